This is an optimization exercise on Yosys and OpenROAD, whose aim is small area, not a production implementation.
In this exercise RTL edits were held to simulation tests only and were not proved equivalent to the original.
Runs are listed by start time; runs that overlapped did not see each other's results, and the first one shown may already differ from the original design.
Not every run is shown, and edits may drop behaviour that the tests do not exercise.

**run.sh**
```bash
#!/bin/bash
# synth_recipe.tcl (not shown) runs the flow's synth.tcl, then flattens the netlist and writes it again
# the make line also repeats each setting of config.mk as NAME=value (left out here)
make -C /OpenROAD-flow-scripts/flow DESIGN_CONFIG=/design/flow/config.mk WORK_HOME=/design/flow/orfs CLKGATE_MAP_FILE= SYNTH_SCRIPT=/design/flow/synth_recipe.tcl finish
```
**config.mk**
```make
export PLATFORM = sky130hd
export DESIGN_NAME = pcm_format_gain_mixer
export DESIGN_NICKNAME = pcm_format_gain_mixer
export VERILOG_FILES = /design/flow/design.v
export SDC_FILE = /design/flow/constraint.sdc
export NUM_CORES = 4
export LEC_CHECK = 0
export CAP_MARGIN = 20
export CORE_MARGIN = 2
export CORE_UTILIZATION = 40
export SLEW_MARGIN = 20
```
**constraint.sdc**
```tcl
create_clock -name core_clock -period 8.0 [get_ports {clk}]
set_input_delay 1.6000 -clock core_clock [delete_from_list [all_inputs] [get_ports {clk}]]
set_output_delay 1.6000 -clock core_clock [all_outputs]
set_load 0.01 [all_outputs]
```
**design.v**
```verilog
package pfgm_pkg;
	localparam int SAMPLE_W = 16;
	localparam int GAIN_W   = 17;
endpackage
module pcm_format_gain_mixer #(
	parameter int GAIN_FRAC_BITS = 16
) (
	input  logic                                 clk,
	input  logic                                 arst_n,
	input  logic                                 psel,
	input  logic                                 penable,
	input  logic                                 pwrite,
	input  logic [2:0]                           paddr,
	input  logic [31:0]                          pwdata,
	output logic [31:0]                          prdata,
	output logic                                 pready,
	input  logic                                 in_valid,
	output logic                                 in_stall,
	input  logic                                 active,
	input  logic [2:0]                           sample_format,
	input  logic [31:0]                          sample_word,
	input  logic [pfgm_pkg::GAIN_W-1:0]          source_gain,
	input  logic                                 last_source,
	output logic                                 out_valid,
	input  logic                                 out_stall,
	output logic signed [pfgm_pkg::SAMPLE_W-1:0] mixed_left,
	output logic signed [pfgm_pkg::SAMPLE_W-1:0] mixed_right,
	output logic                                 clipped
);
	localparam logic [1:0] PH_F = 2'd0;   
	localparam logic [1:0] PH_P = 2'd1;   
	localparam logic [1:0] PH_S = 2'd2;   
	logic [16:0] mg_q;
	logic        mg_set;
	logic [16:0] mg_eff;
	logic        wr_ok;
	assign pready = 1'b1;
	assign wr_ok  = psel & penable & pwrite & ~paddr[2] & (~pwdata[16] | ~(|pwdata[15:0]));
	assign mg_eff = mg_set ? mg_q : 17'h10000;
	assign prdata = {15'd0, paddr[2] ? 17'd0 : mg_eff};
	always_ff @(posedge clk) begin
		if (wr_ok) begin
			mg_q <= pwdata[16:0];
		end
	end
	always_ff @(posedge clk or negedge arst_n) begin
		if (!arst_n) begin
			mg_set <= 1'b0;
		end else if (wr_ok) begin
			mg_set <= 1'b1;
		end
	end
	logic [1:0]  ph;
	logic [1:0]  ch;
	logic [4:0]  i;
	logic [4:0]  j;
	logic signed [20:0] acc;
	logic        sticky;
	logic        cy;
	logic        fresh;
	logic        ov;
	logic        clip_q;
	logic [15:0] sum_l;
	logic [15:0] sum_r;
	logic        run;
	logic        cnt_end;
	logic        accept;
	logic        end_diag;
	logic        fin;
	assign run      = in_valid & ~ov;
	assign cnt_end  = (i == 5'd20);
	assign accept   = (ph == PH_F) & (ch == 2'd2) & cnt_end;
	assign in_stall = ~accept;
	assign end_diag = (j == 5'd0) | (i == 5'd16);
	assign fin      = (i == 5'd16) & (j == 5'd16);
	logic        silent;
	logic        sel_hi;
	logic [7:0]  byte_v;
	logic [15:0] smp;
	assign silent = ~active | sample_format[2];
	assign sel_hi = ch[0] & sample_format[0];
	assign byte_v = sel_hi ? sample_word[15:8] : sample_word[7:0];
	assign smp    = sample_format[1] ? (sel_hi ? sample_word[31:16] : sample_word[15:0])
	                                 : {{3{~byte_v[7]}}, byte_v[6:0], 6'd0};
	logic        pb;
	logic [15:0] term;
	logic signed [20:0] addv;
	logic [15:0] sum_c;
	logic        sb;
	logic        r;
	logic        top_in;
	logic        stream;
	logic        sat;
	assign pb     = (ph == PH_P) & ~silent & mg_eff[i] & source_gain[j];
	assign term   = pb ? smp : 16'd0;
	assign addv   = acc + {{5{term[15]}}, term};
	assign sum_c  = ch[0] ? sum_r : sum_l;
	assign sb     = ~fresh & (i[4] ? sum_c[15] : sum_c[0]);
	assign r      = acc[0] ^ sb ^ cy;
	assign top_in = (ph == PH_P) ? addv[20] : ((ph == PH_S) ? r : 1'b0);
	assign stream = cy ? ((i == 5'd15) ? sticky : ~sticky) : acc[0];
	assign sat    = ~((acc[16] == acc[17]) & (acc[17] == acc[18]));
	always_ff @(posedge clk) begin
		if ((ph == PH_P) & ~(end_diag & ~fin)) begin
			acc <= addv;
		end else begin
			acc <= {top_in, addv[20:1]};
		end
	end
	always_ff @(posedge clk) begin
		case (ph)
			PH_P: begin
				if (fin) begin
					cy <= sticky & smp[15] & ~silent;
				end
				if (end_diag & ~fin) begin
					sticky <= sticky | addv[0];
				end
			end
			PH_S: begin
				if (cnt_end) begin
					cy     <= sat;
					sticky <= acc[18];
				end else begin
					cy     <= (acc[0] & sb) | (acc[0] & cy) | (sb & cy);
				end
			end
			default: begin
				if (cnt_end) begin
					sticky <= 1'b0;
				end
			end
		endcase
	end
	logic en_l, en_r;
	assign en_l = ~i[4] & (((ph == PH_S) & (ch == 2'd0)) | ((ph == PH_F) & (ch == 2'd1)));
	assign en_r = ~i[4] & (((ph == PH_S) & (ch == 2'd1)) | ((ph == PH_F) & (ch == 2'd2)));
	always_ff @(posedge clk) begin
		if (en_l) begin
			sum_l <= {(ph == PH_F) ? stream : sum_l[0], sum_l[15:1]};
		end
		if (en_r) begin
			sum_r <= {(ph == PH_F) ? stream : sum_r[0], sum_r[15:1]};
		end
	end
	always_ff @(posedge clk) begin
		if ((ph == PH_S) & cnt_end) begin
			clip_q <= (clip_q & ~(fresh & (ch == 2'd0))) | sat;
		end
	end
	always_ff @(posedge clk or negedge arst_n) begin
		if (!arst_n) begin
			ph <= PH_F;
			ch <= 2'd0;
			i  <= 5'd0;
		end else if (run) begin
			case (ph)
				PH_P: begin
					if (fin) begin
						ph <= PH_S;
						i  <= 5'd0;
					end else if (end_diag) begin
						if (i == 5'd16) begin
							i <= j + 5'd1;
						end else begin
							i <= 5'd0;
						end
					end else begin
						i <= i + 5'd1;
					end
				end
				PH_S: begin
					if (cnt_end) begin
						ph <= PH_F;
						ch <= ch + 2'd1;
						i  <= 5'd0;
					end else begin
						i <= i + 5'd1;
					end
				end
				default: begin
					if (cnt_end) begin
						i <= 5'd0;
						if (ch == 2'd2) begin
							ch <= 2'd0;
						end else begin
							ph <= PH_P;
						end
					end else begin
						i <= i + 5'd1;
					end
				end
			endcase
		end
	end
	always_ff @(posedge clk) begin
		if (run) begin
			if (ph == PH_P) begin
				if (end_diag) begin
					j <= (i == 5'd16) ? 5'd16 : i + 5'd1;
				end else begin
					j <= j - 5'd1;
				end
			end else begin
				j <= 5'd0;
			end
		end
	end
	always_ff @(posedge clk or negedge arst_n) begin
		if (!arst_n) begin
			ov    <= 1'b0;
			fresh <= 1'b1;
		end else begin
			if (accept & in_valid) begin
				ov    <= last_source;
				fresh <= last_source;
			end else if (~out_stall) begin
				ov <= 1'b0;
			end
		end
	end
	assign out_valid   = ov;
	assign mixed_left  = sum_l;
	assign mixed_right = sum_r;
	assign clipped     = clip_q;
endmodule
```
==> results.json, run 1 <==
{
  "status": "timing/DRC/antenna clean",
  "die_area_um2": 14870,
  "tightestPinTransition_ns": 0.9718,
  "min_path_type": "flip-flop to flip-flop",
  "final_cells": 833,
  "drc": 0,
  "area_delta_synth_final_pct": 30.40,
  "critical_path_class": "input pin to flip-flop",
  "crit_fanout": 17,
  "cts_root_buf": "clkbuf_16",
  "synth_edf_count": 57,
  "antenna_found_initial": 0,
  "drt-wirelength-per-cell_um": 15.80,
  "synth_xor_area_frac": 0.03934,
  "clockBufferDepth": 2,
  "cts_made_buffers": 9,
  "crit_path_start": "source_gain[12]",
  "clock_latency_ns": 0.35,
  "grt.met3_usage": 0.03137,
  "synth-adder-area-share": 0.07914,
  "post-route-period-util": 0.7037,
  "core_area_um2": 13720,
  "rr_startpoint": "ph[1]",
  "synth-compound-area-share": 0.1353,
  "syn_inst": 525,
  "ys_types": 69,
  "ys_ff_latch": 90,
  "syn-cell-area_um2": 5565,
  "regArea_um2": 2434,
  "grt.busiest_layer": "met2",
  "drt_iter0_markers": 155,
  "cts-hold-fix-buffers": 0,
  "timing.fmax_mhz": 177.6,
  "pin_count": 164,
  "async_flop_share": 0.1333,
  "regToRegEndpoint": "acc[19]",
  "reg2reg_depth": 15,
  "dp_hpwl_um": 10200,
  "rrSetupSlack_ns": 3.27,
  "layout.cells.most_common_list": "clkdlybuf4s50_1, edfxtp_1, nand2_1",
  "die_x_um": 122.0,
  "tritoncts": "built",
  "crit_required_ns": 8.24,
  "final_common_cell": "clkdlybuf4s50_1",
  "die_h_um": 122.0,
  "use_met2": 0.3146,
  "setup-violations-final": 0,
  "gp_congestion": 0.8290,
  "vias": 4359,
  "synthSimpleGateAreaFrac": 0.1670,
  "wl_um": 13160,
  "dr.pass1.iters": 4,
  "ys.flop_type": "edfxtp_1",
  "crit_path_end": "acc[15]",
  "initial_core_util": 0.4057,
  "grt_pass1_vias": 4376,
  "multiInputGateArea_um2": 2913,
  "min_period_ns": 5.630,
  "fin_worst_skew_ns": 0.008409,
  "portBuffers": 130,
  "startpoint_type": "input pin",
  "path_clk_slew_ns": 0.07,
  "avgSynthCellArea_um2": 10.60,
  "cts_resized": 0,
  "rows": 43,
  "synth_comb_area_leader": "simple AND/OR/NAND/NOR gates",
  "worstPathArrival_ns": 5.87,
  "met1_usage": 0.2255,
  "rsz0062_at_grt": "false",
  "cts.htree.levels": 3,
  "dpl.cell_count": 817,
  "grt_usage": 0.1801,
  "drive_gt1_frac": 0.07044,
  "synth_warnings": 1,
  "viasPerCell": 5.233,
  "grt_pass1_wl_um": 20980,
  "maxSlewHeadroom": 0.3503,
  "num-nets-final": 778,
  "fillers": 1226,
  "ant_nets": 0,
  "setup_tns_ns": 0,
  "synthMuxAreaShare": 0.09173,
  "cp-end-kind": "flip-flop",
  "hold_viol": 0,
  "cts_sinks": 90,
  "antenna_cells": 0,
  "grt_overflow_total": 0,
  "grt_max_degree": 26,
  "drv_slew": 0,
  "max_cap_viol_count": 0,
  "synth.yosys.seq_area_share": 0.4373,
  "post-cts-setup-buffers": 0
}
==> worst max-delay path: stages <==
cell             delay [ns]
clkdlybuf4s50_1        0.39
mux4_2                 0.46
o22ai_1                0.27
a2111oi_4              0.10
o22ai_4                0.41
nor3_1                 0.15
ha_1                   0.26
fa_1                   0.43
a211oi_1               0.29
o21bai_1               0.11
a21oi_1                0.31
o31ai_1                0.16
a21o_1                 0.24
a31oi_1                0.36
nor2_1                 0.07
o31a_1                 0.24
==> flip-flops by register name, summed over array words and instances (netlist names), 2 cells and up <==
name	flops
acc	21
ch	2
i	5
j	5
mg_q	17
ph	2
sum_l	16
sum_r	16
==> per-layer routing <==
metal | wire length (um) | vias up
met5 | 0 | -
met4 | 190 | 0
met3 | 580 | 10
met2 | 6593 | 112
met1 | 5799 | 2087
li1 | - | 2150
==> kinds of logic after synthesis <==
| group | count (synthesis) |
|---|---|
| AND/OR/NAND/NOR | 187 |
| XOR/XNOR | 25 |
| adder cells (fa/ha/maj) | 34 |
| flip-flops | 90 |
| other | 2 |
| multiplexers | 32 |
| buffers and inverters | 51 |
| AO/OA/AOI/OAI | 104 |
==> cell usage after synthesis, types with 4 or more instances <==
cell,instances,area share
nand2_1,50,0.034
o21ai_1,13,0.012
xnor2_1,15,0.024
clkbuf_1,14,0.0094
mux4_2,15,0.061
nand3_1,16,0.014
dfrtp_1,11,0.049
a31oi_1,5,0.0056
a21o_1,8,0.011
mux2i_1,15,0.027
inv_1,13,0.0088
nor3b_1,6,0.0081
nor4_1,4,0.0045
buf_4,16,0.022
nand4_1,4,0.0045
edfxtp_1,57,0.31
nor2b_1,14,0.016
a21oi_1,20,0.018
buf_2,4,0.0036
xor2_1,10,0.016
a211oi_1,6,0.0081
and2_1,21,0.024
dfxtp_1,21,0.076
nor2_1,35,0.024
nor3_1,17,0.015
and3_1,5,0.0056
ha_1,32,0.072
a21boi_0,4,0.0054
o21ai_0,14,0.013
nand2b_1,8,0.0090
==> cell type report <==
cell class                      instances  area share
Multi-Input combinational cell        398      0.4014
Sequential cell                        90      0.3353
Timing Repair Buffer                  134      0.1834
Clock buffer                            9     0.03103
Tap cell                              180     0.03103
Clock inverter                          7     0.01000
Inverter                               15    0.007759
==> worst min-delay path by stage <==
stage                         start       end  slack (ns)  cells after the start
after floorplan               fresh     fresh        0.45                      2
after global placement    sum_r[10]  sum_r[9]        0.43                      0
after detailed placement   sum_r[3]  sum_r[2]        0.44                      0
after CTS                  sum_r[3]  sum_r[2]        0.45                      0
after global routing       sum_r[1]  sum_r[0]        0.47                      0
final                      sum_r[3]  sum_r[2]        0.45                      0
==> through the flow <==
stage                     hold slack [ns]    util  worst slack (ns)  instance area (um^2)
after floorplan                    0.4466       -             2.877                  5618
after global placement             0.4343  0.5073             2.063                  6959
after detailed placement           0.4355  0.5073             1.952                  6959
after CTS                          0.4492  0.5290             2.320                  7257
after global routing               0.4665  0.5290             2.059                  7257
final                              0.4474  0.5290             2.370                  7257
Power of run 1 is not shown: the default activity estimate is doubtful for this run.
==> inputs of run 2 (changes only) <==
--- a/design.v
+++ b/design.v
@@ -154,5 +154,5 @@
 			ch <= 2'd0;
 			i  <= 5'd0;
-		end else if (run) begin
+		end else begin
 			case (ph)
 				PH_P: begin
@@ -184,5 +184,5 @@
 						if (ch == 2'd2) begin
 							ch <= 2'd0;
-						end else begin
+						end else if ((ch != 2'd0) | run) begin
 							ph <= PH_P;
 						end
@@ -195,14 +195,12 @@
 	end
 	always_ff @(posedge clk) begin
-		if (run) begin
-			if (ph == PH_P) begin
-				if (end_diag) begin
-					j <= (i == 5'd16) ? 5'd16 : i + 5'd1;
-				end else begin
-					j <= j - 5'd1;
-				end
+		if (ph == PH_P) begin
+			if (end_diag) begin
+				j <= (i == 5'd16) ? 5'd16 : i + 5'd1;
 			end else begin
-				j <= 5'd0;
-			end
+				j <= j - 5'd1;
+			end
+		end else begin
+			j <= 5'd0;
 		end
 	end
--- a/config.mk
+++ b/config.mk
@@ -9,3 +9,4 @@
 export CORE_MARGIN = 2
 export CORE_UTILIZATION = 40
+export CTS_BUF_LIST = sky130_fd_sc_hd__clkbuf_4 sky130_fd_sc_hd__clkbuf_8
 export SLEW_MARGIN = 20
==> run 2 against run 1 <==
Critical path depth is the same. Non-clock buffer count is the same. Setup slack lost 0.13 ns. Sequential cell count is the same. Clock skew grew 0.0029 ns. Die area shrank 0.55%. First-iteration DRC count grew 7.1%.
==> results.json, run 2 <==
{
  "die_h_um": 121.6,
  "multiInputGateArea_um2": 2892,
  "synth_edf_count": 52,
  "synthTopCellsByCount": "nand2_1, edfxtp_1, a21oi_1",
  "crit_buf_inv": 1,
  "synth.yosys.seq_area_share": 0.4307,
  "ys.flop_type": "edfxtp_1",
  "drc": 0,
  "cts_root_buf": "clkbuf_8",
  "synth-adder-area-share": 0.07958,
  "clockBufferDepth": 2,
  "cpPeakStageDelay_ns": 0.49,
  "status": "timing/DRC/antenna clean",
  "synthSimpleGateAreaFrac": 0.1488,
  "die_area_um2": 14790,
  "largest_reg_flops": 21,
  "crit_required_ns": 8.26,
  "num-nets-final": 773,
  "critPathTopFamily": "compound AO/OA/AOI/OAI gates",
  "portBuffers": 130,
  "core_area_um2": 13400,
  "synth_xor_area_frac": 0.03640,
  "min_period_ns": 5.763,
  "fillers": 1235,
  "cts-hold-fix-buffers": 0,
  "setup_tns_ns": 0,
  "ant_nets": 0,
  "post-route-period-util": 0.7203,
  "tightestPinTransition_ns": 0.8430,
  "grt_usage": 0.1760,
  "setup-violations-final": 0,
  "grt_pass1_wl_um": 20480,
  "drive_gt1_frac": 0.09414,
  "regMostFlops": "acc",
  "dp_hpwl_um": 9966,
  "post-cts-setup-buffers": 0,
  "synth_top_cell_area_share": 0.2822,
  "vias": 4280,
  "ys_types": 66,
  "synth-compound-area-share": 0.1508,
  "rsz0062_at_grt": "false",
  "final_common_cell": "clkdlybuf4s50_1",
  "viasPerCell": 5.194,
  "synth_comb_area_leader": "compound AO/OA/AOI/OAI gates",
  "crit_slowest_cell": "a21oi_1",
  "synth.most_common_cell": "nand2_1",
  "initial_core_util": 0.4130,
  "synth_warnings": 1,
  "startpoint_type": "input pin",
  "synth_area_leaders": "edfxtp_1, dfxtp_1, ha_1",
  "regArea_um2": 2384,
  "async_flop_share": 0.1333,
  "avgSynthCellArea_um2": 10.64,
  "gp_congestion": 0.8411,
  "area_delta_synth_final_pct": 28.89,
  "rows": 42,
  "grt_max_degree": 19,
  "drt_iter0_markers": 166,
  "pin_count": 164,
  "layout.cells.most_common_list": "clkdlybuf4s50_1, nand2_1, edfxtp_1",
  "drt-wirelength-per-cell_um": 15.40,
  "syn_inst": 520,
  "cp-end-kind": "flip-flop",
  "hold_viol": 0,
  "fin_worst_skew_ns": 0.01128,
  "cts_sinks": 90,
  "grt_pass1_vias": 4238,
  "dr.pass1.iters": 4,
  "max_cap_viol_count": 0,
  "antenna_cells": 0,
  "timing.fmax_mhz": 173.5,
  "cts_resized": 0,
  "tritoncts": "built",
  "clock_latency_ns": 0.37,
  "cts_made_buffers": 9,
  "drv_slew": 0,
  "min_path_type": "flip-flop to flip-flop",
  "cts.htree.levels": 3,
  "critical_path_class": "input pin to flip-flop",
  "maxSlewHeadroom": 0.4380,
  "worstPathArrival_ns": 6.02,
  "syn-cell-area_um2": 5534,
  "critPathMostFrequentCell": "a21oi_1",
  "path_cells": "clkdlybuf4s50_1 > nor2b_1 > nand2_1 > nor3b_1 > a21oi_1 > a21oi_1 > nand2_1 > a21oi_1 > ha_1 > a211o_1 > o211ai_1 > a211oi_4 > a2111oi_4 > o31ai_2 > mux2_1 > or3_1",
  "reg.largest.list": "acc: 21 flops, mg_q: 17 flops",
  "grt_overflow_total": 0,
  "crit_fanout": 8,
  "yosysTopAreaCell": "edfxtp_1",
  "ys_ff_latch": 90,
  "path_clk_slew_ns": 0.09,
  "die_x_um": 121.6,
  "antenna_found_initial": 0,
  "wl_um": 12690,
  "synthMuxAreaShare": 0.09609
}
## run 2: cell type report
cell class	count	share of cell area
clock buffers	10	0.01929
clock inverters	6	0.01316
inverters	20	0.01052
multi-input cells	388	0.4054
flip-flops and latches	90	0.3342
well taps	176	0.03087
repair buffers	134	0.1866
## run 2: logic make-up after synthesis
kind of cell | count (synthesis)
mux | 34
buf+inv | 56
simple gates | 165
xor+xnor | 23
flops | 90
compound gates | 116
fa+ha+maj | 34
other cells | 2
## run 2: final timing paths
kind / depth (start not counted) / to / slack, ns / startpoint
min in group asynchronous: 1 / i[3] / 1.61 / arst_n
max in group asynchronous: 1 / ov / 5.98 / arst_n
setup / recovery: 16 / acc[19] / 2.24 / active
hold reg to reg: 0 / sum_r[6] / 0.46 / sum_r[7]
hold / removal: 0 / sum_r[6] / 0.46 / sum_r[7]
setup reg to reg: 16 / acc[19] / 3.02 / ph[1]
## run 2: routing by layer
metal / routed length, um / track usage
met1: 5976 / 0.2436
met2: 6052 / 0.2837
met3: 506 / 0.02856
met4: 156 / 0.05603
met5: 0 / 0
## run 2: metrics by stage
step	instances	area, um^2	utilization	worst slack [ns]	hold slack [ns]
finish	824	7133	0.5323	2.237	0.4601
CTS	824	7133	0.5323	2.159	0.4633
global route	824	7133	0.5323	1.857	0.4664
floorplan	534	5587	-	2.993	0.4661
global placement	807	6894	0.5145	1.791	0.4338
detailed placement	808	6902	0.5150	1.776	0.4355
Power of run 2 is not shown: the default activity estimate is doubtful for this run.
==> inputs of run 3 (changes only) <==
==> flow/run.sh (new file) <==
#!/bin/bash
# The standard layout, with the port buffers made of the smallest buffer cell
# instead of the resizer's default choice.
set -euo pipefail
bash standard.sh "BUFFER_PORTS_ARGS=-buffer_cell sky130_fd_sc_hd__buf_1" finish > make_finish.log 2>&1
==> standard.sh (new file) <==
#!/bin/bash
# synth_recipe.tcl (not shown) runs the flow's synth.tcl, then flattens the netlist and writes it again
# the make line also repeats each setting of config.mk as NAME=value (left out here)
make -C /OpenROAD-flow-scripts/flow DESIGN_CONFIG=/design/flow/config.mk WORK_HOME=/design/flow/orfs CLKGATE_MAP_FILE= SYNTH_SCRIPT=/design/flow/synth_recipe.tcl "${@:-finish}"
removed: run.sh
==> run 3 against run 2 <==
Area after synthesis stayed put. Utilization is 6.2 points lower. Clock skew grew 0.0011 ns.
==> results.json, run 3 <==
{
  "status": "timing/DRC/antenna clean",
  "core_area_um2": 13400,
  "post-cts-setup-buffers": 0,
  "ant_nets": 0,
  "wl_met3_um": 537,
  "viasPerCell": 5.171,
  "drt_iter0_markers": 169,
  "cts_made_buffers": 9,
  "min_path_type": "flip-flop to flip-flop",
  "critical_path_class": "input pin to flip-flop",
  "cts_sinks": 90,
  "path_clk_slew_ns": 0.10,
  "synth_warnings": 1,
  "crit_buf_inv": 1,
  "startpoint_type": "input pin",
  "avgSynthCellArea_um2": 10.64,
  "cts.htree.levels": 3,
  "cp-end-kind": "flip-flop",
  "hold_viol": 0,
  "synth_top_cell_area_share": 0.2822,
  "crit_required_ns": 8.28,
  "die_h_um": 121.6,
  "syn_inst": 520,
  "regMostFlops": "acc",
  "rows": 42,
  "grt_usage": 0.1681,
  "rsz0062_at_grt": "false",
  "grt_overflow_total": 0,
  "ys_types": 66,
  "syn-cell-area_um2": 5534,
  "wl_met2_um": 5907,
  "synth_edf_count": 52,
  "initial_core_util": 0.4130,
  "synth.most_common_cell": "nand2_1",
  "yosysTopAreaCell": "edfxtp_1",
  "drive_gt1_frac": 0.09428,
  "area_delta_synth_final_pct": 14.00,
  "die_x_um": 121.6,
  "cpPeakStageDelay_ns": 0.50,
  "tritoncts": "built",
  "post-route-period-util": 0.6788,
  "vias": 4256,
  "topRoutingLayerUsed": "met4",
  "final_common_cell": "buf_1",
  "layout.cells.most_common_list": "buf_1, nand2_1, edfxtp_1",
  "antenna_cells": 0,
  "antenna_found_initial": 0,
  "async_flop_share": 0.1333,
  "wl_um": 12200,
  "drt-wirelength-per-cell_um": 14.83,
  "cts-hold-fix-buffers": 0,
  "crit_slowest_cell": "a21oi_1",
  "portBuffers": 130,
  "drv_slew": 0,
  "ys.flop_type": "edfxtp_1",
  "fin_worst_skew_ns": 0.01240,
  "grt_pass1_vias": 4134,
  "wl_met1_um": 5587,
  "tightestPinTransition_ns": 0.8161,
  "cts_root_buf": "clkbuf_8",
  "dr.pass1.iters": 4,
  "reg.largest.list": "acc: 21 flops, mg_q: 17 flops",
  "synth_area_leaders": "edfxtp_1, dfxtp_1, ha_1",
  "timing.fmax_mhz": 184.2,
  "setup_tns_ns": 0,
  "setup-violations-final": 0,
  "dp_hpwl_um": 9529,
  "critPathTopFamily": "compound AO/OA/AOI/OAI gates",
  "drc": 0,
  "pin_count": 164,
  "worstPathArrival_ns": 5.71,
  "num-nets-final": 772,
  "maxSlewHeadroom": 0.4560,
  "synth.yosys.seq_area_share": 0.4307,
  "crit_fanout": 8,
  "clockBufferDepth": 2,
  "max_cap_viol_count": 0,
  "die_area_um2": 14790,
  "path_cells": "buf_1 > nor2b_1 > nand2_1 > nor3b_1 > a21oi_1 > a21oi_1 > nand2_1 > a21oi_1 > ha_1 > a211o_1 > o211ai_1 > a211oi_4 > a2111oi_4 > o31ai_2 > mux2_1 > or3_1",
  "critPathMostFrequentCell": "a21oi_1",
  "grt_max_degree": 19,
  "ys_ff_latch": 90,
  "gp_congestion": 0.8298,
  "clock_latency_ns": 0.38,
  "synthTopCellsByCount": "nand2_1, edfxtp_1, a21oi_1",
  "min_period_ns": 5.430,
  "cts_resized": 0,
  "grt_pass1_wl_um": 19550,
  "largest_reg_flops": 21
}
==> run 3: cell counts after synthesis <==
Identical to the previous run, type by type.
==> run 3: final cells by class <==
cell class	count	area (um^2)
Clock buffer	9	123.9
Fill cell	1309	7092
Clock inverter	7	101.3
Multi-Input combinational cell	388	2894
Inverter	20	75.07
Sequential cell	90	2384
Timing Repair Buffer	133	510.5
Tap cell	176	220.2
==> run 3: kinds of logic (layout without fill, tap and decap cells) <==
family	Yosys count	count (layout)	synth area share
AND/OR/NAND/NOR	165	165	0.1488
AO/OA/AOI/OAI	116	116	0.1508
flip-flops	90	90	0.4307
buffers and inverters	56	169	0.05630
adder cells (fa/ha/maj)	34	34	0.07958
multiplexers	34	34	0.09609
XOR/XNOR	23	23	0.03640
other	2	16	0.001357
==> run 3: per-stage QoR <==
stage          setup WS (ns)    util  hold WS (ns)  cell area, um^2  instances
2_1_floorplan          2.993       -        0.4661             5587        534
3_3_place_gp           2.183  0.4538        0.4321             6081        807
3_5_place_dp           2.149  0.4540        0.4302             6083        807
4_1_cts                2.543  0.4708        0.4505             6309        823
5_1_grt                2.208  0.4708        0.4751             6309        823
6_report               2.570  0.4708        0.4517             6309        823
==> run 3: metal layers <==
| layer | global-route usage | up-vias |
|---|---|---|
| met5 | 0 | - |
| met3 | 0.03605 | 12 |
| met2 | 0.2858 | 106 |
| li1 | - | 2123 |
| met1 | 0.2140 | 2015 |
| met4 | 0.05460 | 0 |
==> run 3: worst paths after layout <==
path | slack (ns) | depth (start not counted) | endpoint | from
max in group asynchronous | 6.27 | 1 | ov | arst_n
worst max-delay path | 2.57 | 16 | acc[19] | active
worst min-delay path | 0.45 | 0 | sum_r[1] | sum_r[2]
worst max register to register | 2.96 | 16 | acc[19] | ph[1]
min in group asynchronous | 1.25 | 1 | ch[0] | arst_n
worst min register to register | 0.45 | 0 | sum_r[1] | sum_r[2]
Power of run 3 is not shown: the default activity estimate is doubtful for this run.
==> inputs of run 4 (changes only) <==
==> flow/run.sh (replaced) <==
#!/bin/bash
# The standard layout with two changes:
#  - synthesis maps the logic with an area-oriented ABC script (flow/abc_map.script)
#    in place of ORFS's speed script; everything else in synthesis is unchanged;
#  - the port buffers are made of the smallest buffer cell.
set -euo pipefail
rm -rf scripts_abc
cp -r "$FLOW_HOME/scripts" scripts_abc
cp flow/abc_map.script scripts_abc/abc_speed.script
bash standard.sh "SCRIPTS_DIR=$PWD/scripts_abc" "BUFFER_PORTS_ARGS=-buffer_cell sky130_fd_sc_hd__buf_1" finish > make_finish.log 2>&1
==> flow/abc_map.script (new file) <==
&get -n
&st
&dch
&nf -R 1000
&put
==> run 4 against run 3 <==
Synthesized cell count is 0.58% lower. Maximum frequency is 15% lower. Setup slack worse by 0.94 ns. Utilization is 0.32 points higher. Sequential cell count stayed put. Still clean on timing, DRC and antenna.
==> results.json, run 4 <==
{
  "status": "timing/DRC/antenna clean",
  "rows": 41,
  "cts.htree.levels": 3,
  "synth.most_common_cell": "nand2_1",
  "reg.largest.list": "acc: 21 flops, mg_q: 17 flops",
  "ys_ff_latch": 90,
  "dp_hpwl_um": 8688,
  "startpoint_type": "input pin",
  "rsz0062_at_grt": "false",
  "num-nets-final": 791,
  "cp-end-kind": "flip-flop",
  "max_cap_viol_count": 0,
  "worstPathArrival_ns": 6.62,
  "cts_root_buf": "clkbuf_8",
  "fin_util": 0.4740,
  "critical_path_class": "input pin to flip-flop",
  "cts_made_buffers": 9,
  "synth.yosys.seq_area_share": 0.4700,
  "layout.cells.most_common_list": "buf_1, nand2_1, a21oi_1",
  "pin_count": 164,
  "rrSetupSlack_ns": 2.09,
  "clockBufferDepth": 2,
  "dr.pass1.iters": 4,
  "wl_um": 11290,
  "synth_warnings": 1,
  "regMostFlops": "acc",
  "largest_reg_flops": 21,
  "ys_types": 43,
  "min_path_type": "flip-flop to flip-flop",
  "viasPerCell": 5.069,
  "final_common_cell": "buf_1",
  "fin_worst_skew_ns": 0.01151,
  "dpl.cell_count": 822,
  "async_flop_share": 0.1333,
  "antenna_found_initial": 0,
  "ant_nets": 0,
  "clock_latency_ns": 0.38,
  "hold_viol": 0,
  "initial_core_util": 0.4051,
  "cts_resized": 0,
  "drv_slew": 0,
  "use_met2": 0.2829,
  "cts-hold-fix-buffers": 0,
  "gp_congestion": 0.8508,
  "drive_gt1_frac": 0.04805,
  "regArea_um2": 2384,
  "setup_tns_ns": 0,
  "drt-wirelength-per-cell_um": 13.48,
  "core_area_um2": 12520,
  "syn_inst": 517,
  "ys.flop_type": "edfxtp_1",
  "grt_pass1_wl_um": 18020,
  "grt_max_degree": 35,
  "grt.met3_usage": 0.04826,
  "setup-violations-final": 0,
  "avgSynthCellArea_um2": 9.809,
  "tritoncts": "built",
  "grt_usage": 0.1687,
  "die_x_um": 116.6,
  "synth_top_cell_area_share": 0.3079,
  "cts_sinks": 90,
  "portBuffers": 130,
  "die_area_um2": 13590,
  "maxSlewHeadroom": 0.4807,
  "final_cells": 838,
  "drt_iter0_markers": 224,
  "tightestPinTransition_ns": 0.7789,
  "post-cts-setup-buffers": 0,
  "syn-cell-area_um2": 5071,
  "crit_fanout": 6,
  "fin_hold_ws_ns": 0.4617,
  "die_h_um": 116.6,
  "drc": 0,
  "min_period_ns": 6.374,
  "synth_edf_count": 52,
  "grt_overflow_total": 0,
  "yosysTopAreaCell": "edfxtp_1",
  "grt_pass1_vias": 3878,
  "vias": 4248,
  "synthTopCellsByCount": "nand2_1, a21oi_1, edfxtp_1",
  "area_delta_synth_final_pct": 17.00,
  "timing.fmax_mhz": 156.9,
  "met1_usage": 0.2160,
  "grt.busiest_layer": "met2",
  "fillers": 1254,
  "post-route-period-util": 0.7967,
  "synth_area_leaders": "edfxtp_1, dfxtp_1, ha_1",
  "path_clk_slew_ns": 0.09,
  "crit_required_ns": 8.24,
  "multiInputGateArea_um2": 2569,
  "antenna_cells": 0
}
## run 4: metrics by stage
step	area [um^2]	setup WS [ns]
3_3_place_gp	5749	1.340
3_5_place_dp	5749	1.314
4_1_cts	5933	1.707
6_report	5933	1.626
2_1_floorplan	5124	2.168
5_1_grt	5933	1.193
## run 4: per-layer routing
layer | share of wire | up-vias
met5 | 0 | -
met4 | 0.0084 | 0
met3 | 0.061 | 8
met2 | 0.47 | 132
met1 | 0.46 | 1976
li1 | - | 2132
## run 4: kinds of logic (layout without fill, tap and decap cells)
kind of cell	Yosys count	in the layout	synth area share
compound gates	140	140	0.1574
fa+ha+maj	34	34	0.08685
mux	16	16	0.05477
buf+inv	31	166	0.03479
simple gates	178	178	0.1498
flops	90	90	0.4700
xor+xnor	26	26	0.04491
other cells	2	16	0.001481
## run 4: layout make-up
class,count,share of cell area
clock inverters,7,0.01012
flip-flops and latches,90,0.4017
repair buffers,135,0.08857
multi-input cells,410,0.4329
inverters,15,0.009490
clock buffers,9,0.02088
well taps,172,0.03627
## run 4: final timing paths
kind | endpoint | from | cells after the start
setup / recovery | acc[20] | source_gain[13] | 22
max in group asynchronous | i[1] | arst_n | 1
hold / removal | sum_r[2] | sum_r[3] | 0
min in group asynchronous | ch[0] | arst_n | 1
hold reg to reg | sum_r[2] | sum_r[3] | 0
setup reg to reg | acc[20] | mg_set | 21
## run 4: critical path: stages
cell and delay [ns]:
buf_1 0.08, mux4_2 0.44, mux4_2 0.48, o21ai_0 0.14, or4_1 0.25, clkinv_1 0.26, nand2_1 0.25, a21oi_1 0.10
ha_1 0.22, fa_1 0.41, nand3_1 0.10, nand2_1 0.09, a31oi_1 0.27, nor2_1 0.07, a211oi_1 0.42, o21ai_0 0.22
a21oi_1 0.30, o21ai_0 0.19, a31oi_1 0.29, o21ai_0 0.14, xor2_1 0.20, a21oi_1 0.09
Power of run 4 is not shown: the default activity estimate is doubtful for this run.
==> inputs of run 5 (changes only) <==
--- a/design.v
+++ b/design.v
@@ -55,5 +55,6 @@
 	logic [4:0]  i;
 	logic [4:0]  j;
-	logic signed [20:0] acc;
+	logic [4:0]  c;
+	logic signed [16:0] acc;
 	logic        sticky;
 	logic        cy;
@@ -69,5 +70,5 @@
 	logic        fin;
 	assign run      = in_valid & ~ov;
-	assign cnt_end  = (i == 5'd20);
+	assign cnt_end  = (i == 5'd16);
 	assign accept   = (ph == PH_F) & (ch == 2'd2) & cnt_end;
 	assign in_stall = ~accept;
@@ -84,26 +85,39 @@
 	                                 : {{3{~byte_v[7]}}, byte_v[6:0], 6'd0};
 	logic        pb;
+	logic [4:0]  u;
+	logic        tk;
 	logic [15:0] term;
-	logic signed [20:0] addv;
+	logic signed [17:0] addv;
 	logic [15:0] sum_c;
 	logic        sb;
 	logic        r;
+	logic        c17;
+	logic        r17;
 	logic        top_in;
 	logic        stream;
 	logic        sat;
 	assign pb     = (ph == PH_P) & ~silent & mg_eff[i] & source_gain[j];
-	assign term   = pb ? smp : 16'd0;
-	assign addv   = acc + {{5{term[15]}}, term};
+	assign u      = c + {4'd0, pb};
+	assign tk     = (ph == PH_P) & u[0];
+	assign term   = tk ? smp : 16'd0;
+	assign addv   = {acc[16], acc} + {term[15], term, 1'b0};
 	assign sum_c  = ch[0] ? sum_r : sum_l;
 	assign sb     = ~fresh & (i[4] ? sum_c[15] : sum_c[0]);
 	assign r      = acc[0] ^ sb ^ cy;
-	assign top_in = (ph == PH_P) ? addv[20] : ((ph == PH_S) ? r : 1'b0);
+	assign c17    = (acc[0] & sb) | (acc[0] & cy) | (sb & cy);
+	assign r17    = acc[0] ^ sb ^ c17;
+	assign top_in = (ph == PH_P) ? addv[17] : ((ph == PH_S) ? r : 1'b0);
 	assign stream = cy ? ((i == 5'd15) ? sticky : ~sticky) : acc[0];
-	assign sat    = ~((acc[16] == acc[17]) & (acc[17] == acc[18]));
-	always_ff @(posedge clk) begin
-		if ((ph == PH_P) & ~(end_diag & ~fin)) begin
-			acc <= addv;
-		end else begin
-			acc <= {top_in, addv[20:1]};
+	assign sat    = ~((acc[16] == r) & (r == r17));
+	always_ff @(posedge clk) begin
+		if (~((ph == PH_P) & ~end_diag)) begin
+			acc <= {top_in, addv[16:1]};
+		end
+	end
+	always_ff @(posedge clk) begin
+		if (ph == PH_P) begin
+			c <= end_diag ? {1'b0, u[4:1]} : u;
+		end else begin
+			c <= 5'd0;
 		end
 	end
@@ -112,8 +126,8 @@
 			PH_P: begin
 				if (fin) begin
-					cy <= sticky & smp[15] & ~silent;
-				end
-				if (end_diag & ~fin) begin
-					sticky <= sticky | addv[0];
+					cy <= (sticky | acc[0]) & smp[15];
+				end
+				if (end_diag) begin
+					sticky <= sticky | acc[0];
 				end
 			end
@@ -121,7 +135,7 @@
 				if (cnt_end) begin
 					cy     <= sat;
-					sticky <= acc[18];
+					sticky <= r17;
 				end else begin
-					cy     <= (acc[0] & sb) | (acc[0] & cy) | (sb & cy);
+					cy     <= c17;
 				end
 			end
==> run 5 against run 4 <==
Clock-buffer cell count rose by 1. Area after synthesis decreased by 1.2%. Still clean on timing, DRC and antenna. Global-route usage is 0.17 points higher. Sequential cell count up 1. Non-clock buffer count shrank 2. Critical endpoint is now acc[16]. Utilization is 1.1 points higher. First-iteration DRC count decreased by 16%. Die area shrank 1.1%. Largest cell class is now sequential cells. Critical path depth fell by 3. Routed wire length down 0.93%. Cell count down 5.5%.
==> results.json, run 5 <==
{
  "status": "timing/DRC/antenna clean",
  "viasPerCell": 5.098,
  "clockBufferDepth": 2,
  "path_clk_slew_ns": 0.09,
  "synth_area_leaders": "edfxtp_1, ha_1, dfrtp_1",
  "core_area_um2": 12110,
  "vias": 4038,
  "hold_path_end": "sum_r[1]",
  "startpoint_type": "input pin",
  "synth_warnings": 1,
  "gp_congestion": 0.7540,
  "worstPathArrival_ns": 5.87,
  "place_ws_ns": 1.873,
  "min_period_ns": 5.745,
  "syn_inst": 477,
  "portBuffers": 130,
  "drc": 0,
  "cts_sinks": 91,
  "grt_pass1_vias": 3833,
  "synth.most_common_cell": "edfxtp_1",
  "cts_made_buffers": 9,
  "crit_required_ns": 8.12,
  "maxSlewHeadroom": 0.3941,
  "pin_count": 164,
  "min_path_type": "flip-flop to flip-flop",
  "synth.yosys.seq_area_share": 0.5135,
  "wl_um": 11190,
  "grt_max_degree": 29,
  "reg2reg_depth": 21,
  "rrSetupSlack_ns": 2.60,
  "grt_usage": 0.1704,
  "rsz0062_at_grt": "false",
  "cts_resized": 0,
  "cts.htree.levels": 3,
  "ys_types": 38,
  "timing.fmax_mhz": 174.1,
  "initial_core_util": 0.4138,
  "crit_fanout": 13,
  "clock_latency_ns": 0.38,
  "synth_top_cell_area_share": 0.4134,
  "hold_depth": 0,
  "postLayoutSetupSlackWorst_ns": 2.255,
  "cts-hold-fix-buffers": 0,
  "critical_path_class": "input pin to flip-flop",
  "fin_util": 0.4848,
  "drv_slew": 0,
  "area_delta_synth_final_pct": 17.15,
  "drt-wirelength-per-cell_um": 14.13,
  "setup_tns_ns": 0,
  "regToRegEndpoint": "acc[16]",
  "syn-cell-area_um2": 5012,
  "dp_hpwl_um": 8496,
  "ys.flop_type": "edfxtp_1",
  "final_common_cell": "buf_1",
  "yosysTopAreaCell": "edfxtp_1",
  "synthTopCellsByCount": "edfxtp_1, nor2_1, a21oi_1",
  "reg.largest.list": "acc: 17 flops, mg_q: 17 flops",
  "ys_ff_latch": 91,
  "die_area_um2": 13440,
  "avgSynthCellArea_um2": 10.51,
  "antenna_cells": 0,
  "die_x_um": 115.9,
  "grt_pass1_wl_um": 18010,
  "rows": 40,
  "post-route-period-util": 0.7181,
  "drt_iter0_markers": 188,
  "ant_nets": 0,
  "setup-violations-final": 0,
  "tritoncts": "built",
  "cts_root_buf": "clkbuf_8",
  "synth_edf_count": 69,
  "fillers": 1145,
  "die_h_um": 115.9,
  "post-cts-setup-buffers": 0,
  "min_from": "sum_r[2]",
  "antenna_found_initial": 0,
  "grt_overflow_total": 0,
  "layout.cells.most_common_list": "buf_1, edfxtp_1, nor2_1",
  "rr_startpoint": "mg_set",
  "num-nets-final": 747,
  "cp-end-kind": "flip-flop",
  "max_cap_viol_count": 0,
  "hold_viol": 0,
  "async_flop_share": 0.1319,
  "drive_gt1_frac": 0.04487,
  "dr.pass1.iters": 4,
  "fin_worst_skew_ns": 0.01063,
  "tightestPinTransition_ns": 0.9066
}
run 5: cell types whose count changed after synthesis, moves of 6 or more:
cell,delta
nand2_1,-39
a21oi_1,-10
o21ai_0,-12
o22ai_1,+6
nor2_1,+13
and2_0,+6
edfxtp_1,+17
dfxtp_1,-16
o32ai_1,+8
run 5: cell families (layout without fill, tap and decap cells):
| logic type | Yosys count | after routing | share of synthesized area |
|---|---|---|---|
| compound gates | 125 | 125 | 0.1488 |
| other cells | 2 | 16 | 0.001498 |
| buf+inv | 33 | 166 | 0.03670 |
| flops | 91 | 91 | 0.5135 |
| simple gates | 163 | 163 | 0.1445 |
| fa+ha+maj | 32 | 32 | 0.08437 |
| xor+xnor | 25 | 25 | 0.04368 |
| mux | 6 | 6 | 0.02696 |
run 5: stage by stage:
step	instance area, um^2	std cells	hold WS (ns)
final	5872	792	0.4569
after global routing	5872	792	0.4714
after CTS	5872	792	0.4605
after global placement	5670	776	0.4327
after floorplan	5065	491	0.4631
after detailed placement	5673	776	0.4326
run 5: worst max-delay path by stage:
| stage | from | end | cells past startpoint |
|---|---|---|---|
| floorplan | source_gain[7] | acc[16] | 18 |
| global placement | source_gain[4] | acc[16] | 19 |
| detailed placement | source_gain[11] | acc[16] | 19 |
| CTS | source_gain[11] | acc[16] | 19 |
| global route | source_gain[9] | acc[16] | 19 |
| finish | source_gain[11] | acc[16] | 19 |
run 5: per-layer routing:
| metal | up-vias | track usage | share of wire |
|---|---|---|---|
| li1 | 2025 | - | - |
| met1 | 1897 | 0.2160 | 0.44 |
| met2 | 108 | 0.2858 | 0.49 |
| met3 | 8 | 0.05387 | 0.059 |
| met4 | 0 | 0.04127 | 0.0085 |
| met5 | - | 0 | 0 |
run 5: critical path: stages:
cell and delay (ns):
buf_1 0.06, mux4_2 0.22, o22ai_1 0.07, a2111oi_0 0.41, a31oi_1 0.13, nor4_1 0.45, ha_1 0.25, nand3_1 0.38
nor2_1 0.23, ha_1 0.21, fa_1 0.23, nand3_1 0.12, a21oi_1 0.16, nor2b_1 0.09, o31ai_1 0.43, a31oi_1 0.24
o31ai_1 0.34, xnor2_1 0.17, a21oi_1 0.08
run 5: final cells by class:
cell class,count,area [um^2],share of cell area
multi-input combinational,367,2315,0.3942
clock buffer,10,131.4,0.02237
timing repair buffer,133,510.5,0.08694
tap,168,210.2,0.03580
inverter,17,63.81,0.01087
sequential,91,2574,0.4383
clock inverter,6,67.56,0.01151
Power of run 5 is not shown: the default activity estimate is doubtful for this run.
==> inputs of run 6 (changes only) <==
--- a/config.mk
+++ b/config.mk
@@ -8,5 +8,7 @@
 export CAP_MARGIN = 20
 export CORE_MARGIN = 2
-export CORE_UTILIZATION = 40
+export CORE_UTILIZATION = 65
 export CTS_BUF_LIST = sky130_fd_sc_hd__clkbuf_4 sky130_fd_sc_hd__clkbuf_8
+export CTS_CLUSTER_DIAMETER = 100
+export CTS_CLUSTER_SIZE = 30
 export SLEW_MARGIN = 20
==> run 6 against run 5 <==
Via count rose by 3.6%. Critical path depth is the same. Synthesized cell count stayed put. Worst hold slack got worse by 0.0033 ns. Clock-buffer cell count shrank 1. Area after synthesis unchanged. Critical path type unchanged.
==> results.json, run 6 <==
{
  "cts.htree.levels": 3,
  "vias": 4184,
  "layout.cells.most_common_list": "buf_1, edfxtp_1, nor2_1",
  "synth.yosys.seq_area_share": 0.5135,
  "antenna_cells": 0,
  "die_area_um2": 8430,
  "synthMuxAreaShare": 0.02696,
  "crit_required_ns": 8.11,
  "antenna_found_initial": 0,
  "rr_startpoint": "mg_set",
  "synth_edf_count": 69,
  "synth-adder-area-share": 0.08437,
  "dp_hpwl_um": 8293,
  "maxSlewHeadroom": 0.4035,
  "synthTopCellsByCount": "edfxtp_1, nor2_1, a21oi_1",
  "wl_um": 10980,
  "rows": 32,
  "rrSetupSlack_ns": 2.56,
  "synth_warnings": 1,
  "timing.fmax_mhz": 171.9,
  "drc": 0,
  "post-route-period-util": 0.7273,
  "cts-hold-fix-buffers": 0,
  "synth.most_common_cell": "edfxtp_1",
  "min_path_type": "flip-flop to flip-flop",
  "tritoncts": "built",
  "grt_overflow_total": 0,
  "gp_congestion": 0.9347,
  "ys_types": 38,
  "tightestPinTransition_ns": 0.8926,
  "cts_made_buffers": 9,
  "grt_pass1_vias": 3969,
  "core_area_um2": 7607,
  "final_common_cell": "buf_1",
  "num-nets-final": 746,
  "cts_sinks": 91,
  "async_flop_share": 0.1319,
  "setup-violations-final": 0,
  "area_delta_synth_final_pct": 15.30,
  "yosysTopAreaCell": "edfxtp_1",
  "drive_gt1_frac": 0.04494,
  "syn-cell-area_um2": 5012,
  "portBuffers": 130,
  "reg.largest.list": "acc: 17 flops, mg_q: 17 flops",
  "min_period_ns": 5.818,
  "rsz0062_at_grt": "false",
  "hold_depth": 0,
  "synth_xor_area_frac": 0.04368,
  "reg2reg_depth": 18,
  "hold_viol": 0,
  "post-cts-setup-buffers": 0,
  "cts_root_buf": "clkbuf_8",
  "regToRegEndpoint": "acc[16]",
  "fin_worst_skew_ns": 0.01178,
  "drt_iter0_markers": 227,
  "ys_ff_latch": 91,
  "drv_slew": 0,
  "crit_fanout": 13,
  "path_clk_slew_ns": 0.10,
  "drt-wirelength-per-cell_um": 15.14,
  "initial_core_util": 0.6589,
  "avgSynthCellArea_um2": 10.51,
  "die_x_um": 91.82,
  "dr.pass1.iters": 4,
  "clock_latency_ns": 0.36,
  "startpoint_type": "input pin",
  "synth_area_leaders": "edfxtp_1, ha_1, dfrtp_1",
  "pin_count": 164,
  "synth-compound-area-share": 0.1488,
  "crit_path_start": "source_gain[9]",
  "ant_nets": 0,
  "max_cap_viol_count": 0,
  "viasPerCell": 5.771,
  "crit_path_end": "acc[16]",
  "synthSimpleGateAreaFrac": 0.1445,
  "synth_top_cell_area_share": 0.4134,
  "syn_inst": 477,
  "synth_comb_area_leader": "compound AO/OA/AOI/OAI gates",
  "critical_path_class": "input pin to flip-flop",
  "ys.flop_type": "edfxtp_1",
  "cp-end-kind": "flip-flop",
  "setup_tns_ns": 0,
  "postLayoutSetupSlackWorst_ns": 2.182,
  "cts_resized": 0,
  "grt_max_degree": 28,
  "place_ws_ns": 1.853,
  "die_h_um": 91.82,
  "worstPathArrival_ns": 5.93,
  "clockBufferDepth": 2,
  "status": "timing/DRC/antenna clean",
  "grt_usage": 0.2736,
  "grt_pass1_wl_um": 18440
}
run 6: cell counts after synthesis:
Identical to the previous run, type by type.
run 6: final cells by class:
| class | count | area (um^2) |
|---|---|---|
| Clock inverter | 7 | 70.07 |
| Tap cell | 102 | 127.6 |
| Fill cell | 580 | 1828 |
| Clock buffer | 9 | 123.9 |
| Inverter | 17 | 63.81 |
| Multi-Input combinational cell | 367 | 2317 |
| Timing Repair Buffer | 132 | 503.0 |
| Sequential cell | 91 | 2574 |
run 6: logic make-up after synthesis:
group / Yosys count
simple gates: 163
compound gates: 125
fa+ha+maj: 32
flops: 91
mux: 6
xor+xnor: 25
buf+inv: 33
other cells: 2
run 6: critical path: stages:
cell       delay [ns]
buf_1            0.07
mux4_2           0.22
o22ai_1          0.07
a2111oi_0        0.41
a31oi_1          0.12
nor4_1           0.47
ha_1             0.25
nand3_1          0.38
nor2_1           0.24
ha_1             0.22
fa_1             0.24
nand3_1          0.14
a21oi_1          0.17
nor2b_1          0.08
o31ai_1          0.39
a31oi_1          0.24
o31ai_1          0.37
xnor2_1          0.16
a21oi_1          0.09
run 6: how the worst min path moves through the flow:
stage | startpoint | to
after floorplan | fresh | fresh
after global placement | sum_l[11] | sum_l[10]
after detailed placement | sum_l[5] | sum_l[4]
after CTS | sum_l[5] | sum_l[4]
after global routing | sum_l[6] | sum_l[5]
final | sum_l[5] | sum_l[4]
run 6: through the flow:
step | utilization | instance area (um^2) | hold WS (ns) | instances
after floorplan | - | 5065 | 0.4631 | 491
after global placement | 0.7336 | 5580 | 0.4318 | 709
after detailed placement | 0.7339 | 5583 | 0.4308 | 709
after CTS | 0.7594 | 5777 | 0.4542 | 725
after global routing | 0.7597 | 5779 | 0.4733 | 725
final | 0.7597 | 5779 | 0.4536 | 725
run 6: routing by layer:
metal,GRT usage,share of wire
met3,0.04355,0.061
met4,0.07338,0.015
met5,0,0
met2,0.4761,0.50
met1,0.3598,0.42
Power of run 6 is not shown: the default activity estimate is doubtful for this run.
==> inputs of run 7 (changes only) <==
==> flow/run.sh (replaced) <==
#!/bin/bash
# The standard layout with three changes:
#  - synthesis maps the logic with an area-oriented ABC script (flow/abc_map.script)
#    in place of ORFS's speed script;
#  - adders are left to ABC instead of being mapped to half/full adder cells first
#    (ADDER_MAP_FILE empty); everything else in synthesis is unchanged;
#  - the port buffers are made of the smallest buffer cell.
set -euo pipefail
rm -rf scripts_abc
cp -r "$FLOW_HOME/scripts" scripts_abc
cp flow/abc_map.script scripts_abc/abc_speed.script
bash standard.sh "SCRIPTS_DIR=$PWD/scripts_abc" "ADDER_MAP_FILE=" "BUFFER_PORTS_ARGS=-buffer_cell sky130_fd_sc_hd__buf_1" finish > make_finish.log 2>&1
==> flow/abc_map.script (replaced) <==
strash
dc2
dch -f
&get -n
&st
&dch
&nf -R 1000
&put
==> run 7 against run 6 <==
Via count is 0.79% lower. Cell count is 1.2% higher. Synthesized cell count rose by 2.1%. Routed wire length decreased by 6.7%. Critical path depth grew 14. First-iteration DRC count increased by 5.7%. Worst hold slack improved by 0.0019 ns. Final area is 4.7% lower. Utilization increased by 1.2 points. Clock skew grew 0.0032 ns. Die area fell by 5.6%. Largest cell class unchanged.
==> results.json, run 7 <==
{
  "status": "timing/DRC/antenna clean",
  "grt_pass1_wl_um": 15350,
  "avgSynthCellArea_um2": 9.686,
  "antenna_found_initial": 0,
  "cp-end-kind": "flip-flop",
  "grt_max_degree": 25,
  "synth_edf_count": 69,
  "critical_path_class": "input pin to flip-flop",
  "synth_top_cell_area_share": 0.4393,
  "crit_slowest_cell": "nor3b_1",
  "timing.fmax_mhz": 151.1,
  "fin_worst_skew_ns": 0.01494,
  "rrSetupSlack_ns": 1.42,
  "synth.yosys.seq_area_share": 0.5456,
  "setup-violations-final": 0,
  "min_period_ns": 6.620,
  "viasPerCell": 5.655,
  "grt_usage": 0.2523,
  "drt-wirelength-per-cell_um": 13.95,
  "vias": 4151,
  "grt_pass1_vias": 3525,
  "min_path_type": "flip-flop to flip-flop",
  "initial_core_util": 0.6609,
  "max_cap_viol_count": 0,
  "synth.most_common_cell": "nand2_1",
  "portBuffers": 130,
  "num-nets-final": 726,
  "die_x_um": 89.19,
  "crit_path_end": "acc[16]",
  "clock_latency_ns": 0.37,
  "yosysTopAreaCell": "edfxtp_1",
  "cts.htree.levels": 3,
  "cts_made_buffers": 9,
  "die_area_um2": 7954,
  "setup_tns_ns": 0,
  "hold_viol": 0,
  "synth_warnings": 1,
  "syn-cell-area_um2": 4717,
  "async_flop_share": 0.1319,
  "crit_path_start": "source_gain[7]",
  "clockBufferDepth": 2,
  "dr.pass1.iters": 5,
  "regToRegEndpoint": "acc[16]",
  "crit_fanout": 23,
  "final_common_cell": "buf_1",
  "post-route-period-util": 0.8275,
  "cts_resized": 0,
  "tritoncts": "built",
  "ys_types": 43,
  "ant_nets": 0,
  "startpoint_type": "input pin",
  "dp_hpwl_um": 7861,
  "tightestPinTransition_ns": 0.9401,
  "path_clk_slew_ns": 0.11,
  "layout.cells.most_common_list": "buf_1, nand2_1, edfxtp_1",
  "reg2reg_depth": 31,
  "ys_ff_latch": 91,
  "maxSlewHeadroom": 0.3718,
  "antenna_cells": 0,
  "worstPathArrival_ns": 6.73,
  "syn_inst": 487,
  "gp_congestion": 0.8762,
  "post-cts-setup-buffers": 0,
  "rsz0062_at_grt": "false",
  "grt_overflow_total": 0,
  "rows": 31,
  "synthTopCellsByCount": "nand2_1, edfxtp_1, nor2_1",
  "drt_iter0_markers": 240,
  "synth_area_leaders": "edfxtp_1, nand2_1, dfrtp_1",
  "reg.largest.list": "acc: 17 flops, mg_q: 17 flops",
  "crit_required_ns": 8.11,
  "cts_sinks": 91,
  "cts_root_buf": "clkbuf_8",
  "drc": 0,
  "cpPeakStageDelay_ns": 0.29,
  "area_delta_synth_final_pct": 16.74,
  "ys.flop_type": "edfxtp_1",
  "drv_slew": 0,
  "wl_um": 10240,
  "drive_gt1_frac": 0.03622,
  "fillers": 513,
  "die_h_um": 89.19,
  "rr_startpoint": "mg_set",
  "cts-hold-fix-buffers": 0,
  "core_area_um2": 7137,
  "pin_count": 164
}
run 7: changes by cell type in the layout (fill, tap and decap cells not counted), sizes merged, moves of 8 or more:
| cell | change |
|---|---|
| nand2 | +27 |
| nand4 | +8 |
| xnor2 | +9 |
| ha | -29 |
| o32ai | -8 |
| o21ai | +10 |
| a21oi | -11 |
run 7: worst min-delay path by stage:
stage	start	endpoint	slack (ns)	cells past startpoint
final	sum_r[13]	sum_r[12]	0.46	0
after global routing	sum_r[12]	sum_r[11]	0.47	0
after CTS	sum_r[13]	sum_r[12]	0.45	0
after detailed placement	sum_l[3]	sum_l[2]	0.43	0
after global placement	sum_l[10]	sum_l[9]	0.43	0
after floorplan	fresh	fresh	0.47	2
run 7: layout make-up:
class | instances | area [um^2] | area share
flip-flops and latches | 91 | 2574 | 0.4674
multi-input cells | 379 | 2022 | 0.3672
repair buffers | 134 | 518.0 | 0.09407
clock buffers | 9 | 123.9 | 0.02249
well taps | 99 | 123.9 | 0.02249
clock inverters | 7 | 88.84 | 0.01613
inverters | 15 | 56.30 | 0.01022
run 7: kinds of logic (layout without fill, tap and decap cells):
group | count (synthesis) | after routing | synth area share
other cells | 2 | 16 | 0.001592
simple gates | 209 | 209 | 0.2011
mux | 1 | 1 | 0.004774
xor+xnor | 32 | 32 | 0.05942
flops | 91 | 91 | 0.5456
compound gates | 119 | 119 | 0.1459
buf+inv | 31 | 165 | 0.03740
fa+ha+maj | 2 | 2 | 0.004244
run 7: routing by layer:
metal	up-vias	GRT usage	share of wire
met5	-	0	0
met4	0	0.08548	0.017
met3	17	0.04801	0.064
met2	178	0.4242	0.50
met1	1926	0.3311	0.42
li1	2030	-	-
run 7: stage by stage:
stage            util  area [um^2]  instances  setup slack (ns)  hold slack [ns]
3_5_place_dp   0.7418         5294        718             1.003           0.4322
5_1_grt        0.7716         5507        734            0.7346           0.4692
3_3_place_gp   0.7404         5284        717             1.221           0.4298
6_report       0.7716         5507        734             1.380           0.4555
4_1_cts        0.7716         5507        734             1.369           0.4534
2_1_floorplan       -         4770        501             1.335           0.4683
run 7: critical path: cells and delay by family:
kind	cells	cell delay, ns
AO/OA/AOI/OAI	15	2.44
adder cells (fa/ha/maj)	2	0.45
buffers and inverters	3	0.42
AND/OR/NAND/NOR	13	1.82
Power of run 7 is not shown: the default activity estimate is doubtful for this run.
==> inputs of run 8 (changes only) <==
==> flow/abc_map.script (replaced) <==
strash
dc2
dch -f
amap
&get -n
&st
&dch
&nf -R 1000
&put
strash
dc2
dch -f
amap
&get -n
&st
&dch
&nf -R 1000
&put
==> run 8 against run 7 <==
Still clean on timing, DRC and antenna. Final area fell by 0.11%. Area after synthesis fell by 0.50%. Synthesized cell count fell by 6.2%.
==> results.json, run 8 <==
{
  "cts_sinks": 91,
  "tightestPinTransition_ns": 0.9989,
  "rows": 30,
  "tritoncts": "built",
  "cpPeakStageDelay_ns": 0.43,
  "crit_fanout": 4,
  "dp_hpwl_um": 7696,
  "min_path_type": "flip-flop to flip-flop",
  "cts_resized": 0,
  "post-route-period-util": 0.9360,
  "reg2reg_depth": 30,
  "grt_overflow_total": 0,
  "synth_comb_area_leader": "simple AND/OR/NAND/NOR gates",
  "cts.htree.levels": 3,
  "drt_iter0_markers": 208,
  "area_delta_synth_final_pct": 17.20,
  "dr.pass1.iters": 5,
  "die_area_um2": 7916,
  "fillers": 470,
  "synthTopCellsByCount": "edfxtp_1, nor2_1, nand2_1",
  "final_common_cell": "buf_1",
  "ys_ff_latch": 91,
  "synth-adder-area-share": 0.01280,
  "rr_startpoint": "mg_set",
  "setup-violations-final": 0,
  "synthSimpleGateAreaFrac": 0.1816,
  "synth.yosys.seq_area_share": 0.5484,
  "critical_path_class": "input pin to flip-flop",
  "grt_usage": 0.2600,
  "num-nets-final": 699,
  "synth.most_common_cell": "edfxtp_1",
  "timing.fmax_mhz": 133.5,
  "syn-cell-area_um2": 4693,
  "antenna_found_initial": 0,
  "synth_area_leaders": "edfxtp_1, dfrtp_1, nor2_1",
  "postPlaceCellArea_um2": 5291,
  "min_period_ns": 7.488,
  "drive_gt1_frac": 0.05428,
  "cp-end-kind": "flip-flop",
  "hold_path_end": "sum_r[1]",
  "drv_slew": 0,
  "initial_core_util": 0.6795,
  "hold_depth": 0,
  "synthMuxAreaShare": 0.02613,
  "regToRegEndpoint": "acc[16]",
  "crit_buf_inv": 4,
  "critPathMostFrequentCell": "maj3_1",
  "multiInputGateArea_um2": 2014,
  "ant_nets": 0,
  "ys.flop_type": "edfxtp_1",
  "synth_warnings": 1,
  "cts_root_buf": "clkbuf_8",
  "critPathTopFamily": "compound AO/OA/AOI/OAI gates",
  "viasPerCell": 5.720,
  "avgSynthCellArea_um2": 10.27,
  "layout.cells.most_common_list": "buf_1, edfxtp_1, nor2_1",
  "synth_xor_area_frac": 0.04852,
  "drt-wirelength-per-cell_um": 14.66,
  "die_h_um": 88.97,
  "synth_edf_count": 69,
  "clock_latency_ns": 0.37,
  "syn_inst": 457,
  "startpoint_type": "input pin",
  "grt_pass1_wl_um": 15960,
  "fin_worst_skew_ns": 0.01312,
  "path_clk_slew_ns": 0.09,
  "crit_required_ns": 8.10,
  "clockBufferDepth": 2,
  "maxSlewHeadroom": 0.3325,
  "pin_count": 164,
  "crit_slowest_cell": "or3_1",
  "crit_path_start": "source_gain[8]",
  "portBuffers": 130,
  "hold_viol": 0,
  "grt_max_degree": 25,
  "status": "timing/DRC/antenna clean",
  "ys_types": 48,
  "async_flop_share": 0.1319,
  "yosysTopAreaCell": "edfxtp_1",
  "max_cap_viol_count": 0,
  "cts_made_buffers": 9,
  "synth-compound-area-share": 0.1442,
  "rrSetupSlack_ns": 0.82,
  "antenna_cells": 0,
  "cts-hold-fix-buffers": 0,
  "worstPathArrival_ns": 7.59,
  "die_x_um": 88.97,
  "core_area_um2": 6907,
  "drc": 0,
  "min_from": "sum_r[2]",
  "vias": 4027,
  "grt_pass1_vias": 3654,
  "gp_congestion": 0.8029,
  "final_area_um2": 5500,
  "setup_tns_ns": 0,
  "regArea_um2": 2574,
  "wl_um": 10320,
  "synth_top_cell_area_share": 0.4415,
  "reg.largest.list": "acc: 17 flops, mg_q: 17 flops",
  "post-cts-setup-buffers": 0
}
-- run 8: changes by cell type after synthesis, moves of 8 or more --
cell / delta
nand3_1: +10
o21ai_0: -13
nand2_1: -20
nand4_1: -8
nor2_1: -10
a31oi_1: -8
-- run 8: stage by stage --
stage | util | worst slack (ns) | instances | hold slack, ns
3_5_place_dp | 0.7661 | 0.1011 | 688 | 0.4318
6_report | 0.7964 | 0.5117 | 704 | 0.4548
3_3_place_gp | 0.7661 | 0.3154 | 688 | 0.4304
5_1_grt | 0.7964 | -0.006016 | 704 | 0.4642
2_1_floorplan | - | 0.1324 | 471 | 0.4604
4_1_cts | 0.7949 | 0.4233 | 704 | 0.4549
-- run 8: layout make-up --
type | count | area share
clock inverter | 7 | 0.01365
inverter | 14 | 0.009554
multi-input combinational | 350 | 0.3662
clock buffer | 9 | 0.02252
sequential | 91 | 0.4679
timing repair buffer | 137 | 0.09827
tap | 96 | 0.02184
-- run 8: layer usage --
layer,wire (um),global-route usage,up-vias
li1,-,-,1951
met1,4400,0.3435,1864
met2,4998,0.4369,192
met3,789,0.05633,20
met4,135,0.07734,0
met5,0,0,-
-- run 8: cell families (layout without fill, tap and decap cells) --
logic type      after synthesis  in the layout
simple gates                185            185
mux                           6              6
fa+ha+maj                     6              6
flops                        91             91
compound gates              111            111
buf+inv                      30            167
xor+xnor                     26             26
other cells                   2             16
-- run 8: worst max-delay path by stage --
stage / slack (ns) / end / cells past startpoint
2_1_floorplan: 0.13 / acc[15] / 30
3_3_place_gp: 0.32 / acc[16] / 31
3_5_place_dp: 0.10 / acc[16] / 31
4_1_cts: 0.42 / acc[16] / 31
5_1_grt: -0.006 / acc[16] / 31
6_report: 0.51 / acc[16] / 31
Power of run 8 is not shown: the default activity estimate is doubtful for this run.
==> inputs of run 9 (changes only) <==
--- a/design.v
+++ b/design.v
@@ -64,5 +64,10 @@
 	logic [15:0] sum_l;
 	logic [15:0] sum_r;
+	logic [15:0] tmp;
+	logic        tmp_sat;
+	logic        last_q;
 	logic        run;
+	logic        abort;
+	logic        wd;
 	logic        cnt_end;
 	logic        accept;
@@ -71,6 +76,12 @@
 	assign run      = in_valid & ~ov;
 	assign cnt_end  = (i == 5'd16);
-	assign accept   = (ph == PH_F) & (ch == 2'd2) & cnt_end;
-	assign in_stall = ~accept;
+	assign accept   = (ph == PH_F) & (ch == 2'd2) & (i == 5'd0);
+	assign in_stall = ~accept | wd;
+	logic        drop;
+	assign drop     = (~in_valid | wd) & ((ch == 2'd1) | ((ch == 2'd0) & (ph != PH_F)) | accept);
+	assign abort    = drop & (ph != PH_S);
+	always_ff @(posedge clk) begin
+		wd <= drop & (ph == PH_S);
+	end
 	assign end_diag = (j == 5'd0) | (i == 5'd16);
 	assign fin      = (i == 5'd16) & (j == 5'd16);
@@ -147,22 +158,36 @@
 		endcase
 	end
-	logic en_l, en_r;
-	assign en_l = ~i[4] & (((ph == PH_S) & (ch == 2'd0)) | ((ph == PH_F) & (ch == 2'd1)));
-	assign en_r = ~i[4] & (((ph == PH_S) & (ch == 2'd1)) | ((ph == PH_F) & (ch == 2'd2)));
+	logic en_l, en_r, wb;
+	assign wb   = ~i[4] & (ph == PH_F) & (ch == 2'd2) & ~abort;
+	assign en_l = (~i[4] & (ph == PH_S) & (ch == 2'd0)) | wb;
+	assign en_r = (~i[4] & (ph == PH_S) & (ch == 2'd1)) | wb;
 	always_ff @(posedge clk) begin
 		if (en_l) begin
-			sum_l <= {(ph == PH_F) ? stream : sum_l[0], sum_l[15:1]};
+			sum_l <= {(ph == PH_F) ? tmp[0] : sum_l[0], sum_l[15:1]};
 		end
 		if (en_r) begin
 			sum_r <= {(ph == PH_F) ? stream : sum_r[0], sum_r[15:1]};
 		end
-	end
-	always_ff @(posedge clk) begin
-		if ((ph == PH_S) & cnt_end) begin
-			clip_q <= (clip_q & ~(fresh & (ch == 2'd0))) | sat;
+		if (~i[4] & (ph == PH_F) & ch[0]) begin
+			tmp <= {stream, tmp[15:1]};
+		end else if (wb) begin
+			tmp <= {1'b0, tmp[15:1]};
+		end
+		if ((ph == PH_S) & (ch == 2'd0) & cnt_end) begin
+			tmp_sat <= sat;
+		end
+	end
+	always_ff @(posedge clk) begin
+		if (~in_stall & in_valid) begin
+			clip_q <= (clip_q & ~fresh) | tmp_sat | cy;
+			last_q <= last_source;
 		end
 	end
 	always_ff @(posedge clk or negedge arst_n) begin
 		if (!arst_n) begin
+			ph <= PH_F;
+			ch <= 2'd0;
+			i  <= 5'd0;
+		end else if (abort) begin
 			ph <= PH_F;
 			ch <= 2'd0;
@@ -224,7 +249,9 @@
 			fresh <= 1'b1;
 		end else begin
-			if (accept & in_valid) begin
-				ov    <= last_source;
+			if (~in_stall & in_valid) begin
 				fresh <= last_source;
+			end
+			if ((ph == PH_F) & (ch == 2'd2) & cnt_end) begin
+				ov <= last_q;
 			end else if (~out_stall) begin
 				ov <= 1'b0;
==> flow/abc_map.script (replaced) <==
strash
dc2
dch -f
&get -n
&st
&dch
&nf -R 1000
&put
==> run 9 against run 8 <==
Global-route usage rose by 1.0 points. Still clean. Sequential share of layout area up 3.7 points. Register-to-register slack better by 0.69 ns. Clock-buffer cell count up 1. Cell count increased by 7.2%. Maximum frequency is 8.4% higher. Non-clock buffer count down 3. Synthesized cell count increased by 9.8%. Final area increased by 13%. Critical endpoint unchanged. Area after synthesis rose by 15%.
==> results.json, run 9 <==
{
  "area_delta_synth_final_pct": 15.31,
  "synth.yosys.seq_area_share": 0.5819,
  "path_clk_slew_ns": 0.10,
  "hold_viol": 0,
  "dp_hpwl_um": 8903,
  "rows": 33,
  "grt_max_degree": 35,
  "ys.flop_type": "edfxtp_1",
  "crit_slowest_cell": "nor4b_1",
  "postLayoutSetupSlackWorst_ns": 1.092,
  "synth_area_leaders": "edfxtp_1, nand2_1, dfrtp_1",
  "final_common_cell": "buf_1",
  "clock_latency_ns": 0.37,
  "die_h_um": 95.03,
  "wl_met2_um": 5797,
  "yosysTopAreaCell": "edfxtp_1",
  "ant_nets": 0,
  "core_area_um2": 8134,
  "cts-hold-fix-buffers": 0,
  "tightestPinTransition_ns": 1.030,
  "worstPathArrival_ns": 7.12,
  "setup_tns_ns": 0,
  "rsz0062_at_grt": "false",
  "crit_fanout": 6,
  "cp-end-kind": "flip-flop",
  "drc": 0,
  "critPathMostFrequentCell": "a21oi_1",
  "initial_core_util": 0.6622,
  "ys_types": 46,
  "wl_met1_um": 5203,
  "cts_sinks": 110,
  "antenna_cells": 0,
  "topRoutingLayerUsed": "met4",
  "wl_met3_um": 859,
  "ys_ff_latch": 110,
  "synth_warnings": 1,
  "synthTopCellsByCount": "edfxtp_1, nand2_1, nor2_1",
  "place_ws_ns": 0.8874,
  "layout.cells.most_common_list": "buf_1, edfxtp_1, nand2_1",
  "synth.most_common_cell": "edfxtp_1",
  "timing.fmax_mhz": 144.8,
  "drive_gt1_frac": 0.04462,
  "maxSlewHeadroom": 0.3130,
  "setup-violations-final": 0,
  "pin_count": 164,
  "reg.largest.list": "acc: 17 flops, mg_q: 17 flops",
  "avgSynthCellArea_um2": 10.73,
  "min_path_type": "flip-flop to flip-flop",
  "portBuffers": 130,
  "regArea_um2": 3134,
  "viasPerCell": 5.891,
  "synth_edf_count": 87,
  "drt-wirelength-per-cell_um": 15.93,
  "wl_um": 12030,
  "min_period_ns": 6.908,
  "die_area_um2": 9031,
  "clockBufferDepth": 2,
  "startpoint_type": "input pin",
  "post-cts-setup-buffers": 0,
  "multiInputGateArea_um2": 2165,
  "syn_inst": 502,
  "cts_made_buffers": 9,
  "crit_required_ns": 8.21,
  "tritoncts": "built",
  "final_cells": 755,
  "fin_worst_skew_ns": 0.009837,
  "grt_pass1_wl_um": 18660,
  "cts_root_buf": "clkbuf_8",
  "dr.pass1.iters": 8,
  "drt_iter0_markers": 272,
  "critical_path_class": "input pin to flip-flop",
  "die_x_um": 95.03,
  "fillers": 559,
  "status": "timing/DRC/antenna clean",
  "syn-cell-area_um2": 5386,
  "dpl.cell_count": 739,
  "cpPeakStageDelay_ns": 0.48,
  "antenna_found_initial": 0,
  "num-nets-final": 741,
  "grt_pass1_vias": 3939,
  "synth_top_cell_area_share": 0.4850,
  "drv_slew": 0,
  "grt_usage": 0.2700,
  "vias": 4448,
  "gp_congestion": 0.8655,
  "post-route-period-util": 0.8634,
  "max_cap_viol_count": 0,
  "cts_resized": 0,
  "cts.htree.levels": 3,
  "async_flop_share": 0.1091,
  "grt_overflow_total": 0
}
-- run 9: kinds of logic (layout without fill, tap and decap cells) --
group | after synthesis | count (layout) | share of synthesized area
AOI/OAI and AO/OA | 126 | 126 | 0.1405
adders and majority gates | 2 | 2 | 0.003717
buffers and inverters | 26 | 160 | 0.02927
xor gates and xnor gates | 32 | 32 | 0.05203
other | 2 | 16 | 0.001394
DFF | 110 | 110 | 0.5819
muxes | 5 | 5 | 0.02091
and+or+nand+nor | 199 | 199 | 0.1703
-- run 9: cell type report --
cell class | count | area share
well taps | 105 | 0.02115
repair buffers | 134 | 0.08340
multi-input cells | 380 | 0.3485
inverters | 10 | 0.006044
flip-flops and latches | 110 | 0.5046
clock buffers | 10 | 0.02115
clock inverters | 6 | 0.01511
-- run 9: routing by layer --
layer  global-route usage  vias to the layer above
met5                    0                        -
met4              0.07246                        0
met3              0.05692                       20
met2               0.4249                      184
met1               0.3877                     2123
li1                     -                     2121
-- run 9: critical path: cells and delay by family --
family	cells	cell delay (ns)
AO/OA/AOI/OAI	15	2.38
AND/OR/NAND/NOR	9	1.71
adder cells (fa/ha/maj)	2	0.85
multiplexers	1	0.23
XOR/XNOR	1	0.20
buffers and inverters	2	0.13
-- run 9: per-stage QoR --
step,instance area [um^2],hold WS (ns),utilization
2_1_floorplan,5439,0.4003,-
3_3_place_gp,5986,0.4039,0.7359
3_5_place_dp,5986,0.4083,0.7359
4_1_cts,6211,0.4285,0.7636
5_1_grt,6211,0.4456,0.7636
6_report,6211,0.4294,0.7636
-- run 9: path summary, 6_finish.rpt --
kind / start / cells after the start / end / slack [ns]
worst max-delay path: source_gain[3] / 30 / acc[16] / 1.09
worst min-delay path: tmp[12] / 0 / tmp[11] / 0.43
worst max register to register: mg_set / 27 / acc[16] / 1.51
worst min register to register: tmp[12] / 0 / tmp[11] / 0.43
max in group asynchronous: arst_n / 1 / ph[0] / 6.28
min in group asynchronous: arst_n / 1 / ov / 1.25
Power of run 9 is not shown: the default activity estimate is doubtful for this run.
==> inputs of run 10 (changes only) <==
==> design.v: back to that of run 5 <==
--- a/flow/run.sh
+++ b/flow/run.sh
@@ -6,7 +6,8 @@
 #    (ADDER_MAP_FILE empty); everything else in synthesis is unchanged;
 #  - the port buffers are made of the smallest buffer cell.
+#  - one tie cell drives all constant outputs (SKIP_REPAIR_TIE_FANOUT).
 set -euo pipefail
 rm -rf scripts_abc
 cp -r "$FLOW_HOME/scripts" scripts_abc
 cp flow/abc_map.script scripts_abc/abc_speed.script
-bash standard.sh "SCRIPTS_DIR=$PWD/scripts_abc" "ADDER_MAP_FILE=" "BUFFER_PORTS_ARGS=-buffer_cell sky130_fd_sc_hd__buf_1" finish > make_finish.log 2>&1
+bash standard.sh "SCRIPTS_DIR=$PWD/scripts_abc" "ADDER_MAP_FILE=" "BUFFER_PORTS_ARGS=-buffer_cell sky130_fd_sc_hd__buf_1" "SKIP_REPAIR_TIE_FANOUT=1" finish > make_finish.log 2>&1
--- a/config.mk
+++ b/config.mk
@@ -6,5 +6,5 @@
 export NUM_CORES = 4
 export LEC_CHECK = 0
-export CAP_MARGIN = 20
+export CAP_MARGIN = 5
 export CORE_MARGIN = 2
 export CORE_UTILIZATION = 65
@@ -12,3 +12,3 @@
 export CTS_CLUSTER_DIAMETER = 100
 export CTS_CLUSTER_SIZE = 30
-export SLEW_MARGIN = 20
+export SLEW_MARGIN = 5
==> run 10 against run 9 <==
Still clean on timing, DRC and antenna. Via count shrank 7.6%. Worst hold slack gained 0.031 ns. Routed wire length shrank 15%. Critical path depth grew 1. Setup slack gained 0.13 ns. Die area shrank 12%. Critical path type is now flip-flop to flip-flop. Critical endpoint unchanged. Highest routed layer unchanged.
==> results.json, run 10 <==
{
  "gp_congestion": 0.8501,
  "grt_max_degree": 25,
  "cts_made_buffers": 9,
  "synth_warnings": 1,
  "drv_slew": 0,
  "ys_types": 43,
  "reg.largest.list": "acc: 17 flops, mg_q: 17 flops",
  "die_area_um2": 7954,
  "crit_slowest_cell": "dfrtp_1",
  "synth.most_common_cell": "nand2_1",
  "min_path_type": "flip-flop to flip-flop",
  "drc": 0,
  "fin_util": 0.7610,
  "crit_required_ns": 8.12,
  "core_area_um2": 7137,
  "synth_top_cell_area_share": 0.4393,
  "area_delta_synth_final_pct": 15.15,
  "synthTopCellsByCount": "nand2_1, edfxtp_1, nor2_1",
  "synth_area_leaders": "edfxtp_1, nand2_1, dfrtp_1",
  "path_clk_slew_ns": 0.10,
  "syn-cell-area_um2": 4717,
  "synth.yosys.seq_area_share": 0.5456,
  "critical_path_class": "flip-flop to flip-flop",
  "initial_core_util": 0.6609,
  "drt_iter0_markers": 241,
  "status": "timing/DRC/antenna clean",
  "maxSlewHeadroom": 0.2024,
  "drive_gt1_frac": 0.03387,
  "crit_buf_inv": 2,
  "tightestPinTransition_ns": 1.192,
  "critPathMostFrequentCell": "nand2_1",
  "die_x_um": 89.19,
  "avgSynthCellArea_um2": 9.686,
  "portBuffers": 130,
  "cts-hold-fix-buffers": 0,
  "ys_ff_latch": 91,
  "cpPeakStageDelay_ns": 0.77,
  "num-nets-final": 711,
  "yosysTopAreaCell": "edfxtp_1",
  "async_flop_share": 0.1319,
  "hold_viol": 0,
  "min_period_ns": 6.777,
  "startpoint_type": "flip-flop",
  "synth_edf_count": 69,
  "syn_inst": 487,
  "ys.flop_type": "edfxtp_1",
  "vias": 4110,
  "timing.fmax_mhz": 147.6,
  "clockBufferDepth": 2,
  "post-route-period-util": 0.8471,
  "dr.pass1.iters": 4,
  "dp_hpwl_um": 7718,
  "grt_overflow_total": 0,
  "cts_root_buf": "clkbuf_8",
  "pin_count": 164,
  "tritoncts": "built",
  "worstPathArrival_ns": 6.90,
  "post-cts-setup-buffers": 0,
  "cts_resized": 0,
  "layout.cells.most_common_list": "buf_1, nand2_1, edfxtp_1",
  "crit_fanout": 23,
  "critPathTopFamily": "compound AO/OA/AOI/OAI gates",
  "final_common_cell": "buf_1",
  "ant_nets": 0,
  "cts.htree.levels": 3,
  "viasPerCell": 5.716,
  "grt_pass1_vias": 3610,
  "antenna_found_initial": 0,
  "die_h_um": 89.19,
  "fin_worst_skew_ns": 0.01354,
  "rsz0062_at_grt": "false",
  "max_cap_viol_count": 0,
  "wl_um": 10250,
  "setup-violations-final": 0,
  "grt_usage": 0.2584,
  "drt-wirelength-per-cell_um": 14.26,
  "rows": 31,
  "setup_tns_ns": 0,
  "clock_latency_ns": 0.37,
  "antenna_cells": 0,
  "cp-end-kind": "flip-flop",
  "cts_sinks": 91,
  "grt_pass1_wl_um": 15920
}
==> run 10: layout make-up <==
class                      count  area (um^2)
sequential                    91         2574
multi-input combinational    365         1967
fill                         538         1705
timing repair buffer         133        510.5
clock buffer                   9        123.9
tap                           99        123.9
clock inverter                 7        76.32
inverter                      15        56.30
==> run 10: final timing paths <==
path / startpoint / to / slack (ns) / cells past startpoint
max: mg_set / acc[16] / 1.22 / 31
min: sum_r[6] / sum_r[5] / 0.46 / 0
max reg2reg: mg_set / acc[16] / 1.22 / 31
min reg2reg: sum_r[6] / sum_r[5] / 0.46 / 0
max in group asynchronous: arst_n / i[4] / 6.32 / 1
min in group asynchronous: arst_n / mg_set / 1.23 / 1
==> run 10: cells by family (layout without fill, tap and decap cells) <==
logic type / after synthesis / after routing / synth area share
AO/OA/AOI/OAI: 119 / 119 / 0.1459
XOR/XNOR: 32 / 32 / 0.05942
adder cells (fa/ha/maj): 2 / 2 / 0.004244
buffers and inverters: 31 / 164 / 0.03740
flip-flops: 91 / 91 / 0.5456
multiplexers: 1 / 1 / 0.004774
other: 2 / 2 / 0.001592
AND/OR/NAND/NOR: 209 / 209 / 0.2011
==> run 10: per-layer routing <==
metal  track usage  vias up  wire (um)
li1              -     2004          -
met5             0        -          0
met2        0.4310      119       5087
met3       0.03970       17        468
met1        0.3427     1970       4524
met4       0.09905        0        171
==> run 10: through the flow <==
step                      std cells  hold WS [ns]  setup slack, ns  cell area [um^2]
after floorplan                 487        0.4683            1.335              4717
after global placement          703        0.4338            1.154              5231
after detailed placement        703        0.4424           0.9590              5231
after CTS                       719        0.4669            1.223              5431
after global routing            719        0.4714           0.5400              5431
final                           719        0.4607            1.223              5431
==> run 10: worst reg2reg max path: cells and delay by family, from the launching register on <==
kind	cells	cell delay, ns
compound gates	15	2.85
simple gates	12	2.11
fa+ha+maj	2	0.45
flops	1	0.77
buf+inv	2	0.35
Power of run 10 is not shown: the default activity estimate is doubtful for this run.
==> inputs of run 11 (changes only) <==
--- a/config.mk
+++ b/config.mk
@@ -12,3 +12,4 @@
 export CTS_CLUSTER_DIAMETER = 100
 export CTS_CLUSTER_SIZE = 30
+export GPL_TIMING_DRIVEN = 0
 export SLEW_MARGIN = 5
==> run 11 against run 10 <==
Critical path depth is 1 lower. Register-to-register slack worse by 0.41 ns. Cell count rose by 1.8%. Setup slack worse by 0.41 ns. Worst hold slack improved by 0.0027 ns.
==> results.json, run 11 <==
{
  "grt_overflow_total": 0,
  "reg.largest.list": "acc: 17 flops, mg_q: 17 flops",
  "topRoutingLayerUsed": "met4",
  "grt_pass1_wl_um": 16100,
  "crit_fanout": 23,
  "clockBufferDepth": 2,
  "drt-wirelength-per-cell_um": 14.53,
  "ys.flop_type": "edfxtp_1",
  "drive_gt1_frac": 0.05845,
  "crit_required_ns": 8.12,
  "status": "timing/DRC/antenna clean",
  "ant_nets": 0,
  "portBuffers": 130,
  "wl_um": 10640,
  "setup_tns_ns": 0,
  "layout.cells.most_common_list": "buf_1, nand2_1, edfxtp_1",
  "rsz0062_at_grt": "false",
  "synth.most_common_cell": "nand2_1",
  "area_delta_synth_final_pct": 17.35,
  "antenna_cells": 0,
  "path_clk_slew_ns": 0.10,
  "synth_edf_count": 69,
  "synth_area_leaders": "edfxtp_1, nand2_1, dfrtp_1",
  "drc": 0,
  "crit_path_start": "mg_set",
  "gp_congestion": 0.8657,
  "fin_util": 0.7756,
  "rrSetupSlack_ns": 0.81,
  "cp-end-kind": "flip-flop",
  "die_x_um": 89.19,
  "rr_startpoint": "mg_set",
  "wl_met1_um": 4550,
  "synth_warnings": 1,
  "synth_top_cell_area_share": 0.4393,
  "crit_slowest_cell": "dfrtp_1",
  "grt_usage": 0.2632,
  "fin_worst_skew_ns": 0.01466,
  "async_flop_share": 0.1319,
  "post-cts-setup-buffers": 0,
  "critPathTopFamily": "compound AO/OA/AOI/OAI gates",
  "regToRegEndpoint": "acc[16]",
  "crit_path_end": "acc[16]",
  "cts-hold-fix-buffers": 0,
  "synth.yosys.seq_area_share": 0.5456,
  "setup-violations-final": 0,
  "final_common_cell": "buf_1",
  "die_h_um": 89.19,
  "fin_hold_ws_ns": 0.4634,
  "post-route-period-util": 0.8987,
  "viasPerCell": 5.709,
  "syn-cell-area_um2": 4717,
  "min_path_type": "flip-flop to flip-flop",
  "avgSynthCellArea_um2": 9.686,
  "critical_path_class": "flip-flop to flip-flop",
  "timing.fmax_mhz": 139.1,
  "core_area_um2": 7137,
  "tightestPinTransition_ns": 1.186,
  "initial_core_util": 0.6609,
  "cts_made_buffers": 9,
  "min_period_ns": 7.190,
  "grt_max_degree": 25,
  "cts_sinks": 91,
  "wl_met2_um": 5208,
  "ys_types": 43,
  "hold_viol": 0,
  "dp_hpwl_um": 7946,
  "num-nets-final": 724,
  "maxSlewHeadroom": 0.2064,
  "ys_ff_latch": 91,
  "synthTopCellsByCount": "nand2_1, edfxtp_1, nor2_1",
  "dr.pass1.iters": 7,
  "wl_met3_um": 725,
  "syn_inst": 487,
  "path_depth": 30,
  "startpoint_type": "flip-flop",
  "crit_buf_inv": 1,
  "cts.htree.levels": 3,
  "cts_root_buf": "clkbuf_8",
  "clock_latency_ns": 0.37,
  "tritoncts": "built",
  "fillers": 511,
  "drt_iter0_markers": 244,
  "yosysTopAreaCell": "edfxtp_1",
  "rows": 31,
  "grt_pass1_vias": 3724,
  "cpPeakStageDelay_ns": 0.77,
  "max_cap_viol_count": 0,
  "critPathMostFrequentCell": "nand2_1",
  "antenna_found_initial": 0,
  "drv_slew": 0,
  "worstPathArrival_ns": 7.31,
  "vias": 4179,
  "die_area_um2": 7954,
  "reg2reg_depth": 30,
  "cts_resized": 0,
  "pin_count": 164
}
## run 11: area by class of cell
class	count	area, um^2	area share
Inverter	15	56.30	0.01017
Sequential cell	91	2574	0.4650
Timing Repair Buffer	130	488.0	0.08816
Clock inverter	7	73.82	0.01334
Clock buffer	9	123.9	0.02238
Multi-Input combinational cell	365	1976	0.3569
Buffer	16	120.1	0.02170
Tap cell	99	123.9	0.02238
## run 11: routing by layer
layer,GRT usage,vias up
li1,-,2042
met1,0.3395,1949
met2,0.4404,172
met3,0.06371,16
met4,0.08548,0
met5,0,-
## run 11: cell families (layout without fill, tap and decap cells)
logic type | Yosys count | in the layout | share of synthesized area
flops | 91 | 91 | 0.5456
other cells | 2 | 2 | 0.001592
mux | 1 | 1 | 0.004774
xor+xnor | 32 | 32 | 0.05942
simple gates | 209 | 209 | 0.2011
fa+ha+maj | 2 | 2 | 0.004244
compound gates | 119 | 119 | 0.1459
buf+inv | 31 | 177 | 0.03740
## run 11: worst min path at each step
stage | start | to | slack [ns] | cells past startpoint
3_5_place_dp | sum_l[8] | sum_l[7] | 0.44 | 0
2_1_floorplan | fresh | fresh | 0.47 | 2
5_1_grt | sum_l[8] | sum_l[7] | 0.48 | 0
6_report | sum_r[10] | sum_r[9] | 0.46 | 0
4_1_cts | sum_l[8] | sum_l[7] | 0.47 | 0
3_3_place_gp | sum_l[10] | sum_l[9] | 0.43 | 0
## run 11: metrics by stage
step,instance area [um^2],setup slack (ns),std cells
after floorplan,4717,1.335,487
after global placement,5329,0.3180,716
after detailed placement,5333,0.1462,716
after CTS,5530,0.5032,732
after global routing,5535,0.2039,732
final,5535,0.8103,732
Power of run 11 is not shown: the default activity estimate is doubtful for this run.
==> inputs of run 12 (changes only) <==
==> flow/run.sh (replaced) <==
#!/bin/bash
# The standard layout with these changes:
#  - synthesis maps the logic with an area-oriented ABC script (flow/abc_map.script)
#    in place of ORFS's speed script;
#  - adders are left to ABC instead of being mapped to half/full adder cells first
#    (ADDER_MAP_FILE empty); everything else in synthesis is unchanged;
#  - the port buffers are made of the smallest buffer cell.
#  - one tie cell drives all constant outputs (SKIP_REPAIR_TIE_FANOUT);
#  - clock tree synthesis adds no dummy loads to balance the tree.
set -euo pipefail
rm -rf scripts_abc
cp -r "$FLOW_HOME/scripts" scripts_abc
cp flow/abc_map.script scripts_abc/abc_speed.script
bash standard.sh "SCRIPTS_DIR=$PWD/scripts_abc" "ADDER_MAP_FILE=" "BUFFER_PORTS_ARGS=-buffer_cell sky130_fd_sc_hd__buf_1" "SKIP_REPAIR_TIE_FANOUT=1" "CTS_ARGS=-sink_clustering_enable -repair_clock_nets -sink_clustering_size 30 -sink_clustering_max_diameter 100 -buf_list {sky130_fd_sc_hd__clkbuf_4 sky130_fd_sc_hd__clkbuf_8} -dont_use_dummy_load" finish > make_finish.log 2>&1
--- a/config.mk
+++ b/config.mk
@@ -12,4 +12,3 @@
 export CTS_CLUSTER_DIAMETER = 100
 export CTS_CLUSTER_SIZE = 30
-export GPL_TIMING_DRIVEN = 0
 export SLEW_MARGIN = 5
==> run 12 against run 11 <==
Maximum frequency rose by 5.0%. Still clean. Critical path depth up 1. Global-route usage down 0.71 points. Critical endpoint unchanged. Via count fell by 2.1%. Highest routed layer unchanged. Utilization shrank 2.5 points. First-iteration DRC count down 20%. Die area did not move. Setup slack gained 0.34 ns. Sequential share of layout area up 1.6 points. Clock skew is 0.025 ns higher. Largest cell class unchanged.
==> results.json, run 12 <==
{
  "clock_latency_ns": 0.37,
  "antenna_cells": 0,
  "viasPerCell": 5.747,
  "hold_viol": 0,
  "min_path_type": "flip-flop to flip-flop",
  "core_area_um2": 7137,
  "grt_usage": 0.2561,
  "startpoint_type": "flip-flop",
  "cpPeakStageDelay_ns": 0.76,
  "drt-wirelength-per-cell_um": 14.33,
  "rows": 31,
  "worstPathArrival_ns": 6.95,
  "pin_count": 164,
  "maxSlewHeadroom": 0.2041,
  "synth.yosys.seq_area_share": 0.5456,
  "grt_pass1_wl_um": 15720,
  "vias": 4092,
  "wl_um": 10210,
  "async_flop_share": 0.1319,
  "drv_slew": 0,
  "cp-end-kind": "flip-flop",
  "syn_inst": 487,
  "antenna_found_initial": 0,
  "synth_top_cell_area_share": 0.4393,
  "crit_required_ns": 8.10,
  "crit_fanout": 23,
  "setup-violations-final": 0,
  "layout.cells.most_common_list": "buf_1, nand2_1, edfxtp_1",
  "crit_slowest_cell": "dfrtp_1",
  "synth_warnings": 1,
  "gp_congestion": 0.8501,
  "avgSynthCellArea_um2": 9.686,
  "max_cap_viol_count": 0,
  "cts.htree.levels": 3,
  "portBuffers": 130,
  "tightestPinTransition_ns": 1.190,
  "ys.flop_type": "edfxtp_1",
  "syn-cell-area_um2": 4717,
  "synth.most_common_cell": "nand2_1",
  "critical_path_class": "flip-flop to flip-flop",
  "cts-hold-fix-buffers": 0,
  "synth_edf_count": 69,
  "status": "timing/DRC/antenna clean",
  "rsz0062_at_grt": "false",
  "path_clk_slew_ns": 0.10,
  "post-route-period-util": 0.8560,
  "cts_sinks": 91,
  "grt_pass1_vias": 3540,
  "timing.fmax_mhz": 146.0,
  "grt_overflow_total": 0,
  "min_period_ns": 6.848,
  "clockBufferDepth": 2,
  "initial_core_util": 0.6609,
  "critPathMostFrequentCell": "nand2_1",
  "grt_max_degree": 25,
  "die_area_um2": 7954,
  "reg.largest.list": "acc: 17 flops, mg_q: 17 flops",
  "drive_gt1_frac": 0.02284,
  "synthTopCellsByCount": "nand2_1, edfxtp_1, nor2_1",
  "die_x_um": 89.19,
  "num-nets-final": 711,
  "drc": 0,
  "final_common_cell": "buf_1",
  "ys_ff_latch": 91,
  "ant_nets": 0,
  "post-cts-setup-buffers": 0,
  "dp_hpwl_um": 7718,
  "ys_types": 43,
  "fin_worst_skew_ns": 0.03921,
  "cts_root_buf": "clkbuf_8",
  "die_h_um": 89.19,
  "tritoncts": "built",
  "cts_resized": 0,
  "setup_tns_ns": 0,
  "dr.pass1.iters": 7,
  "area_delta_synth_final_pct": 13.53,
  "drt_iter0_markers": 194,
  "yosysTopAreaCell": "edfxtp_1",
  "synth_area_leaders": "edfxtp_1, nand2_1, dfrtp_1",
  "cts_made_buffers": 9
}
[run 12: cell counts after synthesis]
No cell type changed its count.
[run 12: cell type report]
class / count / area, um^2
inverters: 15 / 56.30
fillers: 557 / 1782
clock buffers: 9 / 123.9
repair buffers: 133 / 510.5
well taps: 99 / 123.9
multi-input cells: 365 / 1967
flip-flops and latches: 91 / 2574
[run 12: metal layers]
layer  routed length [um]  global-route usage  vias up  share of wire
met5                    0                   0        -              0
met4                  155             0.09091        0          0.015
met3                  510             0.03970       15          0.050
met2                 5060              0.4296      122           0.50
met1                 4479              0.3403     1956           0.44
li1                     -                   -     1999              -
[run 12: cells by family (layout without fill, tap and decap cells)]
family	Yosys count	in the layout	share of synthesized area
buffers and inverters	31	157	0.03740
and+or+nand+nor	209	209	0.2011
adders and majority gates	2	2	0.004244
AOI/OAI and AO/OA	119	119	0.1459
DFF	91	91	0.5456
other	2	2	0.001592
xor gates and xnor gates	32	32	0.05942
muxes	1	1	0.004774
[run 12: worst paths after layout]
check                           end     start  slack (ns)  cells past startpoint
max                         acc[16]    mg_set        1.15                     31
min                        sum_r[1]  sum_r[2]        0.45                      0
max reg2reg                 acc[16]    mg_set        1.15                     31
min reg2reg                sum_r[1]  sum_r[2]        0.45                      0
max in group asynchronous      i[4]    arst_n        6.28                      1
min in group asynchronous    mg_set    arst_n        1.24                      1
[run 12: through the flow]
stage	std cells	setup slack, ns	hold slack (ns)	cell area (um^2)	utilization
2_1_floorplan	487	1.335	0.4683	4717	-
3_3_place_gp	703	1.154	0.4338	5231	0.7330
3_5_place_dp	703	0.9590	0.4424	5231	0.7330
4_1_cts	712	1.168	0.4538	5355	0.7504
5_1_grt	712	0.4914	0.4563	5355	0.7504
6_report	712	1.152	0.4481	5355	0.7504
[run 12: worst max-delay path, delay by kind of cell, from the launching register on]
kind            cells  cell delay [ns]
flops               1             0.76
compound gates     15             2.86
fa+ha+maj           2             0.45
buf+inv             2             0.35
simple gates       12             2.15
Power of run 12 is not shown: the default activity estimate is doubtful for this run.
==> inputs of run 13 (changes only) <==
==> flow/run.sh (replaced) <==
#!/bin/bash
# The standard layout with these changes:
#  - synthesis maps the logic with an area-oriented ABC script (flow/abc_map.script)
#    in place of ORFS's speed script;
#  - adders are left to ABC instead of being mapped to half/full adder cells first
#    (ADDER_MAP_FILE empty); everything else in synthesis is unchanged;
#  - the port buffers are made of the smallest buffer cell.
#  - one tie cell drives all constant outputs (SKIP_REPAIR_TIE_FANOUT);
#  - clock tree synthesis adds no dummy loads to balance the tree;
#  - after global routing, cells off the critical paths are downsized (RECOVER_POWER).
set -euo pipefail
rm -rf scripts_abc
cp -r "$FLOW_HOME/scripts" scripts_abc
cp flow/abc_map.script scripts_abc/abc_speed.script
bash standard.sh "SCRIPTS_DIR=$PWD/scripts_abc" "ADDER_MAP_FILE=" "BUFFER_PORTS_ARGS=-buffer_cell sky130_fd_sc_hd__buf_1" "SKIP_REPAIR_TIE_FANOUT=1" "CTS_ARGS=-sink_clustering_enable -repair_clock_nets -sink_clustering_size 30 -sink_clustering_max_diameter 100 -buf_list {sky130_fd_sc_hd__clkbuf_4 sky130_fd_sc_hd__clkbuf_8} -dont_use_dummy_load" "RECOVER_POWER=100" finish > make_finish.log 2>&1
==> run 13 against run 12 <==
Final area hardly changed. Register-to-register slack worse by 0.04 ns. Utilization is 0.053 points lower. Setup slack lost 0.038 ns. Critical path type unchanged. Critical endpoint unchanged.
==> results.json, run 13 <==
{
  "status": "timing/DRC/antenna clean",
  "synthTopCellsByCount": "nand2_1, edfxtp_1, nor2_1",
  "pin_count": 164,
  "synth_edf_count": 69,
  "rsz0062_at_grt": "false",
  "synth.yosys.seq_area_share": 0.5456,
  "core_area_um2": 7137,
  "rr_startpoint": "mg_set",
  "syn-cell-area_um2": 4717,
  "vias": 4072,
  "reg2reg_depth": 31,
  "final_common_cell": "buf_1",
  "area_delta_synth_final_pct": 13.45,
  "max_cap_viol_count": 0,
  "clock_latency_ns": 0.37,
  "fin_worst_skew_ns": 0.03939,
  "synth_warnings": 1,
  "worstPathArrival_ns": 6.98,
  "ant_nets": 0,
  "reg.largest.list": "acc: 17 flops, mg_q: 17 flops",
  "rrSetupSlack_ns": 1.11,
  "gp_congestion": 0.8501,
  "cts_root_buf": "clkbuf_8",
  "yosysTopAreaCell": "edfxtp_1",
  "viasPerCell": 5.719,
  "maxSlewHeadroom": 0.2041,
  "min_period_ns": 6.886,
  "grt_usage": 0.2561,
  "hold_path_end": "sum_r[1]",
  "synth.most_common_cell": "nand2_1",
  "min_from": "sum_r[2]",
  "hold_viol": 0,
  "critPathMostFrequentCell": "nand2_1",
  "post-cts-setup-buffers": 0,
  "regToRegEndpoint": "acc[16]",
  "drv_slew": 0,
  "startpoint_type": "flip-flop",
  "wl_um": 10190,
  "hold_depth": 0,
  "crit_slowest_cell": "dfrtp_1",
  "post-route-period-util": 0.8608,
  "avgSynthCellArea_um2": 9.686,
  "tritoncts": "built",
  "grt_overflow_total": 0,
  "grt_pass1_vias": 3540,
  "die_x_um": 89.19,
  "timing.fmax_mhz": 145.2,
  "drive_gt1_frac": 0.02121,
  "die_area_um2": 7954,
  "cpPeakStageDelay_ns": 0.77,
  "synth_area_leaders": "edfxtp_1, nand2_1, dfrtp_1",
  "portBuffers": 130,
  "grt_max_degree": 25,
  "synth_top_cell_area_share": 0.4393,
  "rows": 31,
  "cts-hold-fix-buffers": 0,
  "drc": 0,
  "tightestPinTransition_ns": 1.190,
  "cp-end-kind": "flip-flop",
  "cts.htree.levels": 3,
  "min_path_type": "flip-flop to flip-flop",
  "cts_resized": 0,
  "ys.flop_type": "edfxtp_1",
  "crit_required_ns": 8.10,
  "syn_inst": 487,
  "dp_hpwl_um": 7718,
  "die_h_um": 89.19,
  "critical_path_class": "flip-flop to flip-flop",
  "ys_types": 43,
  "initial_core_util": 0.6609,
  "setup_tns_ns": 0,
  "dr.pass1.iters": 7,
  "ys_ff_latch": 91,
  "drt_iter0_markers": 191,
  "antenna_cells": 0,
  "cts_sinks": 91,
  "num-nets-final": 711,
  "cts_made_buffers": 9,
  "path_clk_slew_ns": 0.10,
  "async_flop_share": 0.1319,
  "crit_fanout": 23,
  "antenna_found_initial": 0,
  "grt_pass1_wl_um": 15720,
  "setup-violations-final": 0,
  "layout.cells.most_common_list": "buf_1, nand2_1, edfxtp_1",
  "clockBufferDepth": 2,
  "drt-wirelength-per-cell_um": 14.30
}
-- run 13: worst max-delay path, delay by kind of cell, from the launching register on --
kind	cells	cell delay [ns]
buffers and inverters	2	0.35
adders and majority gates	2	0.45
DFF	1	0.77
AOI/OAI and AO/OA	15	2.90
and+or+nand+nor	12	2.15
-- run 13: per-layer routing --
metal	up-vias	global-route usage	share of wire
met1	1940	0.3403	0.44
met4	0	0.09091	0.014
li1	2001	-	-
met3	14	0.03970	0.048
met2	117	0.4296	0.50
met5	-	0	0
-- run 13: logic make-up after synthesis --
family          Yosys count  share of synthesized area
xor+xnor                 32                    0.05942
compound gates          119                     0.1459
simple gates            209                     0.2011
buf+inv                  31                    0.03740
flops                    91                     0.5456
other cells               2                   0.001592
mux                       1                   0.004774
fa+ha+maj                 2                   0.004244
-- run 13: how the worst max path moves through the flow --
| stage | from | endpoint | slack (ns) | cells past startpoint |
|---|---|---|---|---|
| 2_1_floorplan | source_gain[7] | acc[16] | 1.34 | 31 |
| 3_3_place_gp | source_gain[7] | acc[16] | 1.15 | 33 |
| 3_5_place_dp | source_gain[4] | acc[16] | 0.96 | 33 |
| 4_1_cts | mg_set | acc[16] | 1.17 | 31 |
| 5_1_grt | mg_set | acc[16] | 0.49 | 31 |
| 6_report | mg_set | acc[16] | 1.11 | 31 |
-- run 13: stage by stage --
step | setup slack (ns) | hold slack [ns] | utilization | instances | cell area [um^2]
2_1_floorplan | 1.335 | 0.4683 | - | 487 | 4717
3_3_place_gp | 1.154 | 0.4338 | 0.7330 | 703 | 5231
3_5_place_dp | 0.9590 | 0.4424 | 0.7330 | 703 | 5231
4_1_cts | 1.168 | 0.4538 | 0.7504 | 712 | 5355
5_1_grt | 0.4911 | 0.4563 | 0.7498 | 712 | 5351
6_report | 1.114 | 0.4479 | 0.7498 | 712 | 5351
-- run 13: cell type report --
type / instances / area (um^2)
Sequential cell: 91 / 2574
Inverter: 15 / 56.30
Timing Repair Buffer: 133 / 506.7
Multi-Input combinational cell: 365 / 1967
Clock buffer: 9 / 123.9
Fill cell: 559 / 1785
Tap cell: 99 / 123.9
Power of run 13 is not shown: the default activity estimate is doubtful for this run.
==> inputs of run 14 (changes only) <==
==> design.v: back to that of run 9 <==
==> flow/run.sh (replaced) <==
#!/bin/bash
# The standard layout with these changes:
#  - synthesis maps the logic with an area-oriented ABC script (flow/abc_map.script)
#    in place of ORFS's speed script;
#  - adders are left to ABC instead of being mapped to half/full adder cells first
#    (ADDER_MAP_FILE empty); everything else in synthesis is unchanged;
#  - the port buffers are made of the smallest buffer cell.
#  - one tie cell drives all constant outputs (SKIP_REPAIR_TIE_FANOUT);
#  - clock tree synthesis adds no dummy loads to balance the tree.
set -euo pipefail
rm -rf scripts_abc
cp -r "$FLOW_HOME/scripts" scripts_abc
cp flow/abc_map.script scripts_abc/abc_speed.script
bash standard.sh "SCRIPTS_DIR=$PWD/scripts_abc" "ADDER_MAP_FILE=" "BUFFER_PORTS_ARGS=-buffer_cell sky130_fd_sc_hd__buf_1" "SKIP_REPAIR_TIE_FANOUT=1" "CTS_ARGS=-sink_clustering_enable -repair_clock_nets -sink_clustering_size 30 -sink_clustering_max_diameter 100 -buf_list {sky130_fd_sc_hd__clkbuf_4 sky130_fd_sc_hd__clkbuf_8} -dont_use_dummy_load" finish > make_finish.log 2>&1
==> run 14 against run 13 <==
Maximum frequency rose by 1.3%. Die area is 14% higher. Register-to-register slack improved by 0.59 ns. Non-clock buffer count increased by 1. Clock skew hardly changed. Cell count grew 3.1%. Sequential share of layout area increased by 3.7 points. Final area increased by 13%. Setup slack better by 0.088 ns. Global-route usage down 0.76 points. Worst hold slack worse by 0.019 ns. Synthesized cell count rose by 3.1%. Largest cell class unchanged.
==> results.json, run 14 <==
{
  "critPathTopFamily": "compound AO/OA/AOI/OAI gates",
  "viasPerCell": 5.898,
  "synth_edf_count": 87,
  "portBuffers": 130,
  "fin_hold_ws_ns": 0.4289,
  "status": "timing/DRC/antenna clean",
  "synth.yosys.seq_area_share": 0.5819,
  "cts-hold-fix-buffers": 0,
  "drv_slew": 0,
  "ant_nets": 0,
  "grt_pass1_vias": 3643,
  "drive_gt1_frac": 0.03498,
  "die_x_um": 95.03,
  "grt_usage": 0.2485,
  "clockBufferDepth": 2,
  "fin_worst_skew_ns": 0.03945,
  "die_area_um2": 9031,
  "tritoncts": "built",
  "rsz0062_at_grt": "false",
  "initial_core_util": 0.6622,
  "min_path_type": "flip-flop to flip-flop",
  "ys_types": 46,
  "fillers": 560,
  "synth.most_common_cell": "edfxtp_1",
  "cpPeakStageDelay_ns": 0.47,
  "final_common_cell": "buf_1",
  "gp_congestion": 0.8617,
  "startpoint_type": "input pin",
  "critical_path_class": "input pin to flip-flop",
  "pin_count": 164,
  "worstPathArrival_ns": 7.00,
  "ys_ff_latch": 110,
  "path_clk_slew_ns": 0.10,
  "synth_top_cell_area_share": 0.4850,
  "cts_resized": 0,
  "num-nets-final": 727,
  "postPlaceCellArea_um2": 5933,
  "crit_required_ns": 8.20,
  "timing.fmax_mhz": 147.1,
  "ys.flop_type": "edfxtp_1",
  "grt_max_degree": 35,
  "dpl.cell_count": 725,
  "maxSlewHeadroom": 0.3076,
  "drt-wirelength-per-cell_um": 15.59,
  "grt_pass1_wl_um": 17200,
  "post-route-period-util": 0.8497,
  "final_cells": 734,
  "area_delta_synth_final_pct": 12.45,
  "tightestPinTransition_ns": 1.038,
  "multiInputGateArea_um2": 2112,
  "critPathMostFrequentCell": "a21oi_1",
  "antenna_found_initial": 0,
  "rows": 33,
  "final_area_um2": 6057,
  "synth_warnings": 1,
  "avgSynthCellArea_um2": 10.73,
  "dr.pass1.iters": 5,
  "syn-cell-area_um2": 5386,
  "cts_made_buffers": 9,
  "crit_fanout": 6,
  "dp_hpwl_um": 8478,
  "cp-end-kind": "flip-flop",
  "drt_iter0_markers": 281,
  "vias": 4329,
  "regArea_um2": 3134,
  "cts_sinks": 110,
  "clock_latency_ns": 0.37,
  "layout.cells.most_common_list": "buf_1, edfxtp_1, nand2_1",
  "cts_root_buf": "clkbuf_8",
  "crit_slowest_cell": "nor4b_1",
  "async_flop_share": 0.1091,
  "wl_um": 11440,
  "post-cts-setup-buffers": 0,
  "core_area_um2": 8134,
  "setup_tns_ns": 0,
  "cts.htree.levels": 3,
  "syn_inst": 502,
  "hold_viol": 0,
  "max_cap_viol_count": 0,
  "min_period_ns": 6.798,
  "grt_overflow_total": 0,
  "antenna_cells": 0,
  "yosysTopAreaCell": "edfxtp_1",
  "die_h_um": 95.03,
  "reg.largest.list": "acc: 17 flops, mg_q: 17 flops",
  "synthTopCellsByCount": "edfxtp_1, nand2_1, nor2_1",
  "crit_buf_inv": 2,
  "synth_area_leaders": "edfxtp_1, nand2_1, dfrtp_1",
  "setup-violations-final": 0,
  "drc": 0
}
## run 14: changes by cell type in the layout (fill, tap and decap cells not counted), sizes merged, moves of 3 or more
cell and delta:
clkinv -5, nand4 -3, nor4 +3, edfxtp +18
a21oi +11, mux4 +4, o21a +3, nand3 +5
nor2 -16, buf +5, clkbuf -4, a221oi -3
o21ai -16
## run 14: worst paths after layout
| path | from | endpoint | slack [ns] | depth (start not counted) |
|---|---|---|---|---|
| worst max-delay path | source_gain[3] | acc[16] | 1.20 | 30 |
| worst min-delay path | tmp[13] | tmp[12] | 0.43 | 0 |
| worst max register to register | mg_set | acc[16] | 1.70 | 27 |
| worst min register to register | tmp[13] | tmp[12] | 0.43 | 0 |
| max in group asynchronous | arst_n | i[0] | 6.26 | 1 |
| min in group asynchronous | arst_n | ch[0] | 1.24 | 1 |
## run 14: area by class of cell
cell class / instances / share of cell area
Clock buffer: 9 / 0.02045
Tap cell: 105 / 0.02169
Sequential cell: 110 / 0.5175
Timing Repair Buffer: 134 / 0.08552
Inverter: 10 / 0.006197
Multi-Input combinational cell: 366 / 0.3487
## run 14: stage by stage
step	util	setup WS (ns)
4_1_cts	0.7447	1.240
3_5_place_dp	0.7294	0.8949
6_report	0.7447	1.202
5_1_grt	0.7447	0.7727
3_3_place_gp	0.7294	0.9967
2_1_floorplan	-	1.412
## run 14: worst reg2reg max path: cells and delay by family, from the launching register on
| family | cells | cell delay, ns |
|---|---|---|
| and+or+nand+nor | 9 | 1.32 |
| DFF | 1 | 0.96 |
| xor gates and xnor gates | 1 | 0.25 |
| adders and majority gates | 2 | 0.81 |
| AOI/OAI and AO/OA | 15 | 2.80 |
## run 14: per-layer routing
| metal | vias to the layer above | GRT usage | share of wire |
|---|---|---|---|
| li1 | 2100 | - | - |
| met1 | 2067 | 0.3587 | 0.44 |
| met2 | 148 | 0.3871 | 0.48 |
| met3 | 14 | 0.05455 | 0.062 |
| met4 | 0 | 0.06522 | 0.010 |
| met5 | - | 0 | 0 |
## run 14: kinds of logic (layout without fill, tap and decap cells)
logic type      Yosys count  after routing  synth area share
other cells               2              2          0.001394
xor+xnor                 32             32           0.05203
simple gates            199            199            0.1703
fa+ha+maj                 2              2          0.003717
mux                       5              5           0.02091
buf+inv                  26            153           0.02927
compound gates          126            126            0.1405
flops                   110            110            0.5819
Power of run 14 is not shown: the default activity estimate is doubtful for this run.
==> inputs of run 15 (changes only) <==
==> design.v: back to that of run 5 <==
==> flow/abc_map.script (replaced) <==
strash
dc2
dc2
dch -f
&get -n
&st
&dch
&nf -R 1000
&put
==> run 15 against run 14 <==
Synthesized cell count decreased by 6.2%. Area after synthesis decreased by 13%. Critical path type unchanged. Still clean on timing, DRC and antenna. Global-route usage increased by 2.0 points.
==> results.json, run 15 <==
{
  "status": "timing/DRC/antenna clean",
  "layout.cells.most_common_list": "buf_1, edfxtp_1, nor2_1",
  "synth_comb_area_leader": "simple AND/OR/NAND/NOR gates",
  "cts_resized": 0,
  "path_clk_slew_ns": 0.10,
  "place_ws_ns": 0.5976,
  "gp_congestion": 0.8381,
  "cp-end-kind": "flip-flop",
  "startpoint_type": "input pin",
  "clock_latency_ns": 0.36,
  "crit_slowest_cell": "maj3_1",
  "drive_gt1_frac": 0.03005,
  "synthTopCellsByCount": "edfxtp_1, nor2_1, nand2_1",
  "final_area_um2": 5348,
  "grt_max_degree": 25,
  "post-route-period-util": 0.8904,
  "critPathTopFamily": "compound AO/OA/AOI/OAI gates",
  "postPlaceCellArea_um2": 5221,
  "ys_ff_latch": 91,
  "synth_warnings": 1,
  "final_common_cell": "buf_1",
  "syn-cell-area_um2": 4691,
  "crit_fanout": 6,
  "critical_path_class": "input pin to flip-flop",
  "cpPeakStageDelay_ns": 0.41,
  "tritoncts": "built",
  "hold_path_end": "sum_l[11]",
  "worstPathArrival_ns": 7.22,
  "clockBufferDepth": 2,
  "setup-violations-final": 0,
  "syn_inst": 471,
  "post-cts-setup-buffers": 0,
  "cts_made_buffers": 9,
  "drv_slew": 0,
  "antenna_cells": 0,
  "synth-compound-area-share": 0.1496,
  "synth_xor_area_frac": 0.05788,
  "pin_count": 164,
  "min_from": "sum_l[12]",
  "core_area_um2": 6907,
  "timing.fmax_mhz": 140.4,
  "maxSlewHeadroom": 0.3203,
  "synth-adder-area-share": 0.008536,
  "dp_hpwl_um": 7880,
  "drc": 0,
  "cts-hold-fix-buffers": 0,
  "grt_overflow_total": 0,
  "hold_depth": 0,
  "drt_iter0_markers": 229,
  "synth.most_common_cell": "edfxtp_1",
  "rrSetupSlack_ns": 1.03,
  "grt_pass1_wl_um": 16390,
  "postLayoutSetupSlackWorst_ns": 0.8766,
  "rr_startpoint": "mg_set",
  "fin_hold_ws_ns": 0.4301,
  "crit_required_ns": 8.09,
  "wl_um": 10510,
  "ys_types": 47,
  "synthSimpleGateAreaFrac": 0.1929,
  "min_path_type": "flip-flop to flip-flop",
  "cts_root_buf": "clkbuf_8",
  "drt-wirelength-per-cell_um": 15.12,
  "antenna_found_initial": 0,
  "ys.flop_type": "edfxtp_1",
  "setup_tns_ns": 0,
  "num-nets-final": 697,
  "grt_usage": 0.2688,
  "portBuffers": 130,
  "die_h_um": 88.95,
  "viasPerCell": 5.822,
  "max_cap_viol_count": 0,
  "async_flop_share": 0.1319,
  "crit_buf_inv": 1,
  "vias": 4046,
  "fin_worst_skew_ns": 0.02860,
  "synthMuxAreaShare": 0.004801,
  "synth_area_leaders": "edfxtp_1, dfrtp_1, nor2_1",
  "hold_viol": 0,
  "ant_nets": 0,
  "rsz0062_at_grt": "false",
  "tightestPinTransition_ns": 1.017,
  "die_x_um": 88.95,
  "cts.htree.levels": 3,
  "dr.pass1.iters": 5,
  "regToRegEndpoint": "acc[16]",
  "min_period_ns": 7.123,
  "synth_edf_count": 69,
  "cts_sinks": 91,
  "reg.largest.list": "acc: 17 flops, mg_q: 17 flops",
  "yosysTopAreaCell": "edfxtp_1",
  "die_area_um2": 7912,
  "initial_core_util": 0.6792,
  "area_delta_synth_final_pct": 14.00,
  "reg2reg_depth": 29,
  "synth_top_cell_area_share": 0.4417,
  "grt_pass1_vias": 3631,
  "synth.yosys.seq_area_share": 0.5487,
  "rows": 30,
  "avgSynthCellArea_um2": 9.959
}
==> run 15: cell count changes after synthesis, moves of 4 or more <==
cell      previous run  this run
nor2_1              51        67
and2_0               4         8
nand2_1             76        61
mux4_2               5         1
a31oi_1             15         9
o21ai_0             21        36
edfxtp_1            87        69
a21oi_1             49        31
==> run 15: per-layer routing <==
layer | track usage | vias up | routed length, um
li1 | - | 1966 | -
met1 | 0.3628 | 1918 | 4516
met2 | 0.4491 | 148 | 5340
met3 | 0.05633 | 14 | 527
met4 | 0.07327 | 0 | 122
met5 | 0 | - | 0
==> run 15: worst max-delay path by stage <==
stage                     depth (start not counted)  slack (ns)      end      startpoint
after floorplan                                  31        0.86  acc[16]  source_gain[0]
after global placement                           32        0.81  acc[16]  source_gain[0]
after detailed placement                         29        0.60  acc[16]  source_gain[8]
after CTS                                        32        0.93  acc[16]  source_gain[0]
after global routing                             32        0.38  acc[16]  source_gain[0]
final                                            29        0.88  acc[16]  source_gain[8]
==> run 15: stage by stage <==
stage | instances | utilization
CTS | 695 | 0.7739
global placement | 686 | 0.7560
detailed placement | 686 | 0.7560
floorplan | 471 | -
global route | 695 | 0.7743
finish | 695 | 0.7743
==> run 15: area by class of cell <==
type	instances	area (um^2)
clock buffer	9	123.9
fill	536	1559
tap	96	120.1
inverter	13	48.80
timing repair buffer	135	525.5
sequential	91	2574
multi-input combinational	351	1956
==> run 15: logic make-up after synthesis <==
kind of cell    count (synthesis)
compound gates                116
xor+xnor                       31
fa+ha+maj                       4
buf+inv                        29
flops                          91
mux                             1
other cells                     2
simple gates                  197
Power of run 15 is not shown: the default activity estimate is doubtful for this run.
==> inputs of run 16 (changes only) <==
==> flow/abc_map.script (replaced) <==
strash
dc2
dch -f
&get -n
&st
&dch
&nf -R 1000
&put
--- a/config.mk
+++ b/config.mk
@@ -8,5 +8,5 @@
 export CAP_MARGIN = 5
 export CORE_MARGIN = 2
-export CORE_UTILIZATION = 65
+export CORE_UTILIZATION = 80
 export CTS_BUF_LIST = sky130_fd_sc_hd__clkbuf_4 sky130_fd_sc_hd__clkbuf_8
 export CTS_CLUSTER_DIAMETER = 100
==> run 16 against run 15 <==
The run now fails in 5_1_grt. Synthesized cell count increased by 3.4%. Area after synthesis increased by 0.56%.
==> results.json, run 16 <==
{
  "status": "aborted with a tool error",
  "failed_stage": "5_1_grt",
  "stop_error": "[ERROR GRT-0232] Routing congestion too high. Check the congestion heatmap in the GUI.",
  "cts_sinks": 91,
  "synth.most_common_cell": "nand2_1",
  "cts_root_buf": "clkbuf_8",
  "synthMuxAreaShare": 0.004775,
  "synth.yosys.seq_area_share": 0.5456,
  "ys_ff_latch": 91,
  "pin_count": 164,
  "synth_comb_area_leader": "simple AND/OR/NAND/NOR gates",
  "dpl.cell_count": 676,
  "synth_xor_area_frac": 0.05942,
  "dp_hpwl_um": 11050,
  "cts-hold-fix-buffers": 0,
  "cts_resized": 0,
  "die_h_um": 80.79,
  "synth_warnings": 1,
  "syn-cell-area_um2": 4717,
  "synth-adder-area-share": 0.004244,
  "gp_congestion": 0.8935,
  "yosysTopAreaCell": "edfxtp_1",
  "rows": 27,
  "place_ws_ns": 0.6941,
  "postGrtWorstEndpoint": "acc[15]$_DFFE_PN_/D",
  "avgSynthCellArea_um2": 9.686,
  "grt_overflow_total": 42,
  "initial_core_util": 0.8411,
  "endpoint_type": "sequential cell input",
  "clockBufferDepth": 2,
  "synthSimpleGateAreaFrac": 0.2011,
  "ys_types": 43,
  "ys.flop_type": "edfxtp_1",
  "synth_edf_count": 69,
  "synth-compound-area-share": 0.1459,
  "async_flop_share": 0.1319,
  "syn_inst": 487,
  "cts_made_buffers": 9,
  "cts.htree.levels": 3,
  "post-cts-setup-buffers": 0,
  "synth_top_cell_area_share": 0.4393,
  "grt_usage": 0.7059,
  "die_x_um": 80.79,
  "grt_max_degree": 25,
  "synthTopCellsByCount": "nand2_1, edfxtp_1, nor2_1",
  "portBuffers": 130,
  "synth_area_leaders": "edfxtp_1, nand2_1, dfrtp_1"
}
run 16: worst max-delay path by stage:
stage              startpoint       to  slack, ns
3_5_place_dp   source_gain[4]  acc[16]       0.69
3_3_place_gp   source_gain[4]  acc[16]       1.25
4_1_cts        source_gain[1]  acc[15]       0.52
2_1_floorplan  source_gain[7]  acc[16]       1.34
run 16: cells by family after synthesis:
| group | count (synthesis) |
|---|---|
| buf+inv | 31 |
| other cells | 2 |
| compound gates | 119 |
| mux | 1 |
| xor+xnor | 32 |
| fa+ha+maj | 2 |
| flops | 91 |
| simple gates | 209 |
run 16: layer usage:
layer / GRT overflow / GRT usage
met3: 0 / 0.4756
met5: 0 / 0.1000
met4: 17 / 0.7017
met2: 25 / 0.9033
met1: 0 / 0.7414
run 16: through the flow:
stage / hold WS [ns] / cell area [um^2]
after floorplan: 0.4683 / 4717
after detailed placement: 0.4418 / 5197
after CTS: 0.4445 / 5321
after global placement: 0.4308 / 5197
==> inputs of run 17 (changes only) <==
--- a/flow/run.sh
+++ b/flow/run.sh
@@ -12,3 +12,3 @@
 cp -r "$FLOW_HOME/scripts" scripts_abc
 cp flow/abc_map.script scripts_abc/abc_speed.script
-bash standard.sh "SCRIPTS_DIR=$PWD/scripts_abc" "ADDER_MAP_FILE=" "BUFFER_PORTS_ARGS=-buffer_cell sky130_fd_sc_hd__buf_1" "SKIP_REPAIR_TIE_FANOUT=1" "CTS_ARGS=-sink_clustering_enable -repair_clock_nets -sink_clustering_size 30 -sink_clustering_max_diameter 100 -buf_list {sky130_fd_sc_hd__clkbuf_4 sky130_fd_sc_hd__clkbuf_8} -dont_use_dummy_load" finish > make_finish.log 2>&1
+bash standard.sh "SCRIPTS_DIR=$PWD/scripts_abc" "ADDER_MAP_FILE=" "BUFFER_PORTS_ARGS=-buffer_cell sky130_fd_sc_hd__buf_1" "SKIP_REPAIR_TIE_FANOUT=1" "CTS_ARGS=-sink_clustering_enable -repair_clock_nets -sink_clustering_size 40 -sink_clustering_max_diameter 150 -buf_list {sky130_fd_sc_hd__clkbuf_8 sky130_fd_sc_hd__clkbuf_16} -dont_use_dummy_load" finish > make_finish.log 2>&1
--- a/config.mk
+++ b/config.mk
@@ -8,7 +8,7 @@
 export CAP_MARGIN = 5
 export CORE_MARGIN = 2
-export CORE_UTILIZATION = 80
-export CTS_BUF_LIST = sky130_fd_sc_hd__clkbuf_4 sky130_fd_sc_hd__clkbuf_8
-export CTS_CLUSTER_DIAMETER = 100
-export CTS_CLUSTER_SIZE = 30
+export CORE_UTILIZATION = 65
+export CTS_BUF_LIST = sky130_fd_sc_hd__clkbuf_8 sky130_fd_sc_hd__clkbuf_16
+export CTS_CLUSTER_DIAMETER = 150
+export CTS_CLUSTER_SIZE = 40
 export SLEW_MARGIN = 5
==> run 17 against run 16 <==
Area after synthesis unchanged. Synthesized cell count did not move. Now clean on timing, DRC and antenna.
==> results.json, run 17 <==
{
  "status": "timing/DRC/antenna clean",
  "ys.flop_type": "edfxtp_1",
  "crit_slowest_cell": "dfrtp_1",
  "cts.htree.levels": 3,
  "ys_ff_latch": 91,
  "syn_inst": 487,
  "grt_pass1_vias": 3540,
  "crit_required_ns": 8.10,
  "min_period_ns": 6.848,
  "worstPathArrival_ns": 6.95,
  "path_clk_slew_ns": 0.10,
  "synth_warnings": 1,
  "portBuffers": 130,
  "fin_hold_ws_ns": 0.4481,
  "critPathMostFrequentCell": "nand2_1",
  "grt_usage": 0.2561,
  "pin_count": 164,
  "final_cells": 712,
  "synth_area_leaders": "edfxtp_1, nand2_1, dfrtp_1",
  "synthTopCellsByCount": "nand2_1, edfxtp_1, nor2_1",
  "synth.yosys.seq_area_share": 0.5456,
  "timing.fmax_mhz": 146.0,
  "dp_hpwl_um": 7718,
  "dpl.cell_count": 703,
  "critical_path_class": "flip-flop to flip-flop",
  "setup-violations-final": 0,
  "drt-wirelength-per-cell_um": 14.33,
  "tritoncts": "built",
  "viasPerCell": 5.747,
  "crit_path_start": "mg_set",
  "cts-hold-fix-buffers": 0,
  "min_from": "sum_r[2]",
  "initial_core_util": 0.6609,
  "post-route-period-util": 0.8560,
  "syn-cell-area_um2": 4717,
  "grt_pass1_wl_um": 15720,
  "place_ws_ns": 0.9590,
  "hold_viol": 0,
  "fin_worst_skew_ns": 0.03921,
  "setup_tns_ns": 0,
  "antenna_found_initial": 0,
  "cts_sinks": 91,
  "grt_overflow_total": 0,
  "rrSetupSlack_ns": 1.15,
  "rows": 31,
  "synth.most_common_cell": "nand2_1",
  "drive_gt1_frac": 0.02284,
  "drv_slew": 0,
  "clock_latency_ns": 0.37,
  "layout.cells.most_common_list": "buf_1, nand2_1, edfxtp_1",
  "rsz0062_at_grt": "false",
  "ant_nets": 0,
  "hold_path_end": "sum_r[1]",
  "tightestPinTransition_ns": 1.190,
  "max_cap_viol_count": 0,
  "wl_um": 10210,
  "hold_depth": 0,
  "cp-end-kind": "flip-flop",
  "synth_edf_count": 69,
  "avgSynthCellArea_um2": 9.686,
  "num-nets-final": 711,
  "die_x_um": 89.19,
  "grt_max_degree": 25,
  "maxSlewHeadroom": 0.2041,
  "regArea_um2": 2574,
  "regToRegEndpoint": "acc[16]",
  "cpPeakStageDelay_ns": 0.76,
  "synth_top_cell_area_share": 0.4393,
  "die_h_um": 89.19,
  "dr.pass1.iters": 7,
  "clockBufferDepth": 2,
  "multiInputGateArea_um2": 1967,
  "startpoint_type": "flip-flop",
  "crit_fanout": 23,
  "reg2reg_depth": 31,
  "min_path_type": "flip-flop to flip-flop",
  "die_area_um2": 7954,
  "antenna_cells": 0,
  "drc": 0,
  "yosysTopAreaCell": "edfxtp_1",
  "area_delta_synth_final_pct": 13.53,
  "rr_startpoint": "mg_set",
  "cts_resized": 0,
  "core_area_um2": 7137,
  "reg.largest.list": "acc: 17 flops, mg_q: 17 flops",
  "fillers": 557,
  "ys_types": 43,
  "post-cts-setup-buffers": 0,
  "postLayoutSetupSlackWorst_ns": 1.152,
  "vias": 4092,
  "cts_root_buf": "clkbuf_8",
  "final_common_cell": "buf_1",
  "gp_congestion": 0.8501,
  "cts_made_buffers": 9,
  "async_flop_share": 0.1319,
  "drt_iter0_markers": 194
}
[run 17: cell counts after synthesis]
Identical to the previous run, type by type.
[run 17: how the worst max path moves through the flow]
stage	slack (ns)	depth (start not counted)	end
5_1_grt	0.49	31	acc[16]
4_1_cts	1.17	31	acc[16]
3_3_place_gp	1.15	33	acc[16]
2_1_floorplan	1.34	31	acc[16]
3_5_place_dp	0.96	33	acc[16]
6_report	1.15	31	acc[16]
[run 17: worst max-delay path, delay by kind of cell, from the launching register on]
| family | cells | cell delay [ns] |
|---|---|---|
| AO/OA/AOI/OAI | 15 | 2.86 |
| AND/OR/NAND/NOR | 12 | 2.15 |
| flip-flops | 1 | 0.76 |
| adder cells (fa/ha/maj) | 2 | 0.45 |
| buffers and inverters | 2 | 0.35 |
[run 17: cell type report]
class                           count  area share
Multi-Input combinational cell    365      0.3673
Timing Repair Buffer              133     0.09533
Clock buffer                        9     0.02313
Sequential cell                    91      0.4806
Inverter                           15     0.01051
Tap cell                           99     0.02313
[run 17: logic make-up after synthesis]
kind of cell	Yosys count	synth area share
and+or+nand+nor	209	0.2011
AOI/OAI and AO/OA	119	0.1459
DFF	91	0.5456
xor gates and xnor gates	32	0.05942
buffers and inverters	31	0.03740
adders and majority gates	2	0.004244
other	2	0.001592
muxes	1	0.004774
[run 17: metal layers]
metal / up-vias / wire [um] / GRT usage
li1: 1999 / - / -
met1: 1956 / 4479 / 0.3403
met2: 122 / 5060 / 0.4296
met3: 15 / 510 / 0.03970
met4: 0 / 155 / 0.09091
met5: - / 0 / 0
[run 17: through the flow]
stage                     cell area, um^2  utilization
after floorplan                      4717            -
after global placement               5231       0.7330
after detailed placement             5231       0.7330
after CTS                            5355       0.7504
after global routing                 5355       0.7504
final                                5355       0.7504
Power of run 17 is not shown: the default activity estimate is doubtful for this run.

[separate check: timing with driven ports]
In the flow no input, the clock included, has a driving cell. The finished layouts below were timed again as built, in two steps. Step 1, drivers: a clkbuf_16 drives clk and a buf_2 each remaining input, both assumed. Step 2 times the ports against the registers' clock, not the clock port: input delays grow and output delays shrink by t, the midpoint of the rising clock arrivals with the driver on. Slacks: ideal / step 1 / step 2; pairs: ideal / step 1.
run | shift t [ns] | setup slack, ns | worst setup path after step 2 | latest minus earliest clock arrival (ns) | slew at the worst register clock pin (ns)
run 1 | 0.388 | 2.370 / 2.388 / 2.000 | input to register | 0.009 / 0.009 | 0.07 / 0.07
run 2 | 0.401 | 2.237 / 2.246 / 1.845 | input to register | 0.011 / 0.012 | 0.10 / 0.10
run 3 | 0.413 | 2.570 / 2.583 / 2.170 | input to register | 0.013 / 0.012 | 0.10 / 0.10
run 4 | 0.407 | 1.626 / 1.640 / 1.233 | input to register | 0.012 / 0.012 | 0.10 / 0.10
run 5 | 0.405 | 2.255 / 2.261 / 1.856 | input to register | 0.010 / 0.010 | 0.09 / 0.09
run 6 | 0.387 | 2.182 / 2.194 / 1.807 | input to register | 0.011 / 0.012 | 0.10 / 0.10
run 7 | 0.394 | 1.380 / 1.388 / 0.994 | input to register | 0.015 / 0.015 | 0.11 / 0.11
run 8 | 0.390 | 0.512 / 0.516 / 0.126 | input to register | 0.014 / 0.013 | 0.10 / 0.10
run 9 | 0.403 | 1.092 / 1.104 / 0.701 | input to register | 0.010 / 0.010 | 0.10 / 0.10
run 10 | 0.399 | 1.223 / 1.223 / 0.968 | input to register | 0.013 / 0.013 | 0.11 / 0.11
run 11 | 0.399 | 0.810 / 0.810 / 0.453 | input to register | 0.015 / 0.015 | 0.10 / 0.10
run 12 | 0.383 | 1.152 / 1.152 / 0.958 | input to register | 0.039 / 0.040 | 0.10 / 0.10
run 13 | 0.382 | 1.114 / 1.114 / 0.963 | input to register | 0.040 / 0.040 | 0.10 / 0.10
run 14 | 0.387 | 1.202 / 1.216 / 0.828 | input to register | 0.040 / 0.039 | 0.11 / 0.11
run 15 | 0.378 | 0.877 / 0.879 / 0.502 | input to register | 0.035 / 0.035 | 0.10 / 0.10
run 17 | 0.383 | 1.152 / 1.152 / 0.958 | input to register | 0.039 / 0.040 | 0.10 / 0.10
After both steps setup and hold are still met in every run listed. For run 3, which loses most, drivers alone change the setup slack by +0.013 ns; drivers and shift together by -0.400 ns.
